Background: an optimization exercise with open tools, aiming at small area. Do not read the settings as production practice.
Only simulation tests tie the RTL to the original design; equivalence was not proved.
Runs are listed by start time; runs that overlapped did not see each other's results, and the first one shown may already differ from the original design.
The series may have gaps, and a smaller design here may also do less where the tests do not look.
Power and IR drop assume default switching activity.

==> flow/design.v <==
package clkdiv_pkg;
  localparam longint unsigned CLK_FREQ_DEF = 64'd12_000_000;
  localparam int              CNT_W_DEF    = 32;
  localparam int              MIN_DIV      = 2;
  typedef struct packed {
    logic                 valid;
    logic [CNT_W_DEF-1:0] period;
    logic [CNT_W_DEF-1:0] high;
  } pend_t;
  function automatic longint unsigned hz_to_div(
    input longint unsigned freq,
    input longint unsigned clk_hz
  );
    hz_to_div = (freq == 0) ? 64'd0 : clk_hz / freq;
  endfunction
endpackage
module clkdiv_channel
#(
  parameter int               CNT_W   = clkdiv_pkg::CNT_W_DEF,
  parameter logic [CNT_W-1:0] RST_DIV = CNT_W'(4)
) (
  input  logic             clk,
  input  logic             rst,
  input  logic             en,
  input  logic             sync,
  input  logic             ld_valid,
  input  logic [CNT_W-1:0] ld_div,
  input  logic [CNT_W-1:0] ld_high,
  output logic             slot_full,
  output logic             div_clk,
  output logic             div_pulse
);
  localparam int PW = clkdiv_pkg::CNT_W_DEF;
  localparam logic [CNT_W-1:0] ONE = CNT_W'(1);
  localparam logic [CNT_W-1:0] MIN_P = CNT_W'(clkdiv_pkg::MIN_DIV);
  logic [CNT_W-1:0] cnt_q, cnt_d;
  logic [CNT_W-1:0] per_q, per_d;
  logic [CNT_W-1:0] high_q, high_d;
  clkdiv_pkg::pend_t            pend_q, pend_d;
  logic             clk_q, clk_d;
  logic             pulse_q, pulse_d;
  logic [CNT_W-1:0] ld_per;
  logic [CNT_W-1:0] ld_hi;
  logic             last;
  logic             wrap;
  always_comb begin
    ld_per = ld_div;
    if (ld_div < MIN_P) ld_per = MIN_P;
  end
  always_comb begin
    ld_hi = ld_high;
    if (ld_high < ONE) ld_hi = ONE;
    else if (ld_high > ld_per - ONE) ld_hi = ld_per - ONE;
  end
  always_comb begin
    cnt_d   = cnt_q;
    per_d   = per_q;
    high_d  = high_q;
    pend_d  = pend_q;
    clk_d   = clk_q;
    pulse_d = 1'b0;
    last    = (cnt_q == per_q - ONE);
    wrap    = en && !sync && last;
    if (pend_q.valid && (sync || wrap)) begin
      per_d        = pend_q.period[CNT_W-1:0];
      high_d       = pend_q.high[CNT_W-1:0];
      pend_d.valid = 1'b0;
    end
    if (sync) begin
      cnt_d = '0;
      clk_d = 1'b1;
    end else if (en) begin
      cnt_d   = last ? '0 : cnt_q + ONE;
      clk_d   = (cnt_d < high_d);
      pulse_d = wrap;
    end
    if (ld_valid && !pend_q.valid) begin
      pend_d.valid  = 1'b1;
      pend_d.period = PW'(ld_per);
      pend_d.high   = PW'(ld_hi);
    end
  end
  always_ff @(posedge clk or posedge rst) begin
    if (rst) begin
      cnt_q   <= '0;
      per_q   <= RST_DIV;
      high_q  <= RST_DIV >> 1;
      pend_q  <= '0;
      clk_q   <= 1'b1;
      pulse_q <= 1'b0;
    end else begin
      cnt_q   <= cnt_d;
      per_q   <= per_d;
      high_q  <= high_d;
      pend_q  <= pend_d;
      clk_q   <= clk_d;
      pulse_q <= pulse_d;
    end
  end
  assign slot_full = pend_q.valid;
  assign div_clk   = clk_q;
  assign div_pulse = pulse_q;
endmodule
module clkdiv_multi_hz
#(
  parameter longint unsigned CLK_FREQ   = clkdiv_pkg::CLK_FREQ_DEF,
  parameter int              CHANNELS   = 4,
  parameter int              CNT_W      = clkdiv_pkg::CNT_W_DEF,
  parameter longint unsigned DEFAULT_HZ = 1
) (
  input  logic                clk,
  input  logic                rst,
  input  logic [CHANNELS-1:0] enable,
  input  logic                sync,
  input  logic                          cfg_valid,
  output logic                          cfg_ready,
  input  logic [((CHANNELS > 1) ? $clog2(CHANNELS) : 1)-1:0] cfg_chan,
  input  logic [CNT_W-1:0]              cfg_div,
  input  logic [CNT_W-1:0]              cfg_high,
  output logic [CHANNELS-1:0] divided_clk,
  output logic [CHANNELS-1:0] divided_pulse
);
  localparam int CH_W = (CHANNELS > 1) ? $clog2(CHANNELS) : 1;
  localparam int NSLOT = 2 ** CH_W;
  localparam longint unsigned P0 = clkdiv_pkg::hz_to_div(DEFAULT_HZ, CLK_FREQ);
  localparam logic [CNT_W-1:0] RST_DIV = CNT_W'(P0);
  if (P0 < clkdiv_pkg::MIN_DIV || P0 >= (64'd1 << CNT_W)) begin : g_p0_bad
    $error("clkdiv_multi_hz: reset period out of range");
  end
  if (CNT_W > clkdiv_pkg::CNT_W_DEF) begin : g_w_bad
    $error("clkdiv_multi_hz: CNT_W wider than pending slot");
  end
  logic [CHANNELS-1:0] full;
  logic [NSLOT-1:0]    full_pad;
  logic                xfer;
  always_comb begin
    full_pad = '0;
    full_pad[CHANNELS-1:0] = full;
  end
  assign cfg_ready = ~full_pad[cfg_chan];
  assign xfer = cfg_valid & cfg_ready;
  for (genvar i = 0; i < CHANNELS; i++) begin : g_ch
    localparam logic [CH_W-1:0] IDX = CH_W'(i);
    logic ld;
    assign ld = xfer && (cfg_chan == IDX);
    clkdiv_channel #(
      .CNT_W   (CNT_W),
      .RST_DIV (RST_DIV)
    ) u_ch (
      .clk       (clk),
      .rst       (rst),
      .en        (enable[i]),
      .sync      (sync),
      .ld_valid  (ld),
      .ld_div    (cfg_div),
      .ld_high   (cfg_high),
      .slot_full (full[i]),
      .div_clk   (divided_clk[i]),
      .div_pulse (divided_pulse[i])
    );
  end
endmodule
module clkdiv_bank16 (
  input  logic        clk,
  input  logic        rst,
  input  logic [15:0] enable,
  input  logic        sync,
  input  logic        cfg_valid,
  output logic        cfg_ready,
  input  logic [3:0]  cfg_chan,
  input  logic [15:0] cfg_div,
  input  logic [15:0] cfg_high,
  output logic [15:0] divided_clk,
  output logic [15:0] divided_pulse
);
  clkdiv_multi_hz #(
    .CLK_FREQ   (64'd12_000_000),
    .CHANNELS   (16),
    .CNT_W      (16),
    .DEFAULT_HZ (64'd3_000_000)
  ) u_div (
    .clk           (clk),
    .rst           (rst),
    .enable        (enable),
    .sync          (sync),
    .cfg_valid     (cfg_valid),
    .cfg_ready     (cfg_ready),
    .cfg_chan      (cfg_chan),
    .cfg_div       (cfg_div),
    .cfg_high      (cfg_high),
    .divided_clk   (divided_clk),
    .divided_pulse (divided_pulse)
  );
endmodule
==> flow/run.sh <==
#!/bin/bash
# synth_recipe.tcl (not shown) runs the flow's synth.tcl, then flattens the netlist and writes it again
# the make line also repeats each setting of config.mk as NAME=value (left out here)
make -C /OpenROAD-flow-scripts/flow DESIGN_CONFIG=/design/flow/config.mk WORK_HOME=/design/flow/orfs CLKGATE_MAP_FILE= SYNTH_SCRIPT=/design/flow/synth_recipe.tcl finish
==> flow/config.mk <==
export PLATFORM = sky130hd
export DESIGN_NAME = clkdiv_bank16
export DESIGN_NICKNAME = clkdiv_bank16
export VERILOG_FILES = /design/flow/design.v
export SDC_FILE = /design/flow/constraint.sdc
export NUM_CORES = 4
export LEC_CHECK = 0
export CAP_MARGIN = 20
export CORE_MARGIN = 2
export CORE_UTILIZATION = 40
export SLEW_MARGIN = 20
==> flow/constraint.sdc <==
create_clock -name core_clock -period 6.5 [get_ports {clk}]
set_input_delay 1.3000 -clock core_clock [delete_from_list [all_inputs] [get_ports {clk}]]
set_output_delay 1.3000 -clock core_clock [all_outputs]
set_load 0.01 [all_outputs]
==> results of run 1 <==
==> state kept, by name, summed over array words and instances, names as in the netlist <==
| signal | flops |
|---|---|
| u_div.g_ch.u_ch.pulse_q | 16 |
| u_div.g_ch.u_ch.pend_q | 528 |
| u_div.g_ch.u_ch.clk_q | 16 |
| u_div.g_ch.u_ch.per_q | 256 |
| u_div.g_ch.u_ch.high_q | 256 |
| u_div.g_ch.u_ch.cnt_q | 256 |
==> per-layer routing <==
| metal | vias to the layer above | part of all wire [%] | global-route usage [%] |
|---|---|---|---|
| li1 | 24900 | - | - |
| met1 | 26500 | 44 | 29.3 |
| met2 | 1125 | 48 | 36.3 |
| met3 | 301 | 3.9 | 2.53 |
| met4 | 0 | 3.5 | 8.61 |
| met5 | - | 0 | 0 |
==> worst register-to-register path: cells and delay by family (launching register included) <==
family	cells	cell delay, ps
DFF	1	450
and+or+nand+nor	7	2440
xor gates and xnor gates	1	220
adders and majority gates	1	290
buffers and inverters	1	230
muxes	2	600
AOI/OAI and AO/OA	7	1380
==> layout make-up <==
| cell class | count | share of cell area (%) |
|---|---|---|
| repair buffers | 252 | 2.80 |
| flip-flops and latches | 1328 | 41.2 |
| well taps | 2355 | 3.65 |
| clock buffers | 198 | 4.93 |
| multi-input cells | 5056 | 44.6 |
| inverters | 340 | 1.59 |
| diodes | 14 | 0.0434 |
| clock inverters | 66 | 1.12 |
==> cell families after synthesis <==
group	share of synthesized area, %
AO/OA/AOI/OAI	9.69
XOR/XNOR	6.32
adder cells (fa/ha/maj)	5.01
buffers and inverters	4.50
flip-flops	46.1
multiplexers	12.9
AND/OR/NAND/NOR	15.5
==> stage by stage <==
stage	worst slack [ps]	cell area [µm²]	hold WS, ps	instances	utilization (%)
after global placement	-82.6	75800	454	9329	42.4
after detailed placement	-87.1	75800	459	9329	42.4
final	724	80800	469	9609	45.2
after floorplan	-13130	72200	442	7183	-
after global routing	362	80700	491	9598	45.2
after CTS	785	80700	473	9593	45.1
==> power by group through the flow <==
stage	Combinational (W)	Sequential [W]	Clock [W]
5_1_grt	0.00831	0.0123	0.00908
6_report	0.00740	0.0120	0.00852
3_3_place_gp	0.00713	0.0121	0
2_1_floorplan	0.00585	0.0115	0
3_5_place_dp	0.00739	0.0121	0
4_1_cts	0.00742	0.0120	0.00871
==> placed cells by master, fill, tap and decap left out, types with 21 or more instances in the layout <==
cell type | Yosys | routed
dfrtp_1 | 1280 | 1280
nor2_1 | 716 | 714
mux2_2 | 459 | 459
nand2_1 | 428 | 428
a21oi_1 | 434 | 420
mux2i_1 | 373 | 373
o21ai_0 | 356 | 356
xnor2_1 | 334 | 334
inv_1 | 336 | 334
ha_1 | 289 | 289
xor2_1 | 187 | 187
buf_4 | 35 | 147
clkbuf_16 | 0 | 143
nand3_1 | 137 | 137
nor3_1 | 146 | 135
and3_1 | 133 | 133
nand3b_1 | 96 | 96
nand4_1 | 91 | 91
nand2b_1 | 75 | 73
clkdlybuf4s50_1 | 0 | 73
nor2b_1 | 71 | 71
a21o_1 | 70 | 70
nor4_1 | 71 | 67
dfstp_2 | 48 | 48
or3_1 | 43 | 42
or4_1 | 37 | 37
clkbuf_1 | 333 | 35
a31oi_1 | 34 | 34
or2_2 | 30 | 30
a211oi_1 | 26 | 26
clkinv_2 | 0 | 26
o211ai_1 | 24 | 24
a2111oi_0 | 23 | 22
nor3b_1 | 21 | 21
==> worst paths after layout <==
path	startpoint	end	cells past startpoint
setup / recovery	cfg_div[7]	u_div.g_ch[10].u_ch.pend_q[7]$_DFFE_PP0P_	21
hold / removal	u_div.g_ch[11].u_ch.pend_q[45]$_DFFE_PP0P_	u_div.g_ch[11].u_ch.pend_q[45]$_DFFE_PP0P_	2
setup reg to reg	u_div.g_ch[10].u_ch.per_q[5]$_DFFE_PP0N_	u_div.g_ch[10].u_ch.clk_q$_DFFE_PP1P_	19
hold reg to reg	u_div.g_ch[11].u_ch.pend_q[45]$_DFFE_PP0P_	u_div.g_ch[11].u_ch.pend_q[45]$_DFFE_PP0P_	2
max in group asynchronous	rst	u_div.g_ch[12].u_ch.pend_q[36]$_DFFE_PP0P_	4
min in group asynchronous	rst	u_div.g_ch[9].u_ch.pend_q[33]$_DFFE_PP0P_	2
==> impl_metrics.csv, run 1 <==
group,metric,value,unit
outcome,status,"timing/DRC/antenna clean",
logic_synthesis,netlist_top_cells_area,"dfrtp_1 (44%), mux2_2 (7.2%), mux2i_1 (5.2%)",
global_routing,grt_use_total,21.9,%
sta,setup_viol,0,
critical_path,critPathRequiredTime,7120,ps
route,drtPass1Iterations,8,
cts,clock_path_buffers,3,
route,ant_nets,0,
power,power,0.0280,W
logic_synthesis,synth-edff-count,0,
critical_path,cp-end-kind,"register",
layout,fin_nets,7466,
floorplan,dieArea,184000,µm²
global_routing,grt_max_degree,155,
sta,finalCritPeriodShare,88.9,%
sta,grt_setup_unrepaired,"false",
power,p_seq_share,43.0,%
global_routing,antenna_found_initial,15,
route,vias_per_cell,5.50,
logic_synthesis,synthArstFlopShare,100,%
route,initialDrtViolationCount,4090,
logic_synthesis,synth_nets,7528,
cts,post-cts-setup-buffers,0,
critical_path,cp-start-kind,"input port",
cts,cts_resized,0,
cts,clk_pin_slew_worst_paths,50,ps
sta,drv_slew,0,
floorplan,row_count,155,
critical_path,cp_cell_sequence,"buf_2, or4_1, or4b_1, nor4_2, buf_4, nand2_1, nor2_1, nor2_4, ha_1, nand2_1, nor3_1, xnor2_1, ha_1, nand4_1, nor2_1, nand3_1, nor4_1, o21bai_4, buf_12, a21oi_4, o21ai_0",
sta,max_freq,173,MHz
power,p_int,0.0186,W
layout,multi_input_area,36100,µm²
min_path,worst_hold_path_type,"register to register",
global_routing,grt_overflow,0,
critical_path,critPathMaxFanout,16,
critical_path,reg2reg_slack,800,ps
logic_synthesis,netlist_top_cells_count,"dfrtp_1 (1280), nor2_1 (716), mux2_2 (459), a21oi_1 (434), nand2_1 (428)",
power,switchingPower,0.00937,W
logic_synthesis,synth.most_common_cell,"dfrtp_1",
power,vdd_ir_drop_max,0.246,mV
global_routing,grt_pass1_vias,51900,
logic_synthesis,synthCells,7183,
critical_path,cpMaxStageDelayCell,"a21oi_4",
cts,cts_max_level,4,
route,drt-total-wl,203000,µm
cts,clk_latency,800,ps
layout,fill_cells,16800,
global_routing,grt_pass1_wl,315000,µm
cts,root_buffer,"clkbuf_16",
logic_synthesis,synth_area,72200,µm²
cts,numCtsBuffers,143,
placed_design,io_buffers,88,
floorplan,io_pins,89,
layout,area_delta_synth_final,11.9,%
logic_synthesis,synthDistinctLibCells,95,
power,p_leak,38.3,nW
logic_synthesis,synth_top_cell_area_share,44.4,%
sta,clock-skew-final,42.5,ps
flow_run,maxCapViolations,0,
power,switching_share,33.5,%
placed_design,gp_congestion,0.870,
cts,tritoncts,"done",
logic_synthesis,ys_ff_latch,1328,
power,powerDensity,346,nW/µm²
power,combPwrFrac,26.5,%
floorplan,die_x,429,µm
sta,max_slew.worst_pin.slew,986,ps
layout,drive_above_1_share,14.5,%
placed_design,dp_hpwl,138000,µm
logic_synthesis,synthFlopType,"dfrtp_1",
logic_synthesis,avgSynthCellArea,10.1,µm²
critical_path,path_class,"input port to register",
sta,hold_viol,0,
logic_synthesis,yosysWarnings,2,
critical_path,critPathTopFamily,"simple AND/OR/NAND/NOR gates",
layout,seqCellArea,33300,µm²
route,wl_per_cell,21.2,µm
route,drc,0,
floorplan,start_util,40.4,%
critical_path,crit_buf_inv,3,
cts,postCtsHoldBufs,0,
sta,relSlewSlack,34.0,%
sta,tns,0,ps
floorplan,core_area,179000,µm²
logic_synthesis,yosysTopAreaCell,"dfrtp_1",
power,pwr-share-clk,30.5,%
sta,period_needed,5780,ps
logic_synthesis,ys_seq_area_share,46.1,%
critical_path,max_stage_delay,680,ps
cts,cts.sinks,1328,
floorplan,fp.dieH,429,µm
critical_path,cp.arrival,6390,ps
route,vias,52900,
==> run 2, diff against run 1 <==
==> flow/design.v (replaced) <==
package clkdiv_pkg;
  localparam longint unsigned CLK_FREQ_DEF = 64'd12_000_000;
  localparam int              CNT_W_DEF    = 32;
  localparam int              MIN_DIV      = 2;
  function automatic longint unsigned hz_to_div(
    input longint unsigned freq,
    input longint unsigned clk_hz
  );
    hz_to_div = (freq == 0) ? 64'd0 : clk_hz / freq;
  endfunction
endpackage
module clkdiv_channel
#(
  parameter int               CNT_W   = clkdiv_pkg::CNT_W_DEF,
  parameter logic [CNT_W-1:0] RST_DIV = CNT_W'(4)
) (
  input  logic             clk,
  input  logic             rst,
  input  logic             en,
  input  logic             sync,
  input  logic             ld_valid,
  input  logic [CNT_W-1:0] ld_hm,
  input  logic [CNT_W-1:0] ld_lm,
  output logic             slot_full,
  output logic             div_clk,
  output logic             div_pulse
);
  localparam logic [CNT_W-1:0] RST_HI = RST_DIV >> 1;
  localparam logic [CNT_W-1:0] RST_HM = RST_HI - CNT_W'(1);
  localparam logic [CNT_W-1:0] RST_LM = RST_DIV - CNT_W'(1) - RST_HI;
  logic [CNT_W:0]   y_q, y_d, y_dec;
  logic [CNT_W-1:0] hm_q, hm_d, lm_q, lm_d;
  logic [CNT_W-1:0] phm_q, plm_q;
  logic             pv_q, pv_d;
  logic             pulse_q;
  logic             last, wrap, restart, apply;
  logic [CNT_W+1:0] borrow;
  assign last    = y_q[CNT_W] && (y_q[CNT_W-1:0] == ~lm_q);
  assign wrap    = en && !sync && last;
  assign restart = sync || wrap;
  assign apply   = pv_q && restart;
  assign hm_d = apply ? phm_q : hm_q;
  assign lm_d = apply ? plm_q : lm_q;
  always_comb begin
    borrow[0] = en;
    for (int b = 0; b <= CNT_W; b++) begin
      y_dec[b]    = y_q[b] ^ borrow[b];
      borrow[b+1] = !y_q[b] & borrow[b];
    end
  end
  assign y_d  = restart ? {1'b0, hm_d} : y_dec;
  assign pv_d = pv_q ? !restart : ld_valid;
  always_ff @(posedge clk or posedge rst) begin
    if (rst) begin
      y_q     <= {1'b0, RST_HM};
      hm_q    <= RST_HM;
      lm_q    <= RST_LM;
      pv_q    <= 1'b0;
      pulse_q <= 1'b0;
    end else begin
      y_q     <= y_d;
      hm_q    <= hm_d;
      lm_q    <= lm_d;
      pv_q    <= pv_d;
      pulse_q <= wrap;
    end
  end
  always_ff @(posedge clk) begin
    if (!pv_q) begin
      phm_q <= ld_hm;
      plm_q <= ld_lm;
    end
  end
  assign slot_full = pv_q;
  assign div_clk   = !y_q[CNT_W];
  assign div_pulse = pulse_q;
endmodule
module clkdiv_multi_hz
#(
  parameter longint unsigned CLK_FREQ   = clkdiv_pkg::CLK_FREQ_DEF,
  parameter int              CHANNELS   = 4,
  parameter int              CNT_W      = clkdiv_pkg::CNT_W_DEF,
  parameter longint unsigned DEFAULT_HZ = 1
) (
  input  logic                clk,
  input  logic                rst,
  input  logic [CHANNELS-1:0] enable,
  input  logic                sync,
  input  logic                          cfg_valid,
  output logic                          cfg_ready,
  input  logic [((CHANNELS > 1) ? $clog2(CHANNELS) : 1)-1:0] cfg_chan,
  input  logic [CNT_W-1:0]              cfg_div,
  input  logic [CNT_W-1:0]              cfg_high,
  output logic [CHANNELS-1:0] divided_clk,
  output logic [CHANNELS-1:0] divided_pulse
);
  localparam int CH_W = (CHANNELS > 1) ? $clog2(CHANNELS) : 1;
  localparam int NSLOT = 2 ** CH_W;
  localparam longint unsigned P0 = clkdiv_pkg::hz_to_div(DEFAULT_HZ, CLK_FREQ);
  localparam logic [CNT_W-1:0] RST_DIV = CNT_W'(P0);
  localparam logic [CNT_W-1:0] ONE = CNT_W'(1);
  localparam logic [CNT_W-1:0] MIN_P = CNT_W'(clkdiv_pkg::MIN_DIV);
  if (P0 < clkdiv_pkg::MIN_DIV || P0 >= (64'd1 << CNT_W)) begin : g_p0_bad
    $error("clkdiv_multi_hz: reset period out of range");
  end
  logic [CNT_W-1:0] ld_per, ld_hi, ld_hm, ld_lm;
  always_comb begin
    ld_per = cfg_div;
    if (cfg_div < MIN_P) ld_per = MIN_P;
  end
  always_comb begin
    ld_hi = cfg_high;
    if (cfg_high < ONE) ld_hi = ONE;
    else if (cfg_high > ld_per - ONE) ld_hi = ld_per - ONE;
  end
  assign ld_hm = ld_hi - ONE;
  assign ld_lm = ld_per - ONE - ld_hi;
  logic [CHANNELS-1:0] full;
  logic [NSLOT-1:0]    full_pad;
  always_comb begin
    full_pad = '0;
    full_pad[CHANNELS-1:0] = full;
  end
  assign cfg_ready = ~full_pad[cfg_chan];
  for (genvar i = 0; i < CHANNELS; i++) begin : g_ch
    localparam logic [CH_W-1:0] IDX = CH_W'(i);
    logic ld;
    assign ld = cfg_valid && (cfg_chan == IDX);
    clkdiv_channel #(
      .CNT_W   (CNT_W),
      .RST_DIV (RST_DIV)
    ) u_ch (
      .clk       (clk),
      .rst       (rst),
      .en        (enable[i]),
      .sync      (sync),
      .ld_valid  (ld),
      .ld_hm     (ld_hm),
      .ld_lm     (ld_lm),
      .slot_full (full[i]),
      .div_clk   (divided_clk[i]),
      .div_pulse (divided_pulse[i])
    );
  end
endmodule
module clkdiv_bank16 (
  input  logic        clk,
  input  logic        rst,
  input  logic [15:0] enable,
  input  logic        sync,
  input  logic        cfg_valid,
  output logic        cfg_ready,
  input  logic [3:0]  cfg_chan,
  input  logic [15:0] cfg_div,
  input  logic [15:0] cfg_high,
  output logic [15:0] divided_clk,
  output logic [15:0] divided_pulse
);
  clkdiv_multi_hz #(
    .CLK_FREQ   (64'd12_000_000),
    .CHANNELS   (16),
    .CNT_W      (16),
    .DEFAULT_HZ (64'd3_000_000)
  ) u_div (
    .clk           (clk),
    .rst           (rst),
    .enable        (enable),
    .sync          (sync),
    .cfg_valid     (cfg_valid),
    .cfg_ready     (cfg_ready),
    .cfg_chan      (cfg_chan),
    .cfg_div       (cfg_div),
    .cfg_high      (cfg_high),
    .divided_clk   (divided_clk),
    .divided_pulse (divided_pulse)
  );
endmodule
--- a/flow/config.mk
+++ b/flow/config.mk
@@ -5,7 +5,10 @@
 export SDC_FILE = /design/flow/constraint.sdc
 export NUM_CORES = 4
 export LEC_CHECK = 0
+export ABC_AREA = 1
 export CAP_MARGIN = 20
 export CORE_MARGIN = 2
-export CORE_UTILIZATION = 40
+export CORE_UTILIZATION = 65
+export CTS_BUF_LIST = sky130_fd_sc_hd__clkbuf_8
+export CTS_CLUSTER_SIZE = 24
 export SLEW_MARGIN = 20
==> run 2 against run 1 <==
Power is 6.5% higher; final cell count down 30%; clock power shrank 18%; non-clock buffer count grew 16; global-route usage is 10 points higher; first-iteration DRC count is 26% lower; routed wire length shrank 34%; critical endpoint is now u_div.g_ch[11].u_ch.plm_q[11]$_DFFE_PN_; still clean; maximum frequency shrank 5.4%; sequential power rose by 26%.
==> impl_metrics.csv, run 2 <==
group,metric,value,unit
floorplan,io_pins,89,
layout,fin_nets,5710,
critical_path,path_class,"input port to register",
logic_synthesis,synth.most_common_cell,"nand2_1",
global_routing,grt_pass1_wl,208000,µm
sta,max_slew.worst_pin.slew,1140,ps
power,p_seq_share,50.8,%
logic_synthesis,ys_seq_area_share,65.0,%
critical_path,cp-start-kind,"input port",
cts,numCtsBuffers,206,
cts,tritoncts,"done",
critical_path,critPathLaunch,"cfg_div[13]",
logic_synthesis,synth_nets,5421,
power,switching_share,34.5,%
cts,root_buffer,"clkbuf_8",
layout,design_area,62600,µm²
route,drtPass1Iterations,6,
min_path,holdPathStages,2,
layout,drive_above_1_share,11.1,%
layout,largest_register_ffs,272,
floorplan,fp.dieH,295,µm
placed_design,pre_cts_slack,-383,ps
cts,clk_pin_slew_worst_paths,60,ps
global_routing,antenna_found_initial,20,
power,vdd_ir_drop_max,0.279,mV
cts,cts_max_level,4,
logic_synthesis,synthDistinctLibCells,55,
logic_synthesis,avgSynthCellArea,10.9,µm²
global_routing,grt_overflow,0,
sta,relSlewSlack,23.7,%
route,drt-total-wl,135000,µm
floorplan,row_count,106,
logic_synthesis,synth-edff-count,512,
critical_path,path_common_cell,"inv_1",
min_path,worstHoldStart,"u_div.g_ch[5].u_ch.plm_q[6]$_DFFE_PN_",
power,p_leak,29.6,nW
critical_path,worst-r2r-cell-count,18,
route,drc,0,
route,wl_per_cell,20.1,µm
layout,fill_cells,5779,
power,p_int,0.0195,W
route,initialDrtViolationCount,3030,
logic_synthesis,synthArstFlopShare,61.4,%
sta,grt_setup_unrepaired,"false",
sta,finalCritPeriodShare,93.9,%
placed_design,gp_congestion,0.902,
logic_synthesis,synth_top_cell_area_share,34.9,%
route,ant_nets,0,
placed_design,placed_cell_area,58300,µm²
floorplan,start_util,65.8,%
global_routing,grt_max_degree,139,
sta,setup_ws,397,ps
logic_synthesis,synthFlopType,"dfrtp_1",
power,switchingPower,0.0103,W
outcome,status,"timing/DRC/antenna clean",
min_path,worst_hold_path_type,"register to register",
logic_synthesis,ys_ff_latch,1328,
global_routing,grt_use_total,32.0,%
power,powerDensity,476,nW/µm²
sta,setup_viol,0,
sta,max_freq,164,MHz
cts,clk_latency,880,ps
sta,hold_viol,0,
critical_path,critPathMaxFanout,16,
sta,tns,0,ps
min_path,holdPathEnd,"u_div.g_ch[5].u_ch.lm_q[6]$_DFFE_PP0P_",
sta,drv_slew,0,
critical_path,cpMaxStageDelayCell,"xor2_4",
critical_path,cp-end-kind,"register",
floorplan,core_area,83800,µm²
sta,whs,421,ps
layout,finish.utilization,74.7,%
power,pwr-share-clk,23.4,%
logic_synthesis,netlist_top_cells_count,"nand2_1 (1911), dfrtp_1 (768), edfxtp_1 (512), inv_1 (398), o21ai_0 (313)",
placed_design,io_buffers,88,
cts,postCtsHoldBufs,0,
cts,post-cts-setup-buffers,0,
sta,period_needed,6100,ps
layout,mostFrequentLayoutCells,"nand2_1 (1911), dfrtp_1 (768), edfxtp_1 (512), inv_1 (486), o21ai_0 (313)",
route,vias_per_cell,5.44,
logic_synthesis,yosysWarnings,2,
critical_path,max_stage_delay,520,ps
layout,top_register,"u_div.g_ch.u_ch.y_q",
sta,clock-skew-final,34.1,ps
floorplan,dieArea,87200,µm²
placed_design,dp_hpwl,85200,µm
logic_synthesis,netlist_top_cells_area,"dfrtp_1 (35%), edfxtp_1 (28%), nand2_1 (13%)",
logic_synthesis,yosysTopAreaCell,"dfrtp_1",
route,vias,36400,
layout,seqCellArea,35900,µm²
layout,area_delta_synth_final,13.5,%
power,combPwrFrac,25.8,%
global_routing,grt_pass1_vias,35900,
layout,multi_input_area,17100,µm²
cts,clock_path_buffers,3,
logic_synthesis,synth_area,55100,µm²
floorplan,die_x,295,µm
critical_path,worstReg2RegStart,"u_div.g_ch[4].u_ch.y_q[0]$_DFF_PP1_",
cts,cts_resized,0,
critical_path,reg2reg_slack,2220,ps
flow_run,maxCapViolations,0,
layout,layout.cells.most_common,"nand2_1",
logic_synthesis,synthCells,5077,
cts,cts.sinks,1328,
critical_path,critPathRequiredTime,7070,ps
critical_path,r2r_end,"u_div.g_ch[4].u_ch.y_q[15]$_DFF_PP0_",
critical_path,cp.arrival,6670,ps
-- run 2: cell types whose count changed after synthesis, moves of 131 or more --
cell,before,now
and3_1,133,0
a21oi_1,434,36
mux2_2,459,0
dfrtp_1,1280,768
nand2_1,428,1911
mux2i_1,373,0
xnor2_1,334,137
xor2_1,187,56
nor2_1,716,109
edfxtp_1,0,512
clkbuf_1,333,53
-- run 2: power by group through the flow --
stage | clock network, W | registers, W | logic, W
floorplan | 0 | 0.0145 | 0.00514
global placement | 0 | 0.0151 | 0.00740
detailed placement | 0 | 0.0152 | 0.00766
CTS | 0.00706 | 0.0151 | 0.00772
global route | 0.00744 | 0.0155 | 0.00873
finish | 0.00696 | 0.0151 | 0.00769
-- run 2: per-stage QoR --
step           total power (W)  std cells
2_1_floorplan           0.0197       5077
3_3_place_gp            0.0225       6289
3_5_place_dp            0.0228       6291
4_1_cts                 0.0299       6685
5_1_grt                 0.0316       6688
6_report                0.0298       6696
-- run 2: layout make-up --
cell class | count | area share (%)
Multi-Input combinational cell | 3157 | 27.3
Clock inverter | 135 | 1.07
Clock buffer | 259 | 5.70
Antenna cell | 10 | 0.0400
Inverter | 405 | 2.44
Sequential cell | 1328 | 57.3
Tap cell | 1134 | 2.27
Timing Repair Buffer | 268 | 3.89
-- run 2: how the worst max path moves through the flow --
stage	end
6_report	u_div.g_ch[11].u_ch.plm_q[11]$_DFFE_PN_
5_1_grt	u_div.g_ch[8].u_ch.plm_q[11]$_DFFE_PN_
4_1_cts	u_div.g_ch[8].u_ch.plm_q[11]$_DFFE_PN_
3_5_place_dp	u_div.g_ch[0].u_ch.plm_q[11]$_DFFE_PN_
3_3_place_gp	u_div.g_ch[0].u_ch.plm_q[11]$_DFFE_PN_
2_1_floorplan	u_div.g_ch[0].u_ch.hm_q[10]$_DFF_PP0_
-- run 2: kinds of logic (layout without fill, tap and decap cells) --
kind of cell               after synthesis  in the layout  share of synthesized area (%)
adders and majority gates              288            288                           6.55
xor gates and xnor gates               193            193                           3.07
AOI/OAI and AO/OA                      444            444                           4.46
other                                    0             10                              0
and+or+nand+nor                       2232           2232                           16.3
DFF                                   1328           1328                           65.0
buffers and inverters                  592           1067                           4.57
-- run 2: routing by layer --
metal | track usage (%) | share of wire, % | up-vias
met2 | 47.9 | 45 | 1349
met1 | 47.2 | 44 | 17700
met5 | 0 | 0.055 | -
met4 | 11.3 | 2.7 | 10
met3 | 6.58 | 8.0 | 221
li1 | - | - | 17100
-- run 2: worst max-delay path: cells and delay by family --
family | cells | cell delay, ps
adders and majority gates | 3 | 720
AOI/OAI and AO/OA | 4 | 660
and+or+nand+nor | 16 | 1880
buffers and inverters | 10 | 1360
xor gates and xnor gates | 2 | 740
==> run 3, diff against run 2 <==
--- a/flow/design.v
+++ b/flow/design.v
@@ -28,51 +28,57 @@
   localparam logic [CNT_W-1:0] RST_HI = RST_DIV >> 1;
   localparam logic [CNT_W-1:0] RST_HM = RST_HI - CNT_W'(1);
   localparam logic [CNT_W-1:0] RST_LM = RST_DIV - CNT_W'(1) - RST_HI;
-  logic [CNT_W:0]   y_q, y_d, y_dec;
-  logic [CNT_W-1:0] hm_q, hm_d, lm_q, lm_d;
-  logic [CNT_W-1:0] phm_q, plm_q;
-  logic             pv_q, pv_d;
-  logic             pulse_q;
-  logic             last, wrap, restart, apply;
-  logic [CNT_W+1:0] borrow;
-  assign last    = y_q[CNT_W] && (y_q[CNT_W-1:0] == ~lm_q);
-  assign wrap    = en && !sync && last;
+  logic [CNT_W-1:0] y_q, y_d, y_dec, yn_q;
+  logic [CNT_W-1:0] lm_q, phm_q, plm_q, hm_use, lm_use;
+  logic             ph_q, pv_q, pulse_q, dflt_q;
+  logic             zero, fall, wrap, restart, apply, ld;
+  logic [CNT_W:0]   borrow;
+  assign y_q     = ~yn_q;
+  assign zero    = (y_q == '0);
+  assign fall    = en && !sync && ph_q && zero;
+  assign wrap    = en && !sync && !ph_q && zero;
   assign restart = sync || wrap;
   assign apply   = pv_q && restart;
-  assign hm_d = apply ? phm_q : hm_q;
-  assign lm_d = apply ? plm_q : lm_q;
+  assign ld      = ld_valid && !pv_q;
+  assign hm_use  = (dflt_q && !pv_q) ? RST_HM : phm_q;
+  assign lm_use  = dflt_q ? RST_LM : lm_q;
   always_comb begin
     borrow[0] = en;
-    for (int b = 0; b <= CNT_W; b++) begin
+    for (int b = 0; b < CNT_W; b++) begin
       y_dec[b]    = y_q[b] ^ borrow[b];
       borrow[b+1] = !y_q[b] & borrow[b];
     end
   end
-  assign y_d  = restart ? {1'b0, hm_d} : y_dec;
-  assign pv_d = pv_q ? !restart : ld_valid;
+  logic sel_h, sel_l, sel_c;
+  assign sel_h = restart;
+  assign sel_l = fall && !sync;
+  assign sel_c = !restart && !fall;
+  assign y_d = ({CNT_W{sel_h}} & hm_use) | ({CNT_W{sel_l}} & lm_use) |
+               ({CNT_W{sel_c}} & y_dec);
   always_ff @(posedge clk or posedge rst) begin
     if (rst) begin
-      y_q     <= {1'b0, RST_HM};
-      hm_q    <= RST_HM;
-      lm_q    <= RST_LM;
+      yn_q    <= ~RST_HM;
+      ph_q    <= 1'b1;
       pv_q    <= 1'b0;
       pulse_q <= 1'b0;
+      dflt_q  <= 1'b1;
     end else begin
-      y_q     <= y_d;
-      hm_q    <= hm_d;
-      lm_q    <= lm_d;
-      pv_q    <= pv_d;
+      yn_q    <= ~y_d;
+      ph_q    <= restart || (ph_q && !fall);
+      pv_q    <= pv_q ? !restart : ld_valid;
       pulse_q <= wrap;
+      dflt_q  <= dflt_q && !apply;
     end
   end
   always_ff @(posedge clk) begin
-    if (!pv_q) begin
+    if (ld) begin
       phm_q <= ld_hm;
       plm_q <= ld_lm;
     end
+    if (apply) lm_q <= plm_q;
   end
   assign slot_full = pv_q;
-  assign div_clk   = !y_q[CNT_W];
+  assign div_clk   = ph_q;
   assign div_pulse = pulse_q;
 endmodule
 module clkdiv_multi_hz
@@ -99,22 +105,18 @@
   localparam longint unsigned P0 = clkdiv_pkg::hz_to_div(DEFAULT_HZ, CLK_FREQ);
   localparam logic [CNT_W-1:0] RST_DIV = CNT_W'(P0);
   localparam logic [CNT_W-1:0] ONE = CNT_W'(1);
-  localparam logic [CNT_W-1:0] MIN_P = CNT_W'(clkdiv_pkg::MIN_DIV);
   if (P0 < clkdiv_pkg::MIN_DIV || P0 >= (64'd1 << CNT_W)) begin : g_p0_bad
     $error("clkdiv_multi_hz: reset period out of range");
   end
-  logic [CNT_W-1:0] ld_per, ld_hi, ld_hm, ld_lm;
-  always_comb begin
-    ld_per = cfg_div;
-    if (cfg_div < MIN_P) ld_per = MIN_P;
-  end
-  always_comb begin
-    ld_hi = cfg_high;
-    if (cfg_high < ONE) ld_hi = ONE;
-    else if (cfg_high > ld_per - ONE) ld_hi = ld_per - ONE;
-  end
-  assign ld_hm = ld_hi - ONE;
-  assign ld_lm = ld_per - ONE - ld_hi;
+  logic [CNT_W-1:0] dp, hp, sum, ld_hm, ld_lm;
+  logic             carry, over;
+  assign dp = {cfg_div[CNT_W-1:1], cfg_div[0] & (cfg_div[CNT_W-1:1] != '0)} |
+              ((cfg_div[CNT_W-1:1] == '0) ? CNT_W'(2) : '0);
+  assign hp = {cfg_high[CNT_W-1:1], cfg_high[0] | (cfg_high[CNT_W-1:1] == '0)};
+  assign {carry, sum} = {1'b0, dp} + {1'b0, ~hp};
+  assign over  = !carry;
+  assign ld_hm = over ? dp - CNT_W'(2) : hp - ONE;
+  assign ld_lm = over ? '0 : sum;
   logic [CHANNELS-1:0] full;
   logic [NSLOT-1:0]    full_pad;
   always_comb begin
==> flow/flow/run.sh (new file) <==
#!/bin/bash
# Standard ORFS layout (standard.sh, standard synthesis unchanged),
# with two placement/CTS options changed:
#  - port buffers use buf_1 instead of the default delay cell;
#  - CTS clusters up to 16 flip-flops per clkbuf_8 leaf buffer and inserts
#    no dummy loads.
# make's output goes to standard_make.log; ORFS keeps each tool's log
# under orfs/logs/.
set -euo pipefail
CTS="-sink_clustering_enable -repair_clock_nets -dont_use_dummy_load -sink_clustering_size 16 -sink_clustering_max_diameter 70 -buf_list sky130_fd_sc_hd__clkbuf_8"
bash standard.sh "CTS_ARGS=$CTS" "BUFFER_PORTS_ARGS=-buffer_cell sky130_fd_sc_hd__buf_1" finish > standard_make.log 2>&1
==> flow/standard.sh (new file) <==
#!/bin/bash
# synth_recipe.tcl (not shown) runs the flow's synth.tcl, then flattens the netlist and writes it again
# the make line also repeats each setting of config.mk as NAME=value (left out here)
make -C /OpenROAD-flow-scripts/flow DESIGN_CONFIG=/design/flow/config.mk WORK_HOME=/design/flow/orfs CLKGATE_MAP_FILE= SYNTH_SCRIPT=/design/flow/synth_recipe.tcl "${@:-finish}"
==> flow/config.mk (replaced) <==
export PLATFORM = sky130hd
export DESIGN_NAME = clkdiv_bank16
export DESIGN_NICKNAME = clkdiv_bank16
export VERILOG_FILES = /design/flow/design.v
export SDC_FILE = /design/flow/constraint.sdc
export NUM_CORES = 4
export LEC_CHECK = 0
export CAP_MARGIN = 20
export CORE_MARGIN = 2
export CORE_UTILIZATION = 65
export SLEW_MARGIN = 20
removed: flow/run.sh
==> run 3 against run 2 <==
Still clean; register-to-register slack improved by 250 ps; power shrank 60%; clock-buffer cell count decreased by 181; largest cell class unchanged; largest power group unchanged.
==> impl_metrics.csv, run 3 <==
group,metric,value,unit
critical_path,critPathRequiredTime,6800,ps
route,vias_per_cell,6.39,
sta,max_freq,191,MHz
sta,relSlewSlack,22.3,%
logic_synthesis,synthFlopType,"edfxtp_1",
power,p_leak,16.3,nW
floorplan,start_util,65.8,%
layout,drive_above_1_share,19.1,%
sta,clock-skew-final,56.6,ps
cts,cts_resized,0,
sta,tns,0,ps
layout,finish.utilization,70.2,%
cts,clk_latency,700,ps
global_routing,antenna_found_initial,18,
sta,max_slew.worst_pin.slew,1160,ps
flow_run,maxCapViolations,0,
layout,layout.cells.most_common,"edfxtp_1",
sta,grt_setup_unrepaired,"false",
layout,fin_nets,3051,
route,drc,0,
placed_design,io_buffers,88,
outcome,status,"timing/DRC/antenna clean",
cts,tritoncts,"done",
route,drt-total-wl,95200,µm
global_routing,grt_max_degree,147,
floorplan,die_x,259,µm
sta,drv_slew,0,
logic_synthesis,synthCells,2609,
route,vias,23000,
min_path,worst_hold_path_type,"register to register",
global_routing,grt_overflow,0,
route,initialDrtViolationCount,2285,
global_routing,grt_use_total,28.8,%
cts,clock_path_buffers,3,
layout,area_delta_synth_final,6.66,%
logic_synthesis,yosysTopAreaCell,"edfxtp_1",
floorplan,core_area,64500,µm²
cts,root_buffer,"clkbuf_8",
critical_path,critPathMaxFanout,16,
sta,finalCritPeriodShare,80.3,%
logic_synthesis,synth.most_common_cell,"edfxtp_1",
logic_synthesis,synthDistinctLibCells,56,
logic_synthesis,ys_ff_latch,1088,
layout,mostFrequentLayoutCells,"edfxtp_1 (768), nor2_1 (332), dfstp_2 (272), ha_1 (258), a221oi_1 (240)",
placed_design,dp_hpwl,58900,µm
layout,layout.cells.non_filler,3594,
logic_synthesis,avgSynthCellArea,16.3,µm²
power,vdd_ir_drop_max,0.225,mV
cts,cts.sinks,1088,
sta,setup_ws,1280,ps
layout,fill_cells,4254,
logic_synthesis,synth_area,42400,µm²
logic_synthesis,synth_top_cell_area_share,54.4,%
route,ant_nets,0,
logic_synthesis,netlist_top_cells_count,"edfxtp_1 (768), nor2_1 (358), dfstp_2 (272), ha_1 (258), a221oi_1 (240)",
floorplan,dieArea,67300,µm²
sta,setup_viol,0,
route,wl_per_cell,26.5,µm
cts,postCtsHoldBufs,0,
placed_design,gp_congestion,0.855,
logic_synthesis,yosysWarnings,2,
cts,numCtsBuffers,78,
critical_path,path_class,"input port to register",
logic_synthesis,synth_nets,2924,
logic_synthesis,synth-edff-count,768,
sta,hold_viol,0,
placed_design,pre_cts_slack,678,ps
floorplan,io_pins,89,
cts,post-cts-setup-buffers,0,
global_routing,grt_pass1_wl,142000,µm
cts,clk_pin_slew_worst_paths,100,ps
logic_synthesis,netlist_top_cells_area,"edfxtp_1 (54%), dfstp_2 (17%), ha_1 (7.6%)",
logic_synthesis,ys_seq_area_share,74.1,%
critical_path,cp-end-kind,"register",
placed_design,dp.cells,3506,
route,drtPass1Iterations,5,
floorplan,row_count,93,
floorplan,fp.dieH,259,µm
critical_path,cp-start-kind,"input port",
cts,cts_max_level,3,
sta,period_needed,5220,ps
logic_synthesis,synthArstFlopShare,29.4,%
global_routing,grt_pass1_vias,23100,
critical_path,cp.arrival,5520,ps
power,powerDensity,266,nW/µm²
-- run 3: area by class of cell --
class / count / area, µm² / area share, %
flip-flops and latches: 1088 / 31400 / 69.4
multi-input cells: 1371 / 10600 / 23.5
clock buffers: 78 / 1070 / 2.37
well taps: 855 / 1070 / 2.36
repair buffers: 160 / 903 / 2.00
inverters: 37 / 143 / 0.315
diodes: 5 / 12.5 / 0.0277
-- run 3: kinds of logic (layout without fill, tap and decap cells) --
family | Yosys count | count (layout) | share of synthesized area (%)
and+or+nand+nor | 672 | 672 | 7.78
buffers and inverters | 150 | 275 | 1.75
DFF | 1088 | 1088 | 74.1
other | 0 | 5 | 0
AOI/OAI and AO/OA | 368 | 368 | 7.03
muxes | 23 | 23 | 0.705
adders and majority gates | 259 | 259 | 7.66
xor gates and xnor gates | 49 | 49 | 1.01
-- run 3: final timing paths --
path / from / to / slack, ps / cells after the start
max in group asynchronous: rst / u_div.g_ch[11].u_ch.pv_q$_DFF_PP0_ / 4730 / 3
min in group asynchronous: rst / u_div.g_ch[0].u_ch.yn_q[0]$_DFF_PP0_ / 580 / 2
setup reg to reg: u_div.g_ch[10].u_ch.yn_q[0]$_DFF_PP0_ / u_div.g_ch[10].u_ch.yn_q[15]$_DFF_PP1_ / 2470 / 18
hold reg to reg: u_div.g_ch[11].u_ch.phm_q[9]$_DFFE_PP_ / u_div.g_ch[11].u_ch.yn_q[9]$_DFF_PP1_ / 370 / 1
hold / removal: u_div.g_ch[11].u_ch.phm_q[9]$_DFFE_PP_ / u_div.g_ch[11].u_ch.yn_q[9]$_DFF_PP1_ / 370 / 1
setup / recovery: cfg_div[6] / u_div.g_ch[4].u_ch.plm_q[11]$_DFFE_PP_ / 1280 / 13
-- run 3: worst max-delay path, stage by stage --
cell	delay (ps)
buf_1	150
nor4_1	480
nand3_1	300
o41ai_1	320
buf_4	190
inv_1	70
fa_1	370
nor2b_1	230
o31a_1	270
o211a_1	310
a21oi_4	100
o21a_1	410
nor2_2	980
-- run 3: layer usage --
| layer | global-route usage [%] | vias up | wire, µm | share of wire, % |
|---|---|---|---|---|
| met2 | 45.5 | 817 | 45700 | 48 |
| met4 | 10.3 | 2 | 3180 | 3.3 |
| met5 | 0 | - | 13 | 0.014 |
| li1 | - | 10300 | - | - |
| met1 | 41.9 | 11700 | 40000 | 42 |
| met3 | 4.03 | 168 | 6290 | 6.6 |
-- run 3: power by group --
part | total, W | switching [W] | leakage, nW | internal (W)
registers | 0.00793 | 0.000111 | 10.3 | 0.00782
clock network | 0.00305 | 0.00197 | 0.561 | 0.00108
logic | 0.00107 | 0.000754 | 5.40 | 0.000313
-- run 3: stage by stage --
| step | instance area [µm²] | hold WS, ps | total power (W) |
|---|---|---|---|
| floorplan | 42400 | 376 | 0.00857 |
| global placement | 44100 | 378 | 0.00910 |
| detailed placement | 44100 | 382 | 0.00914 |
| CTS | 45100 | 367 | 0.0121 |
| global route | 45200 | 383 | 0.0125 |
| finish | 45200 | 367 | 0.0120 |
==> run 4, diff against run 3 <==
--- a/flow/config.mk
+++ b/flow/config.mk
@@ -7,5 +7,6 @@
 export LEC_CHECK = 0
 export CAP_MARGIN = 20
 export CORE_MARGIN = 2
-export CORE_UTILIZATION = 65
+export CORE_UTILIZATION = 70
+export SETUP_SLACK_MARGIN = 0.15
 export SLEW_MARGIN = 20
==> run 4 against run 3 <==
Critical path depth up 2; final cell count is 2.1% lower; power fell by 0.36%; critical endpoint is now u_div.g_ch[4].u_ch.phm_q[4]$_DFFE_PP_; largest cell class unchanged; critical path type unchanged; flip-flop and latch count stayed put; still clean; sequential power is essentially flat.
==> impl_metrics.csv, run 4 <==
group,metric,value,unit
critical_path,cp.arrival,5570,ps
layout,finish.utilization,75.1,%
sta,tns,0,ps
critical_path,crit_buf_inv,5,
sta,period_needed,5160,ps
critical_path,path_common_cell,"buf_4",
global_routing,antenna_found_initial,4,
sta,finalCritPeriodShare,79.5,%
placed_design,dp_hpwl,59200,µm
sta,clock-skew-final,48.8,ps
sta,relSlewSlack,25.1,%
global_routing,grt_overflow,0,
floorplan,start_util,70.5,%
layout,drive_above_1_share,19.0,%
flow_run,maxCapViolations,0,
placed_design,pre_cts_slack,677,ps
logic_synthesis,netlist_top_cells_count,"edfxtp_1 (768), nor2_1 (358), dfstp_2 (272), ha_1 (258), a221oi_1 (240)",
route,vias_per_cell,6.59,
global_routing,grt_pass1_vias,23300,
critical_path,path_class,"input port to register",
logic_synthesis,synth_nets,2924,
outcome,status,"timing/DRC/antenna clean",
layout,multi_input_area,10600,µm²
route,ant_nets,0,
layout,mostFrequentLayoutCells,"edfxtp_1 (768), nor2_1 (332), dfstp_2 (272), ha_1 (258), a221oi_1 (240)",
cts,cts.sinks,1088,
layout,fin_nets,3050,
cts,clk_latency,700,ps
power,combPwrFrac,8.7,%
critical_path,critPathRequiredTime,6900,ps
power,p_seq_share,66.1,%
route,initialDrtViolationCount,2243,
global_routing,grt_use_total,30.6,%
layout,area_delta_synth_final,6.43,%
min_path,worst_hold_path_type,"register to register",
logic_synthesis,synthFlopType,"edfxtp_1",
layout,layout.cells.most_common,"edfxtp_1",
route,vias,23200,
logic_synthesis,synthCells,2609,
critical_path,cp-start-kind,"input port",
sta,max_freq,194,MHz
placed_design,io_buffers,88,
critical_path,cp_cell_sequence,"buf_1, nor4_1, nand3_1, o41ai_1, buf_4, inv_1, fa_1, nor2b_1, o31a_1, o211a_1, a21oi_4, o21ai_2, buf_12, mux2i_4, buf_4",
route,drc,0,
logic_synthesis,netlist_top_cells_area,"edfxtp_1 (54%), dfstp_2 (17%), ha_1 (7.6%)",
power,switching_share,23.2,%
placed_design,placed_cell_area,44000,µm²
placed_design,gp_congestion,0.931,
global_routing,grt_pass1_wl,141000,µm
logic_synthesis,synth-edff-count,768,
global_routing,grt_max_degree,160,
critical_path,critPathMaxFanout,16,
logic_synthesis,synthDistinctLibCells,56,
sta,grt_setup_unrepaired,"false",
logic_synthesis,synth_area,42400,µm²
power,powerDensity,266,nW/µm²
power,pwr-share-clk,25.2,%
sta,whs,364,ps
sta,drv_slew,0,
sta,setup_ws,1340,ps
critical_path,max_stage_delay,500,ps
floorplan,io_pins,89,
floorplan,fp.dieH,250,µm
layout,fill_cells,3558,
cts,root_buffer,"clkbuf_8",
floorplan,core_area,60100,µm²
route,drtPass1Iterations,7,
floorplan,row_count,90,
critical_path,cpMaxStageDelayCell,"nor4_1",
cts,numCtsBuffers,78,
layout,design_area,45100,µm²
critical_path,critPathTopFamily,"compound AO/OA/AOI/OAI gates",
sta,hold_viol,0,
logic_synthesis,synth_top_cell_area_share,54.4,%
floorplan,die_x,250,µm
cts,postCtsHoldBufs,0,
cts,cts_resized,0,
logic_synthesis,avgSynthCellArea,16.3,µm²
power,switchingPower,0.00279,W
route,wl_per_cell,26.6,µm
floorplan,dieArea,62600,µm²
cts,clock_path_buffers,3,
cts,post-cts-setup-buffers,0,
route,drt-total-wl,93400,µm
logic_synthesis,ys_ff_latch,1088,
layout,seqCellArea,31400,µm²
sta,setup_viol,0,
sta,max_slew.worst_pin.slew,1120,ps
power,p_int,0.00922,W
logic_synthesis,ys_seq_area_share,74.1,%
cts,cts_max_level,3,
logic_synthesis,synth.most_common_cell,"edfxtp_1",
power,vdd_ir_drop_max,0.260,mV
power,p_leak,16.3,nW
cts,clk_pin_slew_worst_paths,100,ps
logic_synthesis,yosysWarnings,2,
critical_path,cp-end-kind,"register",
cts,tritoncts,"done",
logic_synthesis,synthArstFlopShare,29.4,%
logic_synthesis,yosysTopAreaCell,"edfxtp_1",
==> run 4: cell counts after synthesis <==
Identical to the previous run, type by type.
==> run 4: per-stage QoR <==
| stage | cells | total power (W) |
|---|---|---|
| after global routing | 3516 | 0.0124 |
| after global placement | 3434 | 0.00908 |
| final | 3519 | 0.0120 |
| after floorplan | 2609 | 0.00857 |
| after CTS | 3512 | 0.0121 |
| after detailed placement | 3434 | 0.00912 |
==> run 4: final timing paths <==
kind | startpoint | to | slack (ps) | cells after the start
setup reg to reg | u_div.g_ch[0].u_ch.yn_q[0]$_DFF_PP0_ | u_div.g_ch[0].u_ch.yn_q[15]$_DFF_PP1_ | 2470 | 18
hold reg to reg | u_div.g_ch[11].u_ch.phm_q[7]$_DFFE_PP_ | u_div.g_ch[11].u_ch.yn_q[7]$_DFF_PP1_ | 360 | 1
hold / removal | u_div.g_ch[11].u_ch.phm_q[7]$_DFFE_PP_ | u_div.g_ch[11].u_ch.yn_q[7]$_DFF_PP1_ | 360 | 1
setup / recovery | cfg_div[7] | u_div.g_ch[4].u_ch.phm_q[4]$_DFFE_PP_ | 1340 | 15
min in group asynchronous | rst | u_div.g_ch[1].u_ch.pv_q$_DFF_PP0_ | 720 | 2
max in group asynchronous | rst | u_div.g_ch[11].u_ch.pv_q$_DFF_PP0_ | 4440 | 3
==> run 4: area by class of cell <==
| type | instances | area share (%) |
|---|---|---|
| inverters | 37 | 0.316 |
| well taps | 782 | 2.17 |
| repair buffers | 159 | 2.00 |
| clock buffers | 78 | 2.38 |
| multi-input cells | 1371 | 23.5 |
| diodes | 4 | 0.0222 |
| flip-flops and latches | 1088 | 69.6 |
==> run 4: cells by family (layout without fill, tap and decap cells) <==
family / count (synthesis) / in the layout / share of synthesized area, %
AO/OA/AOI/OAI: 368 / 368 / 7.03
XOR/XNOR: 49 / 49 / 1.01
adder cells (fa/ha/maj): 259 / 259 / 7.66
buffers and inverters: 150 / 274 / 1.75
flip-flops: 1088 / 1088 / 74.1
multiplexers: 23 / 23 / 0.705
other: 0 / 4 / 0
AND/OR/NAND/NOR: 672 / 672 / 7.78
==> run 4: metal layers <==
metal  wire length, µm  global-route usage (%)
met1             38200                    43.6
met2             45900                    49.8
met3              6180                    3.91
met4              3170                    10.4
met5                 0                       0
==> run 4: power groups by stage <==
stage	logic (W)	registers (W)	clock network (W)
2_1_floorplan	0.000543	0.00803	0
3_3_place_gp	0.00102	0.00806	0
3_5_place_dp	0.00104	0.00807	0
4_1_cts	0.00105	0.00793	0.00310
5_1_grt	0.00114	0.00795	0.00331
6_report	0.00105	0.00793	0.00302
==> run 4: worst register-to-register path: cells and delay by family, from the launching register on <==
kind,cells,cell delay (ps)
compound gates,1,270
xor+xnor,1,150
fa+ha+maj,15,3050
flops,1,400
simple gates,1,60
==> run 5, diff against run 4 <==
==> flow/flow/run.sh (replaced) <==
#!/bin/bash
# Standard ORFS layout (standard.sh, standard synthesis unchanged),
# with these changes:
#  - after the standard synthesis, its combinational logic is re-mapped
#    for area by ABC (flow/remap.tcl); every flip-flop instance keeps its
#    name and cell type. The standard netlist is kept as std_1_2_yosys.v.
#  - port buffers use buf_1 instead of the default delay cell;
#  - CTS clusters up to 16 flip-flops per clkbuf_8 leaf buffer and inserts
#    no dummy loads.
# Each tool's output goes to a log here (make_*.log, remap.log); ORFS
# keeps each step's log under orfs/logs/.
set -euo pipefail
CTS="-sink_clustering_enable -repair_clock_nets -dont_use_dummy_load -sink_clustering_size 16 -sink_clustering_max_diameter 70 -buf_list sky130_fd_sc_hd__clkbuf_8"
ARGS=("CTS_ARGS=$CTS" "BUFFER_PORTS_ARGS=-buffer_cell sky130_fd_sc_hd__buf_1")

bash standard.sh "${ARGS[@]}" synth > make_synth.log 2>&1

R=orfs/results/$FLOW_PLATFORM/clkdiv_bank16/base
cp "$R/1_2_yosys.v" std_1_2_yosys.v
REMAP_LIB="$FLOW_HOME/platforms/$FLOW_PLATFORM/lib/sky130_fd_sc_hd__tt_025C_1v80.lib" \
REMAP_IN=std_1_2_yosys.v REMAP_OUT=remap_1_2_yosys.v \
REMAP_SCRIPT="strash;&get,-n;&deepsyn,-T,60;&put;dch,-f;amap" \
REMAP_TOP="$FLOW_TOP" REMAP_STAT0=remap_stat_before.txt REMAP_STAT1=remap_stat_after.txt \
  yosys -c flow/remap.tcl > remap.log 2>&1
cp remap_1_2_yosys.v "$R/1_2_yosys.v"
rm -f "$R/1_synth.odb"

bash standard.sh "${ARGS[@]}" finish > make_finish.log 2>&1
==> flow/flow/remap.tcl (new file) <==
# Re-map the combinational logic of a mapped netlist for area; the
# flip-flop instances (names and cell types) are kept as they are.
yosys -import
set lib $::env(REMAP_LIB)
set in  $::env(REMAP_IN)
set out $::env(REMAP_OUT)
set scr $::env(REMAP_SCRIPT)
read_liberty -ignore_miss_func $lib
blackbox sky130_fd_sc_hd__df* sky130_fd_sc_hd__edf* sky130_fd_sc_hd__sdf* sky130_fd_sc_hd__dl* sky130_fd_sc_hd__sedf*
read_verilog $in
hierarchy -top $::env(REMAP_TOP)
tee -o $::env(REMAP_STAT0) stat -liberty $lib
flatten -noscopeinfo
opt_clean
abc -script +$scr -liberty $lib -dont_use *lpflow* -dont_use *probe*
setundef -zero
splitnets
opt_clean -purge
hilomap -singleton -hicell sky130_fd_sc_hd__conb_1 HI -locell sky130_fd_sc_hd__conb_1 LO
insbuf -buf sky130_fd_sc_hd__buf_4 A X
opt_clean -purge
tee -o $::env(REMAP_STAT1) stat -liberty $lib

write_verilog -noattr -nohex -nodec $out
--- a/flow/config.mk
+++ b/flow/config.mk
@@ -7,6 +7,5 @@
 export LEC_CHECK = 0
 export CAP_MARGIN = 20
 export CORE_MARGIN = 2
-export CORE_UTILIZATION = 70
-export SETUP_SLACK_MARGIN = 0.15
+export CORE_UTILIZATION = 65
 export SLEW_MARGIN = 20
==> run 5 against run 4 <==
Still clean; non-clock buffer count is 117 higher; via count is 8.9% higher; synthesized cell count is 5.3% higher; sequential share of layout area is 0.19 points higher; register-to-register slack worse by 320 ps; clock skew is 22 ps higher; maximum frequency is 14% lower; combinational power is 33% higher; routed wire length is 14% higher; hold slack worse by 8.4 ps; global-route usage is 3.1 points higher; critical path type unchanged; largest cell class unchanged; highest routed layer is now met5.
==> impl_metrics.csv, run 5 <==
group,metric,value,unit
placed_design,pre_cts_slack,-695,ps
placed_design,io_buffers,88,
cts,clk_latency,690,ps
sta,relSlewSlack,24.3,%
floorplan,dieArea,64200,µm²
power,p_leak,16.0,nW
critical_path,max_stage_delay,410,ps
route,initialDrtViolationCount,3689,
logic_synthesis,synthCells,2747,
critical_path,path_common_cell,"nand2_1",
route,vias,25200,
power,power,0.0126,W
critical_path,crit_end,"u_div.g_ch[3].u_ch.phm_q[5]$_DFFE_PP_",
cts,clk_pin_slew_worst_paths,100,ps
route,drtPass1Iterations,8,
sta,clock-skew-final,71.0,ps
critical_path,r2r_end,"u_div.g_ch[12].u_ch.yn_q[8]$_DFF_PP1_",
placed_design,dp_hpwl,69300,µm
floorplan,fp.dieH,253,µm
critical_path,critPathMaxFanout,8,
cts,root_buffer,"clkbuf_8",
route,ant_nets,0,
cts,postCtsHoldBufs,0,
min_path,holdPathStages,1,
layout,fin_nets,3126,
sta,finalCritPeriodShare,92.4,%
power,powerDensity,279,nW/µm²
cts,numCtsBuffers,77,
sta,max_slew.worst_pin.slew,1140,ps
critical_path,cpMaxStageDelayCell,"nor4_4",
floorplan,core_area,61600,µm²
global_routing,grt_pass1_wl,155000,µm
flow_run,maxCapViolations,0,
layout,drive_above_1_share,19.9,%
route,drt-total-wl,106000,µm
critical_path,cp-end-kind,"register",
logic_synthesis,synth_area,40400,µm²
route,vias_per_cell,6.46,
global_routing,grt_pass1_vias,24100,
min_path,worst_hold_path_type,"register to register",
route,drc,0,
cts,cts.sinks,1088,
route,wl_per_cell,27.3,µm
layout,mostFrequentLayoutCells,"edfxtp_1 (768), nor2_1 (635), dfstp_2 (272), and3_1 (197), a221oi_1 (176)",
sta,whs,356,ps
critical_path,critPathRequiredTime,7030,ps
critical_path,cp.arrival,6530,ps
critical_path,worst-r2r-cell-count,17,
power,vdd_ir_drop_max,0.203,mV
global_routing,grt_overflow,0,
layout,layout.cells.most_common,"edfxtp_1",
sta,drv_slew,0,
sta,setup_viol,0,
cts,tritoncts,"done",
cts,cts_max_level,3,
cts,clock_path_buffers,3,
floorplan,row_count,91,
sta,hold_viol,0,
floorplan,start_util,65.6,%
logic_synthesis,yosysWarnings,2,
sta,max_freq,167,MHz
logic_synthesis,avgSynthCellArea,14.7,µm²
critical_path,path_class,"input port to register",
layout,layout.cells.non_filler,3907,
global_routing,grt_use_total,33.6,%
floorplan,io_pins,89,
global_routing,grt_max_degree,137,
global_routing,antenna_found_initial,9,
sta,setup_ws,496,ps
placed_design,gp_congestion,0.929,
outcome,status,"timing/DRC/antenna clean",
layout,area_delta_synth_final,11.3,%
floorplan,die_x,253,µm
critical_path,cp-start-kind,"input port",
sta,period_needed,6000,ps
placed_design,dp.cells,3813,
critical_path,reg2reg_slack,2150,ps
layout,fill_cells,3915,
critical_path,worstReg2RegStart,"u_div.g_ch[12].u_ch.yn_q[1]$_DFF_PP1_",
critical_path,critPathLaunch,"cfg_high[12]",
logic_synthesis,synth_nets,2803,
[run 5: worst min path at each step]
stage	to	from	slack [ps]
floorplan	u_div.g_ch[12].u_ch.yn_q[10]$_DFF_PP1_	u_div.g_ch[12].u_ch.lm_q[10]$_DFFE_PP_	370
global placement	u_div.g_ch[5].u_ch.yn_q[1]$_DFF_PP1_	u_div.g_ch[5].u_ch.lm_q[1]$_DFFE_PP_	370
detailed placement	u_div.g_ch[1].u_ch.yn_q[4]$_DFF_PP1_	u_div.g_ch[1].u_ch.lm_q[4]$_DFFE_PP_	370
CTS	u_div.g_ch[4].u_ch.yn_q[11]$_DFF_PP1_	u_div.g_ch[4].u_ch.lm_q[11]$_DFFE_PP_	350
global route	u_div.g_ch[4].u_ch.yn_q[11]$_DFF_PP1_	u_div.g_ch[4].u_ch.lm_q[11]$_DFFE_PP_	380
finish	u_div.g_ch[4].u_ch.yn_q[11]$_DFF_PP1_	u_div.g_ch[4].u_ch.lm_q[11]$_DFFE_PP_	360
[run 5: what timing repair did]
| item | 4_1_cts | 5_1_grt |
|---|---|---|
| setup buffers | 0 | 12 |
| resized for setup | 2 | 20 |
| hold endpoints to repair | 0 | 0 |
| pin swaps | 0 | 15 |
| endpoints found under the setup margin | 13 | 480 |
| gates cloned | 0 | 1 |
[run 5: area by class of cell]
type / instances / area (µm²) / area share, %
antenna: 2 / 5.00 / 0.0111
sequential: 1088 / 31400 / 69.8
timing repair buffer: 276 / 2260 / 5.01
tap: 837 / 1050 / 2.33
clock buffer: 77 / 1060 / 2.35
multi-input combinational: 1504 / 8760 / 19.5
inverter: 123 / 477 / 1.06
[run 5: power by group]
part           internal, W  switching [W]  leakage, nW
Clock              0.00107        0.00199        0.554
Combinational     0.000517       0.000885         5.06
Sequential         0.00793       0.000179         10.4
[run 5: per-stage QoR]
stage	utilization [%]	instance area, µm²	setup TNS, ps
after global placement	70.7	43500	-270250
after global routing	73.1	45000	-1760
after detailed placement	70.8	43600	-267010
after floorplan	-	40500	0
after CTS	72.6	44700	0
final	73.1	45000	0
[run 5: metal layers]
metal	up-vias	global-route usage, %	part of all wire, %
met5	-	0	0.017
met4	4	9.92	2.8
met3	154	5.83	10
met2	1397	50.5	45
met1	12700	51.3	41
li1	10900	-	-
[run 5: critical path, delay by kind of cell]
family	cells	cell delay, ps
AOI/OAI and AO/OA	18	2520
buffers and inverters	6	860
and+or+nand+nor	17	1820
==> run 6, diff against run 5 <==
--- a/flow/flow/run.sh
+++ b/flow/flow/run.sh
@@ -19,7 +19,7 @@
 cp "$R/1_2_yosys.v" std_1_2_yosys.v
 REMAP_LIB="$FLOW_HOME/platforms/$FLOW_PLATFORM/lib/sky130_fd_sc_hd__tt_025C_1v80.lib" \
 REMAP_IN=std_1_2_yosys.v REMAP_OUT=remap_1_2_yosys.v \
-REMAP_SCRIPT="strash;&get,-n;&deepsyn,-T,60;&put;dch,-f;amap" \
+REMAP_SCRIPT="strash;&get,-n;&deepsyn,-T,60;&put;dch,-f;map,-a;amap" \
 REMAP_TOP="$FLOW_TOP" REMAP_STAT0=remap_stat_before.txt REMAP_STAT1=remap_stat_after.txt \
   yosys -c flow/remap.tcl > remap.log 2>&1
 cp remap_1_2_yosys.v "$R/1_2_yosys.v"
==> run 6 against run 5 <==
Still clean; hold slack got worse by 4.1 ps; maximum frequency decreased by 1.3%; register-to-register slack got worse by 590 ps; routed wire length decreased by 7.1%; final cell count decreased by 5.4%; synthesized area decreased by 1.8%; largest power group unchanged; utilization decreased by 0.75 points; critical path depth decreased by 3.
==> impl_metrics.csv, run 6 <==
group,metric,value,unit
global_routing,grt_use_total,31.9,%
route,drc,0,
logic_synthesis,avgSynthCellArea,15.2,µm²
cts,cts_max_level,3,
sta,clock-skew-final,65.6,ps
logic_synthesis,synth_area,39700,µm²
critical_path,worst-r2r-cell-count,40,
critical_path,crit_end,"u_div.g_ch[10].u_ch.plm_q[8]$_DFFE_PP_",
min_path,worst_hold_path_type,"register to register",
outcome,status,"timing/DRC/antenna clean",
sta,period_needed,6080,ps
critical_path,critPathLaunch,"cfg_high[12]",
sta,hold_viol,0,
floorplan,fp.dieH,251,µm
sta,finalCritPeriodShare,93.6,%
route,drt-total-wl,98900,µm
logic_synthesis,yosysWarnings,2,
flow_run,maxCapViolations,0,
sta,setup_viol,0,
power,p_int,0.00954,W
floorplan,core_area,60400,µm²
power,vdd_ir_drop_max,0.230,mV
critical_path,cp-end-kind,"register",
floorplan,dieArea,63100,µm²
layout,area_delta_synth_final,9.90,%
layout,mostFrequentLayoutCells,"edfxtp_1 (768), clkinv_1 (313), nand2_1 (276), dfstp_2 (272), o21ai_0 (269)",
placed_design,io_buffers,88,
critical_path,max_stage_delay,710,ps
critical_path,r2r_end,"u_div.g_ch[12].u_ch.yn_q[3]$_DFF_PP1_",
logic_synthesis,synthCells,2616,
critical_path,cp.arrival,6400,ps
route,initialDrtViolationCount,3521,
global_routing,grt_pass1_vias,23600,
layout,layout.cells.most_common,"edfxtp_1",
placed_design,dp_hpwl,63200,µm
floorplan,io_pins,89,
power,combPwrFrac,10.2,%
sta,drv_slew,0,
cts,numCtsBuffers,77,
cts,clk_latency,700,ps
sta,max_slew.worst_pin.slew,1150,ps
critical_path,cpMaxStageDelayCell,"nor2_2",
critical_path,critPathMaxFanout,16,
critical_path,critPathRequiredTime,6820,ps
cts,cts.sinks,1088,
layout,finish.utilization,72.3,%
route,wl_per_cell,26.8,µm
logic_synthesis,synth_nets,2672,
placed_design,pre_cts_slack,-463,ps
route,vias,23700,
cts,clock_path_buffers,3,
power,pwr-share-clk,23.9,%
floorplan,die_x,251,µm
floorplan,row_count,90,
cts,tritoncts,"done",
global_routing,antenna_found_initial,8,
global_routing,grt_overflow,0,
sta,relSlewSlack,23.4,%
layout,drive_above_1_share,19.4,%
sta,max_freq,164,MHz
power,switchingPower,0.00311,W
route,vias_per_cell,6.41,
critical_path,path_common_cell,"nand2_1",
sta,setup_ws,418,ps
critical_path,worstReg2RegStart,"u_div.g_ch[12].u_ch.yn_q[0]$_DFF_PP0_",
layout,fin_nets,2971,
power,p_leak,14.8,nW
global_routing,grt_max_degree,136,
placed_design,gp_congestion,0.886,
sta,grt_setup_unrepaired,"true",
global_routing,grt_pass1_wl,146000,µm
critical_path,cp-start-kind,"input port",
route,drtPass1Iterations,9,
power,powerDensity,290,nW/µm²
cts,root_buffer,"clkbuf_8",
power,power,0.0127,W
critical_path,reg2reg_slack,1560,ps
floorplan,start_util,65.8,%
power,p_seq_share,66.0,%
cts,clk_pin_slew_worst_paths,90,ps
power,switching_share,24.6,%
route,ant_nets,0,
critical_path,path_class,"input port to register",
[run 6: stage by stage]
stage                     hold slack (ps)  std cells  setup TNS [ps]  area [µm²]
after floorplan                       367       2616               0       39800
after global placement                369       3598          -29060       42200
after detailed placement              372       3603          -63340       42300
after CTS                             359       3680               0       43300
after global routing                  368       3695          -10420       43700
final                                 352       3696               0       43700
[run 6: worst min path at each step]
| stage | slack (ps) | cells past startpoint | end | from |
|---|---|---|---|---|
| floorplan | 370 | 1 | u_div.g_ch[0].u_ch.yn_q[10]$_DFF_PP1_ | u_div.g_ch[0].u_ch.phm_q[10]$_DFFE_PP_ |
| global placement | 370 | 1 | u_div.g_ch[10].u_ch.yn_q[8]$_DFF_PP1_ | u_div.g_ch[10].u_ch.phm_q[8]$_DFFE_PP_ |
| detailed placement | 370 | 1 | u_div.g_ch[7].u_ch.yn_q[10]$_DFF_PP1_ | u_div.g_ch[7].u_ch.phm_q[10]$_DFFE_PP_ |
| CTS | 360 | 1 | u_div.g_ch[10].u_ch.yn_q[8]$_DFF_PP1_ | u_div.g_ch[10].u_ch.phm_q[8]$_DFFE_PP_ |
| global route | 370 | 1 | u_div.g_ch[3].u_ch.yn_q[7]$_DFF_PP1_ | u_div.g_ch[3].u_ch.phm_q[7]$_DFFE_PP_ |
| finish | 350 | 1 | u_div.g_ch[15].u_ch.yn_q[12]$_DFF_PP1_ | u_div.g_ch[15].u_ch.phm_q[12]$_DFFE_PP_ |
[run 6: per-layer routing]
metal	global-route usage (%)	vias up	wire, µm
li1	-	10500	-
met1	46.0	11700	39300
met2	50.7	1257	46300
met3	5.90	164	10200
met4	9.76	4	3070
met5	0	-	27
[run 6: worst max-delay path: cells and delay by family]
kind                   cells  cell delay [ps]
AOI/OAI and AO/OA         16             2290
and+or+nand+nor           16             1990
buffers and inverters      6              800
[run 6: final cells by class]
type / instances / area [µm²]
Sequential cell: 1088 / 31400
Timing Repair Buffer: 252 / 1760
Fill cell: 3881 / 16700
Antenna cell: 1 / 2.50
Inverter: 315 / 1200
Clock buffer: 77 / 1060
Tap cell: 782 / 978
Multi-Input combinational cell: 1181 / 7260
[run 6: what timing repair did]
action                                  4_1_cts  5_1_grt
setup buffers                                 0       15
hold buffers                                  0        0
endpoints found under the setup margin        0      281
resized for setup                             0       11
[run 6: power groups by stage]
stage / sequential (W) / clock [W] / combinational [W]
6_report: 0.00835 / 0.00302 / 0.00129
5_1_grt: 0.00838 / 0.00329 / 0.00139
2_1_floorplan: 0.00834 / 0 / 0.000659
4_1_cts: 0.00834 / 0.00307 / 0.00123
3_5_place_dp: 0.00849 / 0 / 0.00123
3_3_place_gp: 0.00847 / 0 / 0.00118
==> run 7, diff against run 6 <==
--- a/flow/flow/run.sh
+++ b/flow/flow/run.sh
@@ -19,7 +19,7 @@
 cp "$R/1_2_yosys.v" std_1_2_yosys.v
 REMAP_LIB="$FLOW_HOME/platforms/$FLOW_PLATFORM/lib/sky130_fd_sc_hd__tt_025C_1v80.lib" \
 REMAP_IN=std_1_2_yosys.v REMAP_OUT=remap_1_2_yosys.v \
-REMAP_SCRIPT="strash;&get,-n;&deepsyn,-T,60;&put;dch,-f;map,-a;amap" \
+REMAP_SCRIPT="strash;&get,-n;&deepsyn,-T,60;&put;dch,-f;map,-D,3000" \
 REMAP_TOP="$FLOW_TOP" REMAP_STAT0=remap_stat_before.txt REMAP_STAT1=remap_stat_after.txt \
   yosys -c flow/remap.tcl > remap.log 2>&1
 cp remap_1_2_yosys.v "$R/1_2_yosys.v"
==> run 7 against run 6 <==
Non-clock buffer count down 23; combinational power grew 22%; synthesized cell count increased by 20%; final cell count grew 15%; global-route usage down 1.7 points; hold slack gained 23 ps; flip-flop and latch count unchanged; sequential share of layout area fell by 1.8 points; still clean.
==> impl_metrics.csv, run 7 <==
group,metric,value,unit
sta,grt_setup_unrepaired,"false",
logic_synthesis,synth_nets,3193,
cts,clk_pin_slew_worst_paths,100,ps
global_routing,grt_max_degree,140,
route,drtPass1Iterations,6,
global_routing,grtUsageMet1,46.0,%
global_routing,grt_pass1_vias,24200,
layout,area_delta_synth_final,8.66,%
floorplan,core_area,62900,µm²
route,initialDrtViolationCount,2508,
critical_path,cpMaxStageDelayCell,"o21ai_2",
layout,mostFrequentLayoutCells,"edfxtp_1 (768), clkinv_1 (522), nor2_1 (394), nand2_1 (372), dfstp_2 (272)",
sta,hold_viol,0,
power,powerDensity,290,nW/µm²
placed_design,gp_congestion,0.883,
sta,whs,375,ps
floorplan,fp.dieH,256,µm
cts,tritoncts,"done",
global_routing,grt_use_total,30.2,%
sta,period_needed,5860,ps
critical_path,r2r_end,"u_div.g_ch[9].u_ch.yn_q[11]$_DFF_PP1_",
logic_synthesis,synth_area,41200,µm²
sta,drv_slew,0,
cts,root_buffer,"clkbuf_8",
layout,layout.cells.most_common,"edfxtp_1",
floorplan,start_util,65.6,%
sta,relSlewSlack,23.2,%
sta,max_freq,171,MHz
flow_run,maxCapViolations,0,
power,vdd_ir_drop_max,0.256,mV
cts,cts.sinks,1088,
cts,numCtsBuffers,78,
layout,drive_above_1_share,17.2,%
critical_path,cp.arrival,6190,ps
layout,finish.utilization,71.2,%
critical_path,critPathRequiredTime,6830,ps
min_path,worst_hold_path_type,"register to register",
sta,finalCritPeriodShare,90.2,%
critical_path,path_common_cell,"nand2_1",
global_routing,use_met3,5.56,%
floorplan,dieArea,65400,µm²
critical_path,reg2reg_slack,1310,ps
global_routing,antenna_found_initial,14,
cts,clk_latency,680,ps
floorplan,row_count,92,
floorplan,die_x,256,µm
logic_synthesis,synthCells,3137,
outcome,status,"timing/DRC/antenna clean",
placed_design,io_buffers,88,
logic_synthesis,avgSynthCellArea,13.1,µm²
critical_path,worstReg2RegStart,"u_div.g_ch[9].u_ch.yn_q[1]$_DFF_PP1_",
global_routing,grtUsageMet2,45.9,%
logic_synthesis,yosysWarnings,2,
sta,max_slew.worst_pin.slew,1150,ps
route,ant_nets,0,
layout,fin_nets,3470,
cts,clock_path_buffers,3,
critical_path,critPathMaxFanout,16,
global_routing,grt_pass1_wl,147000,µm
sta,tns,0,ps
critical_path,cp-start-kind,"input port",
critical_path,critPathLaunch,"cfg_high[13]",
critical_path,path_class,"input port to register",
critical_path,worst-r2r-cell-count,30,
sta,setup_viol,0,
route,vias,25100,
floorplan,io_pins,89,
global_routing,grt_overflow,0,
placed_design,dp_hpwl,61700,µm
route,wl_per_cell,22.8,µm
power,p_leak,15.4,nW
critical_path,cp-end-kind,"register",
sta,clock-skew-final,60.4,ps
cts,cts_max_level,3,
power,power,0.0130,W
critical_path,crit_end,"u_div.g_ch[3].u_ch.phm_q[8]$_DFFE_PP_",
critical_path,max_stage_delay,770,ps
route,vias_per_cell,5.89,
route,drt-total-wl,97200,µm
route,drc,0,
global_routing,busiest_layer,"met1",
run 7: final cells by class:
class | count | area (µm²)
Sequential cell | 1088 | 31400
Fill cell | 4297 | 18100
Multi-Input combinational cell | 1493 | 7800
Inverter | 524 | 1980
Timing Repair Buffer | 229 | 1440
Clock buffer | 78 | 1070
Tap cell | 846 | 1060
Antenna cell | 2 | 5.00
run 7: what timing repair did:
action	in CTS	in global routing
gates resized for setup	0	1
hold buffers	0	0
setup buffers	0	0
endpoints found under the setup margin	0	16
run 7: power breakdown:
part,internal (W),switching (W)
Clock,0.00108,0.00195
Combinational,0.000448,0.00113
Sequential,0.00816,0.000205
run 7: layer usage:
| layer | routed length (µm) | vias to the layer above |
|---|---|---|
| met5 | 81 | - |
| met4 | 2480 | 12 |
| met3 | 8910 | 160 |
| met2 | 44400 | 1081 |
| met1 | 41300 | 12400 |
| li1 | - | 11500 |
run 7: worst max-delay path, delay by kind of cell:
kind            cells  cell delay (ps)
simple gates       17             2120
compound gates     13             2220
buf+inv             3              530
run 7: how the worst min path moves through the flow:
stage          depth (start not counted)                                    start                                     end
6_report                               1    u_div.g_ch[9].u_ch.lm_q[10]$_DFFE_PP_   u_div.g_ch[9].u_ch.yn_q[10]$_DFF_PP1_
5_1_grt                                1    u_div.g_ch[9].u_ch.lm_q[10]$_DFFE_PP_   u_div.g_ch[9].u_ch.yn_q[10]$_DFF_PP1_
4_1_cts                                1    u_div.g_ch[9].u_ch.lm_q[10]$_DFFE_PP_   u_div.g_ch[9].u_ch.yn_q[10]$_DFF_PP1_
3_5_place_dp                           1  u_div.g_ch[10].u_ch.phm_q[15]$_DFFE_PP_  u_div.g_ch[10].u_ch.yn_q[15]$_DFF_PP1_
3_3_place_gp                           1   u_div.g_ch[14].u_ch.phm_q[3]$_DFFE_PP_   u_div.g_ch[14].u_ch.yn_q[3]$_DFF_PP1_
2_1_floorplan                          1   u_div.g_ch[12].u_ch.lm_q[10]$_DFFE_PP_  u_div.g_ch[12].u_ch.yn_q[10]$_DFF_PP1_
run 7: metrics by stage:
stage	setup WS, ps	instance area, µm²	instances
6_report	637	44800	4260
5_1_grt	11.6	44800	4259
4_1_cts	664	44700	4257
3_5_place_dp	-35.5	43700	4179
3_3_place_gp	47.8	43600	4179
2_1_floorplan	449	41200	3137
==> run 8, diff against run 7 <==
--- a/flow/design.v
+++ b/flow/design.v
@@ -28,42 +28,45 @@
   localparam logic [CNT_W-1:0] RST_HI = RST_DIV >> 1;
   localparam logic [CNT_W-1:0] RST_HM = RST_HI - CNT_W'(1);
   localparam logic [CNT_W-1:0] RST_LM = RST_DIV - CNT_W'(1) - RST_HI;
-  logic [CNT_W-1:0] y_q, y_d, y_dec, yn_q;
-  logic [CNT_W-1:0] lm_q, phm_q, plm_q, hm_use, lm_use;
-  logic             ph_q, pv_q, pulse_q, dflt_q;
+  logic [CNT_W-1:0] y_q, y_d, y_dec, yn_q, y_cur;
+  logic [CNT_W-1:0] lm_q, phm_q, plm_q;
+  logic             ph_q, pv_q, pulse_q, dflt_q, yr_q;
   logic             zero, fall, wrap, restart, apply, ld;
   logic [CNT_W:0]   borrow;
   assign y_q     = ~yn_q;
-  assign zero    = (y_q == '0);
+  assign y_cur   = yr_q ? RST_HM : y_q;
+  assign zero    = (y_cur == '0);
   assign fall    = en && !sync && ph_q && zero;
   assign wrap    = en && !sync && !ph_q && zero;
   assign restart = sync || wrap;
   assign apply   = pv_q && restart;
   assign ld      = ld_valid && !pv_q;
-  assign hm_use  = (dflt_q && !pv_q) ? RST_HM : phm_q;
-  assign lm_use  = dflt_q ? RST_LM : lm_q;
   always_comb begin
     borrow[0] = en;
     for (int b = 0; b < CNT_W; b++) begin
-      y_dec[b]    = y_q[b] ^ borrow[b];
-      borrow[b+1] = !y_q[b] & borrow[b];
+      y_dec[b]    = y_cur[b] ^ borrow[b];
+      borrow[b+1] = !y_cur[b] & borrow[b];
     end
   end
-  logic sel_h, sel_l, sel_c;
-  assign sel_h = restart;
-  assign sel_l = fall && !sync;
-  assign sel_c = !restart && !fall;
-  assign y_d = ({CNT_W{sel_h}} & hm_use) | ({CNT_W{sel_l}} & lm_use) |
+  logic use_rst_h, sel_hp, sel_hc, sel_lp, sel_lc, sel_c;
+  assign use_rst_h = dflt_q && !pv_q;
+  assign sel_hp = restart && !use_rst_h;
+  assign sel_hc = restart && use_rst_h;
+  assign sel_lp = fall && !dflt_q;
+  assign sel_lc = fall && dflt_q;
+  assign sel_c  = !restart && !fall;
+  assign y_d = ({CNT_W{sel_hp}} & phm_q) | ({CNT_W{sel_hc}} & RST_HM) |
+               ({CNT_W{sel_lp}} & lm_q)  | ({CNT_W{sel_lc}} & RST_LM) |
                ({CNT_W{sel_c}} & y_dec);
   always_ff @(posedge clk or posedge rst) begin
     if (rst) begin
-      yn_q    <= ~RST_HM;
+      yr_q    <= 1'b1;
       ph_q    <= 1'b1;
       pv_q    <= 1'b0;
       pulse_q <= 1'b0;
       dflt_q  <= 1'b1;
     end else begin
-      yn_q    <= ~y_d;
+      yr_q    <= 1'b0;
       ph_q    <= restart || (ph_q && !fall);
       pv_q    <= pv_q ? !restart : ld_valid;
       pulse_q <= wrap;
@@ -71,6 +74,7 @@
     end
   end
   always_ff @(posedge clk) begin
+    yn_q <= ~y_d;
     if (ld) begin
       phm_q <= ld_hm;
       plm_q <= ld_lm;
--- a/flow/flow/run.sh
+++ b/flow/flow/run.sh
@@ -19,7 +19,7 @@
 cp "$R/1_2_yosys.v" std_1_2_yosys.v
 REMAP_LIB="$FLOW_HOME/platforms/$FLOW_PLATFORM/lib/sky130_fd_sc_hd__tt_025C_1v80.lib" \
 REMAP_IN=std_1_2_yosys.v REMAP_OUT=remap_1_2_yosys.v \
-REMAP_SCRIPT="strash;&get,-n;&deepsyn,-T,60;&put;dch,-f;map,-D,3000" \
+REMAP_SCRIPT="strash;&get,-n;&deepsyn,-T,60;&put;dch,-f;map,-a;amap" \
 REMAP_TOP="$FLOW_TOP" REMAP_STAT0=remap_stat_before.txt REMAP_STAT1=remap_stat_after.txt \
   yosys -c flow/remap.tcl > remap.log 2>&1
 cp remap_1_2_yosys.v "$R/1_2_yosys.v"
==> run 8 against run 7 <==
Still clean; sequential share of layout area decreased by 0.56 points; synthesized area decreased by 5.2%; cell area decreased by 4.2%; clock power increased by 1%; clock skew decreased by 10 ps; hold slack improved by 20 ps; via count decreased by 1.8%; worst setup slack got worse by 50 ps; first-iteration DRC count increased by 33%; highest routed layer unchanged; critical path type unchanged; power decreased by 4.4%; critical path depth increased by 9.
==> impl_metrics.csv, run 8 <==
group,metric,value,unit
cts,cts_max_level,3,
global_routing,grt_pass1_wl,148000,µm
critical_path,critPathRequiredTime,6920,ps
min_path,worstHoldStart,"u_div.g_ch[6].u_ch.plm_q[9]$_DFFE_PP_",
route,vias_per_cell,6.19,
sta,hold_viol,0,
cts,root_buffer,"clkbuf_8",
power,switching_share,24.5,%
sta,max_freq,169,MHz
global_routing,grt_overflow,0,
power,switchingPower,0.00304,W
route,drtPass1Iterations,8,
logic_synthesis,synthCells,2923,
placed_design,pre_cts_slack,-717,ps
power,power,0.0124,W
critical_path,path_common_cell,"nand2_1",
route,ant_nets,0,
logic_synthesis,synth_nets,2979,
logic_synthesis,synth_area,39100,µm²
route,drc,0,
flow_run,maxCapViolations,0,
min_path,worst_hold_path_type,"register to register",
layout,design_area,42900,µm²
sta,tns,0,ps
floorplan,row_count,89,
critical_path,cp-start-kind,"input port",
route,vias,24600,
cts,clk_pin_slew_worst_paths,110,ps
layout,fin_nets,3262,
critical_path,path_class,"input port to register",
placed_design,gp_congestion,0.914,
power,pwr-share-clk,24.8,%
critical_path,worstReg2RegStart,"u_div.g_ch[6].u_ch.yn_q[1]$_DFF_P_",
power,powerDensity,289,nW/µm²
power,p_int,0.00935,W
sta,max_slew.worst_pin.slew,1220,ps
sta,period_needed,5910,ps
layout,mostFrequentLayoutCells,"edfxtp_1 (768), clkinv_1 (347), nor2_1 (334), o21ai_0 (319), dfxtp_1 (256)",
floorplan,start_util,65.9,%
cts,numCtsBuffers,78,
route,wl_per_cell,25.0,µm
layout,area_delta_synth_final,9.85,%
logic_synthesis,yosysWarnings,2,
sta,relSlewSlack,18.5,%
sta,setup_viol,0,
floorplan,dieArea,62100,µm²
layout,layout.cells.most_common,"edfxtp_1",
critical_path,cp.arrival,6330,ps
power,vdd_ir_drop_max,0.177,mV
route,drt-total-wl,99700,µm
outcome,status,"timing/DRC/antenna clean",
cts,tritoncts,"done",
cts,clock_path_buffers,3,
sta,finalCritPeriodShare,91.0,%
global_routing,antenna_found_initial,12,
power,p_leak,14.5,nW
layout,drive_above_1_share,9.61,%
critical_path,cp-end-kind,"register",
critical_path,max_stage_delay,440,ps
power,p_seq_share,65.6,%
route,initialDrtViolationCount,3330,
critical_path,cpMaxStageDelayCell,"or4_1",
global_routing,grt_use_total,32.6,%
floorplan,fp.dieH,249,µm
sta,setup_ws,587,ps
cts,cts.sinks,1089,
floorplan,die_x,249,µm
placed_design,placed_cell_area,41800,µm²
sta,drv_slew,0,
global_routing,grt_max_degree,50,
power,combPwrFrac,9.6,%
sta,clock-skew-final,50.0,ps
floorplan,core_area,59200,µm²
logic_synthesis,avgSynthCellArea,13.4,µm²
global_routing,grt_pass1_vias,23600,
placed_design,dp_hpwl,64300,µm
critical_path,critPathLaunch,"cfg_div[8]",
floorplan,io_pins,89,
placed_design,io_buffers,88,
cts,clk_latency,700,ps
critical_path,critPathMaxFanout,16,
-- run 8: layout make-up --
class                           count  area (µm²)
Tap cell                          773         967
Fill cell                        3891       16300
Inverter                          350        1320
Antenna cell                        3        7.51
Multi-Input combinational cell   1452        7870
Sequential cell                  1089       29900
Timing Repair Buffer              235        1810
Clock buffer                       78        1070
-- run 8: what timing repair did --
action | 4_1_cts | 5_1_grt
gates resized for setup | 0 | 14
setup buffers | 0 | 1
setup endpoints to repair | 0 | 485
hold buffers | 0 | 0
-- run 8: power by group through the flow --
| stage | logic (W) | clock network [W] | registers [W] |
|---|---|---|---|
| 2_1_floorplan | 0.000567 | 0 | 0.00818 |
| 3_3_place_gp | 0.00114 | 0 | 0.00827 |
| 3_5_place_dp | 0.00118 | 0 | 0.00829 |
| 4_1_cts | 0.00118 | 0.00311 | 0.00813 |
| 5_1_grt | 0.00128 | 0.00334 | 0.00817 |
| 6_report | 0.00119 | 0.00307 | 0.00813 |
-- run 8: worst max-delay path: cells and delay by family --
kind / cells / cell delay, ps
AO/OA/AOI/OAI: 16 / 1910
buffers and inverters: 8 / 1050
AND/OR/NAND/NOR: 18 / 2100
-- run 8: metrics by stage --
stage               instances  hold slack, ps  util [%]
floorplan                2923             397         -
global placement         3897             401      70.5
detailed placement       3897             405      70.5
CTS                      3975             393      72.3
global route             3978             400      72.4
finish                   3980             395      72.4
-- run 8: routing by layer --
metal  wire length (µm)  GRT usage, %  vias to the layer above
met4               3410          10.4                        6
met3              11600          6.88                      205
met2              43700          48.4                     1304
met5                 40             0                        -
li1                   -             -                    11200
met1              40900          49.1                    11900
-- run 8: worst paths after layout --
path | to | cells past startpoint | slack (ps)
max reg2reg | u_div.g_ch[6].u_ch.yn_q[4]$_DFF_P_ | 26 | 1180
min in group asynchronous | u_div.g_ch[6].u_ch.pv_q$_DFF_PP0_ | 2 | 540
min reg2reg | u_div.g_ch[6].u_ch.lm_q[9]$_DFFE_PP_ | 0 | 390
max in group asynchronous | u_div.g_ch[12].u_ch.pulse_q$_DFF_PP0_ | 3 | 4690
min | u_div.g_ch[6].u_ch.lm_q[9]$_DFFE_PP_ | 0 | 390
max | u_div.g_ch[12].u_ch.phm_q[5]$_DFFE_PP_ | 42 | 590
==> run 9, diff against run 8 <==
--- a/flow/design.v
+++ b/flow/design.v
@@ -18,6 +18,7 @@
   input  logic             rst,
   input  logic             en,
   input  logic             sync,
+  input  logic             fresh,
   input  logic             ld_valid,
   input  logic [CNT_W-1:0] ld_hm,
   input  logic [CNT_W-1:0] ld_lm,
@@ -30,11 +31,11 @@
   localparam logic [CNT_W-1:0] RST_LM = RST_DIV - CNT_W'(1) - RST_HI;
   logic [CNT_W-1:0] y_q, y_d, y_dec, yn_q, y_cur;
   logic [CNT_W-1:0] lm_q, phm_q, plm_q;
-  logic             ph_q, pv_q, pulse_q, dflt_q, yr_q;
+  logic             ph_q, pv_q, pulse_q, dflt_q;
   logic             zero, fall, wrap, restart, apply, ld;
   logic [CNT_W:0]   borrow;
   assign y_q     = ~yn_q;
-  assign y_cur   = yr_q ? RST_HM : y_q;
+  assign y_cur   = fresh ? RST_HM : y_q;
   assign zero    = (y_cur == '0);
   assign fall    = en && !sync && ph_q && zero;
   assign wrap    = en && !sync && !ph_q && zero;
@@ -60,13 +61,11 @@
                ({CNT_W{sel_c}} & y_dec);
   always_ff @(posedge clk or posedge rst) begin
     if (rst) begin
-      yr_q    <= 1'b1;
       ph_q    <= 1'b1;
       pv_q    <= 1'b0;
       pulse_q <= 1'b0;
       dflt_q  <= 1'b1;
     end else begin
-      yr_q    <= 1'b0;
       ph_q    <= restart || (ph_q && !fall);
       pv_q    <= pv_q ? !restart : ld_valid;
       pulse_q <= wrap;
@@ -128,6 +127,11 @@
     full_pad[CHANNELS-1:0] = full;
   end
   assign cfg_ready = ~full_pad[cfg_chan];
+  logic fresh_q;
+  always_ff @(posedge clk or posedge rst) begin
+    if (rst) fresh_q <= 1'b1;
+    else     fresh_q <= 1'b0;
+  end
   for (genvar i = 0; i < CHANNELS; i++) begin : g_ch
     localparam logic [CH_W-1:0] IDX = CH_W'(i);
     logic ld;
@@ -140,6 +144,7 @@
       .rst       (rst),
       .en        (enable[i]),
       .sync      (sync),
+      .fresh     (fresh_q),
       .ld_valid  (ld),
       .ld_hm     (ld_hm),
       .ld_lm     (ld_lm),
==> run 9 against run 8 <==
Power is 0.26% lower; clock power about the same; still clean on timing, DRC and antenna; combinational power about the same; synthesized cell count is the same; highest routed layer unchanged; worst setup slack got worse by 64 ps; utilization barely moved; critical path depth shrank 1; cell area about the same; synthesized area is the same; largest power group unchanged; clock-buffer cell count unchanged; largest cell class unchanged; critical endpoint is now u_div.g_ch[10].u_ch.phm_q[9]$_DFFE_PP_.
==> impl_metrics.csv, run 9 <==
group,metric,value,unit
sta,relSlewSlack,24.4,%
global_routing,grt_pass1_wl,145000,µm
layout,area_delta_synth_final,9.79,%
power,p_seq_share,65.9,%
sta,hold_viol,0,
critical_path,path_class,"input port to register",
power,vdd_ir_drop_max,0.185,mV
layout,seqCellArea,29900,µm²
power,combPwrFrac,9.5,%
cts,clk_pin_slew_worst_paths,100,ps
placed_design,dp_hpwl,66200,µm
layout,num_antenna_cells,0,
global_routing,grt_max_degree,50,
floorplan,start_util,65.9,%
power,switchingPower,0.00302,W
floorplan,row_count,89,
min_path,holdPathEnd,"u_div.g_ch[11].u_ch.lm_q[11]$_DFFE_PP_",
cts,postCtsHoldBufs,0,
power,powerDensity,288,nW/µm²
cts,cts.sinks,1089,
route,drt-total-wl,99600,µm
sta,max_slew.worst_pin.slew,1130,ps
critical_path,cp-start-kind,"input port",
layout,design_area,42900,µm²
floorplan,core_area,59200,µm²
sta,period_needed,5980,ps
cts,numCtsBuffers,78,
critical_path,critPathRequiredTime,6870,ps
sta,finalCritPeriodShare,92.0,%
power,p_int,0.00934,W
sta,drv_slew,0,
sta,setup_viol,0,
cts,cts_max_level,3,
floorplan,dieArea,62100,µm²
cts,tritoncts,"done",
route,routed.top_layer,"met5",
critical_path,cpMaxStageDelayCell,"or4_1",
placed_design,placed_cell_area,41700,µm²
sta,clock-skew-final,85.1,ps
route,drt-met1-wl,40300,µm
min_path,holdPathStages,0,
critical_path,worstReg2RegStart,"u_div.g_ch[6].u_ch.yn_q[1]$_DFF_P_",
layout,multi_input_area,7900,µm²
route,wl_met3,12900,µm
power,switching_share,24.4,%
power,p_leak,14.5,nW
critical_path,critPathMaxFanout,16,
floorplan,fp.dieH,249,µm
route,ant_nets,0,
cts,clock_path_buffers,3,
floorplan,die_x,249,µm
layout,drive_above_1_share,9.95,%
outcome,status,"timing/DRC/antenna clean",
layout,mostFrequentLayoutCells,"edfxtp_1 (768), clkinv_1 (346), nor2_1 (335), o21ai_0 (317), dfxtp_1 (256)",
critical_path,max_stage_delay,450,ps
global_routing,grt_overflow,0,
route,vias_per_cell,6.19,
power,pwr-share-clk,24.7,%
route,vias,24700,
logic_synthesis,synth_area,39100,µm²
route,wl_met2,43300,µm
placed_design,gp_congestion,0.911,
route,drtPass1Iterations,6,
global_routing,antenna_found_initial,7,
global_routing,grt_use_total,32.3,%
logic_synthesis,synthCells,2923,
layout,fill_cells,3920,
cts,root_buffer,"clkbuf_8",
critical_path,path_common_cell,"nand2_1",
critical_path,worst-r2r-cell-count,27,
sta,max_freq,167,MHz
critical_path,cp-end-kind,"register",
logic_synthesis,avgSynthCellArea,13.4,µm²
route,drc,0,
layout,layout.cells.most_common,"edfxtp_1",
sta,whs,360,ps
logic_synthesis,yosysWarnings,2,
floorplan,io_pins,89,
cts,clk_latency,700,ps
critical_path,r2r_end,"u_div.g_ch[6].u_ch.yn_q[2]$_DFF_P_",
route,initialDrtViolationCount,3374,
flow_run,maxCapViolations,0,
critical_path,cp.arrival,6350,ps
placed_design,io_buffers,88,
route,wl_per_cell,25.0,µm
layout,fin_nets,3273,
global_routing,grt_pass1_vias,23500,
min_path,worstHoldStart,"u_div.g_ch[11].u_ch.plm_q[11]$_DFFE_PP_",
logic_synthesis,synth_nets,2979,
critical_path,reg2reg_slack,1440,ps
min_path,worst_hold_path_type,"register to register",
==> run 9: routing by layer <==
metal	track usage (%)	up-vias
met2	47.3	1384
met5	0	-
met1	47.4	11900
met3	9.34	162
li1	-	11200
met4	10.7	6
==> run 9: area by class of cell <==
cell class,count,share of cell area [%]
Tap cell,773,2.26
Multi-Input combinational cell,1452,18.4
Sequential cell,1089,69.6
Timing Repair Buffer,246,4.12
Inverter,350,3.08
Clock buffer,78,2.50
==> run 9: what timing repair did <==
| item | CTS | global route |
|---|---|---|
| setup endpoints to repair | 30 | 495 |
| pin swaps | 0 | 4 |
| resized for setup | 3 | 17 |
| setup buffers | 0 | 1 |
==> run 9: worst max-delay path by stage <==
stage               depth (start not counted)                                endpoint       start
finish                                     41  u_div.g_ch[10].u_ch.phm_q[9]$_DFFE_PP_  cfg_div[9]
global route                               41  u_div.g_ch[10].u_ch.phm_q[9]$_DFFE_PP_  cfg_div[9]
CTS                                        39  u_div.g_ch[10].u_ch.plm_q[5]$_DFFE_PP_  cfg_div[9]
detailed placement                         39  u_div.g_ch[12].u_ch.plm_q[6]$_DFFE_PP_  cfg_div[9]
global placement                           39  u_div.g_ch[12].u_ch.plm_q[4]$_DFFE_PP_  cfg_div[8]
floorplan                                  38   u_div.g_ch[0].u_ch.plm_q[0]$_DFFE_PP_  cfg_div[9]
==> run 9: power groups by stage <==
stage / Combinational (W) / Sequential (W) / Clock [W]
after floorplan: 0.000567 / 0.00818 / 0
after global placement: 0.00111 / 0.00828 / 0
after detailed placement: 0.00115 / 0.00829 / 0
after CTS: 0.00115 / 0.00814 / 0.00310
after global routing: 0.00126 / 0.00817 / 0.00333
final: 0.00117 / 0.00814 / 0.00305
==> run 9: metrics by stage <==
stage / instances / utilization [%] / power (W) / TNS, ps / setup WS [ps]
floorplan: 2923 / - / 0.00875 / 0 / 2.52
global placement: 3907 / 70.4 / 0.00939 / -152550 / -528
detailed placement: 3907 / 70.4 / 0.00944 / -251200 / -770
CTS: 3985 / 72.3 / 0.0124 / 0 / 97.6
global route: 3988 / 72.4 / 0.0128 / -2.53 / -2.53
finish: 3988 / 72.4 / 0.0124 / 0 / 523
==> run 9: worst max-delay path: cells and delay by family <==
family          cells  cell delay (ps)
compound gates     17             2090
buf+inv             5              580
simple gates       19             2380
==> run 10, diff against run 9 <==
--- a/flow/flow/run.sh
+++ b/flow/flow/run.sh
@@ -19,7 +19,7 @@
 cp "$R/1_2_yosys.v" std_1_2_yosys.v
 REMAP_LIB="$FLOW_HOME/platforms/$FLOW_PLATFORM/lib/sky130_fd_sc_hd__tt_025C_1v80.lib" \
 REMAP_IN=std_1_2_yosys.v REMAP_OUT=remap_1_2_yosys.v \
-REMAP_SCRIPT="strash;&get,-n;&deepsyn,-T,60;&put;dch,-f;map,-a;amap" \
+REMAP_SCRIPT="strash;&get,-n;&deepsyn,-T,180;&put;dch,-f;map,-a;amap" \
 REMAP_TOP="$FLOW_TOP" REMAP_STAT0=remap_stat_before.txt REMAP_STAT1=remap_stat_after.txt \
   yosys -c flow/remap.tcl > remap.log 2>&1
 cp remap_1_2_yosys.v "$R/1_2_yosys.v"
==> run 10 against run 9 <==
Utilization up 0.33 points; sequential share of layout area down 0.32 points; critical path type unchanged; non-clock buffer count unchanged; critical endpoint is now u_div.g_ch[5].u_ch.plm_q[4]$_DFFE_PP_; still clean; worst setup slack worse by 69 ps.
==> impl_metrics.csv, run 10 <==
group,metric,value,unit
outcome,status,"timing/DRC/antenna clean",
route,vias,24400,
route,drt-total-wl,100000,µm
critical_path,path_class,"input port to register",
cts,tritoncts,"done",
cts,cts.sinks,1089,
route,initialDrtViolationCount,2905,
global_routing,grt_overflow,0,
placed_design,dp.cells,3866,
cts,clk_pin_slew_worst_paths,100,ps
power,powerDensity,282,nW/µm²
global_routing,grt_max_degree,38,
flow_run,maxCapViolations,0,
sta,grt_setup_unrepaired,"false",
sta,clock-skew-final,90.0,ps
route,drtPass1Iterations,9,
floorplan,fp.dieH,249,µm
layout,mostFrequentLayoutCells,"edfxtp_1 (768), nor2_1 (329), clkinv_1 (323), dfxtp_1 (256), o21ai_0 (253)",
logic_synthesis,synth_area,39100,µm²
logic_synthesis,yosysWarnings,2,
floorplan,die_x,249,µm
layout,layout.cells.most_common,"edfxtp_1",
placed_design,gp_congestion,0.896,
cts,clk_latency,700,ps
layout,design_area,43100,µm²
power,vdd_ir_drop_max,0.241,mV
sta,finalCritPeriodShare,93.0,%
global_routing,grt_pass1_wl,148000,µm
critical_path,critPathMaxFanout,14,
placed_design,io_buffers,88,
floorplan,dieArea,62100,µm²
cts,numCtsBuffers,78,
critical_path,critPathLaunch,"cfg_div[10]",
sta,hold_viol,0,
logic_synthesis,synthCells,2885,
critical_path,cpMaxStageDelayCell,"or4_4",
floorplan,core_area,59200,µm²
layout,area_delta_synth_final,10.2,%
critical_path,reg2reg_slack,1720,ps
critical_path,cp-start-kind,"input port",
critical_path,worstReg2RegStart,"u_div.g_ch[8].u_ch.yn_q[0]$_DFF_P_",
global_routing,grt_use_total,32.6,%
route,drc,0,
route,wl_per_cell,25.4,µm
sta,setup_viol,0,
critical_path,worst-r2r-cell-count,38,
sta,tns,0,ps
min_path,worst_hold_path_type,"register to register",
global_routing,grt_pass1_vias,23600,
cts,clock_path_buffers,3,
logic_synthesis,avgSynthCellArea,13.5,µm²
critical_path,critPathRequiredTime,6900,ps
placed_design,placed_cell_area,41900,µm²
critical_path,cp.arrival,6450,ps
floorplan,start_util,66.0,%
layout,fin_nets,3235,
route,vias_per_cell,6.18,
critical_path,max_stage_delay,440,ps
placed_design,dp_hpwl,66400,µm
layout,layout.cells.non_filler,3952,
cts,root_buffer,"clkbuf_8",
critical_path,crit_end,"u_div.g_ch[5].u_ch.plm_q[4]$_DFFE_PP_",
sta,max_freq,165,MHz
route,ant_nets,0,
critical_path,r2r_end,"u_div.g_ch[8].u_ch.yn_q[15]$_DFF_P_",
power,p_leak,14.6,nW
power,power,0.0121,W
layout,drive_above_1_share,10.9,%
sta,drv_slew,0,
floorplan,row_count,89,
critical_path,cp-end-kind,"register",
floorplan,io_pins,89,
cts,cts_max_level,3,
sta,relSlewSlack,21.9,%
critical_path,path_common_cell,"nand2_1",
global_routing,antenna_found_initial,5,
sta,period_needed,6050,ps
logic_synthesis,synth_nets,2941,
min_path,holdPathStages,0,
sta,max_slew.worst_pin.slew,1170,ps
[run 10: critical path: cells and delay by family]
family / cells / cell delay (ps)
buf+inv: 9 / 1270
compound gates: 17 / 2100
simple gates: 12 / 1750
[run 10: layer usage]
metal | vias up | routed length (µm) | track usage, %
met5 | - | 12 | 0
met1 | 11900 | 41400 | 48.1
li1 | 11200 | - | -
met4 | 2 | 3250 | 10.2
met3 | 167 | 11100 | 7.38
met2 | 1215 | 44600 | 49.0
[run 10: worst min-delay path by stage]
stage	endpoint	start	slack, ps
floorplan	u_div.g_ch[4].u_ch.yn_q[15]$_DFF_P_	u_div.g_ch[4].u_ch.phm_q[15]$_DFFE_PP_	400
global placement	u_div.g_ch[0].u_ch.lm_q[1]$_DFFE_PP_	u_div.g_ch[0].u_ch.plm_q[1]$_DFFE_PP_	400
detailed placement	u_div.g_ch[0].u_ch.lm_q[0]$_DFFE_PP_	u_div.g_ch[0].u_ch.plm_q[0]$_DFFE_PP_	400
CTS	u_div.g_ch[5].u_ch.lm_q[8]$_DFFE_PP_	u_div.g_ch[5].u_ch.plm_q[8]$_DFFE_PP_	360
global route	u_div.g_ch[5].u_ch.lm_q[8]$_DFFE_PP_	u_div.g_ch[5].u_ch.plm_q[8]$_DFFE_PP_	360
finish	u_div.g_ch[5].u_ch.lm_q[8]$_DFFE_PP_	u_div.g_ch[5].u_ch.plm_q[8]$_DFFE_PP_	360
[run 10: metrics by stage]
stage / setup WS (ps) / hold WS (ps) / util [%]
floorplan: -283 / 397 / -
global placement: -594 / 400 / 70.6
detailed placement: -502 / 405 / 70.7
CTS: 125 / 359 / 72.5
global route: 6.71 / 364 / 72.7
finish: 454 / 363 / 72.7
[run 10: timing repair]
item | CTS | global route
hold buffers | 0 | 0
setup buffers | 0 | 5
resized for setup | 0 | 8
endpoints found under the setup margin | 0 | 453
[run 10: final cells by class]
type	instances	area, µm²
multi-input combinational	1434	8180
inverter	330	1270
antenna	2	5.00
fill	3846	16200
sequential	1089	29900
clock buffer	78	1070
timing repair buffer	246	1730
tap	773	967
[run 10: power by group]
part | switching (W) | total (W) | internal [W]
registers | 0.000173 | 0.00798 | 0.00781
logic | 0.000756 | 0.00110 | 0.000341
clock network | 0.00197 | 0.00305 | 0.00108
==> run 11, diff against run 10 <==
--- a/flow/config.mk
+++ b/flow/config.mk
@@ -5,7 +5,7 @@
 export SDC_FILE = /design/flow/constraint.sdc
 export NUM_CORES = 4
 export LEC_CHECK = 0
-export CAP_MARGIN = 20
+export CAP_MARGIN = 10
 export CORE_MARGIN = 2
 export CORE_UTILIZATION = 65
-export SLEW_MARGIN = 20
+export SLEW_MARGIN = 10
==> run 11 against run 10 <==
Clock-buffer cell count stayed put; clock skew is 22 ps lower; critical path depth is 1 lower; flip-flop and latch count stayed put; power is 0.13% higher; final cell count hardly changed.
==> impl_metrics.csv, run 11 <==
group,metric,value,unit
route,vias,24600,
logic_synthesis,yosysWarnings,2,
critical_path,cp.arrival,6430,ps
floorplan,start_util,66.0,%
layout,multi_input_area,8160,µm²
logic_synthesis,avgSynthCellArea,13.5,µm²
global_routing,grt_pass1_vias,23600,
critical_path,r2r_end,"u_div.g_ch[8].u_ch.yn_q[5]$_DFF_P_",
route,drtPass1Iterations,9,
logic_synthesis,synth_area,39100,µm²
route,drc,0,
floorplan,die_x,249,µm
critical_path,critPathLaunch,"cfg_div[10]",
sta,tns,0,ps
sta,setup_viol,0,
sta,max_freq,164,MHz
route,initialDrtViolationCount,3384,
cts,clock_path_buffers,3,
sta,clock-skew-final,68.4,ps
layout,area_delta_synth_final,10.3,%
logic_synthesis,synthCells,2885,
floorplan,io_pins,89,
sta,drv_slew,0,
placed_design,io_buffers,88,
outcome,status,"timing/DRC/antenna clean",
cts,tritoncts,"done",
layout,layout.cells.most_common,"edfxtp_1",
layout,drive_above_1_share,10.9,%
sta,whs,365,ps
cts,root_buffer,"clkbuf_8",
sta,finalCritPeriodShare,93.7,%
critical_path,path_class,"input port to register",
global_routing,grt_pass1_wl,147000,µm
sta,max_slew.worst_pin.slew,1160,ps
critical_path,path_common_cell,"nand2_1",
cts,clk_latency,710,ps
cts,clk_pin_slew_worst_paths,90,ps
critical_path,worst-r2r-cell-count,38,
power,p_leak,14.6,nW
route,drt-total-wl,100000,µm
critical_path,max_stage_delay,770,ps
global_routing,antenna_found_initial,7,
layout,design_area,43100,µm²
logic_synthesis,synth_nets,2941,
placed_design,placed_cell_area,41800,µm²
cts,postCtsHoldBufs,0,
global_routing,grt_use_total,32.6,%
critical_path,crit_end,"u_div.g_ch[9].u_ch.plm_q[5]$_DFFE_PP_",
cts,cts.sinks,1089,
route,wl_per_cell,25.4,µm
sta,relSlewSlack,22.1,%
cts,cts_max_level,3,
flow_run,maxCapViolations,0,
layout,fill_cells,3846,
layout,mostFrequentLayoutCells,"edfxtp_1 (768), nor2_1 (331), clkinv_1 (323), dfxtp_1 (256), o21ai_0 (253)",
layout,fin_nets,3237,
placed_design,gp_congestion,0.896,
floorplan,fp.dieH,249,µm
critical_path,critPathMaxFanout,16,
critical_path,cp-start-kind,"input port",
route,ant_nets,0,
power,power,0.0121,W
floorplan,dieArea,62100,µm²
sta,grt_setup_unrepaired,"false",
critical_path,critPathRequiredTime,6850,ps
critical_path,worstReg2RegStart,"u_div.g_ch[8].u_ch.yn_q[0]$_DFF_P_",
route,vias_per_cell,6.22,
sta,period_needed,6090,ps
placed_design,dp.cells,3865,
cts,numCtsBuffers,78,
global_routing,grt_max_degree,38,
power,vdd_ir_drop_max,0.211,mV
power,powerDensity,282,nW/µm²
critical_path,cpMaxStageDelayCell,"nor2_2",
floorplan,row_count,89,
layout,layout.cells.non_filler,3955,
min_path,worst_hold_path_type,"register to register",
floorplan,core_area,59200,µm²
layout,seqCellArea,29900,µm²
critical_path,reg2reg_slack,1730,ps
placed_design,dp_hpwl,66300,µm
critical_path,cp-end-kind,"register",
sta,hold_viol,0,
global_routing,grt_overflow,0,
run 11: final cells by class:
class | count | share of cell area [%]
Inverter | 330 | 2.94
Sequential cell | 1089 | 69.3
Multi-Input combinational cell | 1434 | 18.9
Tap cell | 773 | 2.24
Clock buffer | 78 | 2.49
Timing Repair Buffer | 248 | 4.07
Antenna cell | 3 | 0.0174
run 11: routing by layer:
layer / part of all wire, % / GRT usage [%]
met1: 40 / 47.3
met2: 44 / 48.5
met3: 12 / 8.10
met4: 3.8 / 11.9
met5: 0.013 / 1.93
run 11: timing repair:
item / CTS / global route
hold endpoints to repair: 0 / 0
setup buffers: 0 / 8
setup endpoints to repair: 0 / 456
gates resized for setup: 0 / 10
run 11: worst max-delay path, delay by kind of cell:
kind	cells	cell delay, ps
buffers and inverters	9	920
AND/OR/NAND/NOR	11	2430
AO/OA/AOI/OAI	17	1740
run 11: how the worst min path moves through the flow:
stage	from	to	slack (ps)	cells past startpoint
6_report	u_div.g_ch[5].u_ch.plm_q[8]$_DFFE_PP_	u_div.g_ch[5].u_ch.lm_q[8]$_DFFE_PP_	370	0
5_1_grt	u_div.g_ch[5].u_ch.plm_q[8]$_DFFE_PP_	u_div.g_ch[5].u_ch.lm_q[8]$_DFFE_PP_	360	0
4_1_cts	u_div.g_ch[5].u_ch.plm_q[8]$_DFFE_PP_	u_div.g_ch[5].u_ch.lm_q[8]$_DFFE_PP_	350	0
3_5_place_dp	u_div.g_ch[0].u_ch.plm_q[0]$_DFFE_PP_	u_div.g_ch[0].u_ch.lm_q[0]$_DFFE_PP_	400	0
3_3_place_gp	u_div.g_ch[0].u_ch.plm_q[1]$_DFFE_PP_	u_div.g_ch[0].u_ch.lm_q[1]$_DFFE_PP_	400	0
2_1_floorplan	u_div.g_ch[4].u_ch.phm_q[15]$_DFFE_PP_	u_div.g_ch[4].u_ch.yn_q[15]$_DFF_P_	400	1
run 11: per-stage QoR:
| step | setup slack (ps) | util (%) |
|---|---|---|
| after floorplan | -283 | - |
| after global placement | -594 | 70.6 |
| after detailed placement | -643 | 70.6 |
| after CTS | 60.7 | 72.4 |
| after global routing | 11.1 | 72.7 |
| final | 413 | 72.7 |
run 11: where the power goes:
part	total (W)	internal, W	leakage [nW]	switching [W]
logic	0.00110	0.000344	4.20	0.000758
registers	0.00799	0.00781	9.88	0.000177
clock network	0.00306	0.00108	0.561	0.00198
total	0.0121	0.00923	14.6	0.00291
==> run 12, diff against run 11 <==
--- a/flow/design.v
+++ b/flow/design.v
@@ -31,10 +31,11 @@
   localparam logic [CNT_W-1:0] RST_LM = RST_DIV - CNT_W'(1) - RST_HI;
   logic [CNT_W-1:0] y_q, y_d, y_dec, yn_q, y_cur;
   logic [CNT_W-1:0] lm_q, phm_q, plm_q;
-  logic             ph_q, pv_q, pulse_q, dflt_q;
+  logic             ph_q, pv_q, pulse_q, dflt_q, dflt_r;
   logic             zero, fall, wrap, restart, apply, ld;
   logic [CNT_W:0]   borrow;
   assign y_q     = ~yn_q;
+  assign dflt_q  = dflt_r || fresh;
   assign y_cur   = fresh ? RST_HM : y_q;
   assign zero    = (y_cur == '0);
   assign fall    = en && !sync && ph_q && zero;
@@ -64,16 +65,15 @@
       ph_q    <= 1'b1;
       pv_q    <= 1'b0;
       pulse_q <= 1'b0;
-      dflt_q  <= 1'b1;
     end else begin
       ph_q    <= restart || (ph_q && !fall);
       pv_q    <= pv_q ? !restart : ld_valid;
       pulse_q <= wrap;
-      dflt_q  <= dflt_q && !apply;
     end
   end
   always_ff @(posedge clk) begin
-    yn_q <= ~y_d;
+    yn_q   <= ~y_d;
+    dflt_r <= dflt_q && !apply;
     if (ld) begin
       phm_q <= ld_hm;
       plm_q <= ld_lm;
--- a/flow/flow/run.sh
+++ b/flow/flow/run.sh
@@ -19,7 +19,7 @@
 cp "$R/1_2_yosys.v" std_1_2_yosys.v
 REMAP_LIB="$FLOW_HOME/platforms/$FLOW_PLATFORM/lib/sky130_fd_sc_hd__tt_025C_1v80.lib" \
 REMAP_IN=std_1_2_yosys.v REMAP_OUT=remap_1_2_yosys.v \
-REMAP_SCRIPT="strash;&get,-n;&deepsyn,-T,180;&put;dch,-f;map,-a;amap" \
+REMAP_SCRIPT="strash;&get,-n;&deepsyn,-T,60;&put;dch,-f;map,-a;amap" \
 REMAP_TOP="$FLOW_TOP" REMAP_STAT0=remap_stat_before.txt REMAP_STAT1=remap_stat_after.txt \
   yosys -c flow/remap.tcl > remap.log 2>&1
 cp remap_1_2_yosys.v "$R/1_2_yosys.v"
--- a/flow/config.mk
+++ b/flow/config.mk
@@ -5,7 +5,7 @@
 export SDC_FILE = /design/flow/constraint.sdc
 export NUM_CORES = 4
 export LEC_CHECK = 0
-export CAP_MARGIN = 10
+export CAP_MARGIN = 20
 export CORE_MARGIN = 2
 export CORE_UTILIZATION = 65
-export SLEW_MARGIN = 10
+export SLEW_MARGIN = 20
==> run 12 against run 11 <==
Power rose by 9.0%; global-route usage fell by 0.45 points; largest power group unchanged; worst setup slack improved by 400 ps; hold slack improved by 12 ps.
==> impl_metrics.csv, run 12 <==
group,metric,value,unit
cts,cts.sinks,1089,
flow_run,maxCapViolations,0,
route,ant_nets,0,
power,p_seq_share,63.6,%
route,drt-total-wl,97000,µm
cts,numCtsBuffers,78,
outcome,status,"timing/DRC/antenna clean",
sta,finalCritPeriodShare,87.5,%
route,wl_per_cell,25.6,µm
sta,max_slew.worst_pin.slew,1210,ps
critical_path,worst-r2r-cell-count,35,
sta,period_needed,5690,ps
cts,post-cts-setup-buffers,0,
floorplan,fp.dieH,247,µm
logic_synthesis,synth_area,38500,µm²
layout,fin_nets,3062,
route,vias,23900,
cts,clk_latency,690,ps
cts,clock_path_buffers,3,
layout,mostFrequentLayoutCells,"edfxtp_1 (768), clkinv_1 (345), o21ai_0 (282), dfxtp_1 (272), nand2_1 (253)",
floorplan,row_count,89,
layout,fill_cells,3874,
min_path,worst_hold_path_type,"register to register",
critical_path,critPathLaunch,"cfg_div[9]",
sta,max_freq,176,MHz
cts,clk_pin_slew_worst_paths,100,ps
power,vdd_ir_drop_max,0.276,mV
global_routing,grt_pass1_wl,142000,µm
cts,root_buffer,"clkbuf_8",
critical_path,max_stage_delay,270,ps
placed_design,io_buffers,88,
route,vias_per_cell,6.32,
power,p_int,0.00976,W
critical_path,r2r_end,"u_div.g_ch[2].u_ch.yn_q[7]$_DFF_P_",
cts,cts_resized,0,
global_routing,antenna_found_initial,15,
global_routing,grt_pass1_vias,23000,
critical_path,critPathTopFamily,"compound AO/OA/AOI/OAI gates",
layout,layout.cells.most_common,"edfxtp_1",
floorplan,core_area,58800,µm²
route,initialDrtViolationCount,3162,
global_routing,grt_max_degree,50,
layout,drive_above_1_share,9.62,%
sta,setup_viol,0,
logic_synthesis,avgSynthCellArea,14.1,µm²
critical_path,worstReg2RegStart,"u_div.g_ch[2].u_ch.yn_q[0]$_DFF_P_",
critical_path,cp-start-kind,"input port",
cts,postCtsHoldBufs,0,
power,powerDensity,313,nW/µm²
placed_design,dp.cells,3698,
critical_path,path_class,"input port to register",
critical_path,critPathRequiredTime,6900,ps
power,power,0.0132,W
floorplan,die_x,247,µm
critical_path,critPathMaxFanout,16,
power,p_leak,14.0,nW
critical_path,cp.arrival,6090,ps
floorplan,start_util,65.5,%
layout,layout.cells.non_filler,3782,
power,pwr-share-clk,23.0,%
critical_path,crit_end,"u_div.g_ch[8].u_ch.phm_q[2]$_DFFE_PP_",
placed_design,placed_cell_area,41100,µm²
global_routing,grt_use_total,32.2,%
placed_design,gp_congestion,0.831,
global_routing,grt_overflow,0,
power,switchingPower,0.00348,W
logic_synthesis,yosysWarnings,2,
layout,area_delta_synth_final,9.68,%
critical_path,reg2reg_slack,1880,ps
logic_synthesis,synth_nets,2783,
power,switching_share,26.3,%
route,drc,0,
floorplan,dieArea,61200,µm²
critical_path,crit_buf_inv,5,
floorplan,io_pins,89,
critical_path,cpMaxStageDelayCell,"nor4_2",
sta,relSlewSlack,19.1,%
power,combPwrFrac,13.5,%
placed_design,dp_hpwl,64000,µm
sta,clock-skew-final,102,ps
sta,tns,0,ps
cts,cts_max_level,3,
sta,hold_viol,0,
critical_path,crit_cells,39,
route,drtPass1Iterations,9,
layout,design_area,42200,µm²
logic_synthesis,synthCells,2727,
sta,grt_setup_unrepaired,"false",
cts,tritoncts,"done",
critical_path,cp-end-kind,"register",
sta,drv_slew,0,
-- run 12: cell count changes in the layout (fill, tap and decap cells not counted), sizes merged, moves of 18 or more --
| cell | delta |
|---|---|
| o22ai | -20 |
| nand2 | +41 |
| o211ai | -21 |
| clkinv | +18 |
| o21ai | +22 |
| nor2b | -19 |
| nor2 | -105 |
| a21oi | -107 |
| a222oi | +111 |
| a21boi | -23 |
-- run 12: power groups by stage --
stage	clock (W)	sequential (W)	combinational, W
6_report	0.00304	0.00841	0.00179
3_3_place_gp	0	0.00853	0.00169
2_1_floorplan	0	0.00843	0.00102
3_5_place_dp	0	0.00856	0.00177
4_1_cts	0.00309	0.00841	0.00177
5_1_grt	0.00332	0.00847	0.00195
-- run 12: final cells by class --
class | count | area [µm²] | share of cell area [%]
Antenna cell | 5 | 12.5 | 0.0296
Clock buffer | 78 | 1070 | 2.54
Inverter | 348 | 1310 | 3.10
Multi-Input combinational cell | 1258 | 7430 | 17.6
Sequential cell | 1089 | 29800 | 70.4
Tap cell | 773 | 967 | 2.29
Timing Repair Buffer | 231 | 1690 | 4.01
-- run 12: through the flow --
stage               setup WS, ps  hold slack (ps)  utilization, %
floorplan                    249              397               -
global placement           -14.0              401            69.9
detailed placement          -174              405            69.9
CTS                          411              383            71.8
global route                13.4              386            71.8
finish                       815              377            71.8
-- run 12: worst reg2reg max path: cells and delay by family, from the launching register on --
kind,cells,cell delay (ps)
AO/OA/AOI/OAI,1,310
buffers and inverters,14,1470
flip-flops,1,340
AND/OR/NAND/NOR,20,2310
-- run 12: worst min path at each step --
stage               depth (start not counted)                                      to                                    start  slack, ps
global route                                0    u_div.g_ch[0].u_ch.lm_q[4]$_DFFE_PP_    u_div.g_ch[0].u_ch.plm_q[4]$_DFFE_PP_        390
detailed placement                          0  u_div.g_ch[10].u_ch.lm_q[15]$_DFFE_PP_  u_div.g_ch[10].u_ch.plm_q[15]$_DFFE_PP_        400
floorplan                                   1    u_div.g_ch[14].u_ch.yn_q[15]$_DFF_P_  u_div.g_ch[14].u_ch.phm_q[15]$_DFFE_PP_        400
global placement                            0  u_div.g_ch[15].u_ch.lm_q[10]$_DFFE_PP_  u_div.g_ch[15].u_ch.plm_q[10]$_DFFE_PP_        400
CTS                                         0    u_div.g_ch[0].u_ch.lm_q[4]$_DFFE_PP_    u_div.g_ch[0].u_ch.plm_q[4]$_DFFE_PP_        380
finish                                      0    u_div.g_ch[0].u_ch.lm_q[4]$_DFFE_PP_    u_div.g_ch[0].u_ch.plm_q[4]$_DFFE_PP_        380
-- run 12: layer usage --
metal	up-vias	global-route usage [%]	share of wire [%]	wire length, µm
met3	175	6.37	11	10800
li1	10900	-	-	-
met4	4	11.3	3.3	3240
met5	-	0	0.032	31
met2	1325	49.9	46	44500
met1	11500	46.2	40	38400
==> run 13, diff against run 12 <==
--- a/flow/flow/run.sh
+++ b/flow/flow/run.sh
@@ -5,12 +5,12 @@
 #    for area by ABC (flow/remap.tcl); every flip-flop instance keeps its
 #    name and cell type. The standard netlist is kept as std_1_2_yosys.v.
 #  - port buffers use buf_1 instead of the default delay cell;
-#  - CTS clusters up to 16 flip-flops per clkbuf_8 leaf buffer and inserts
+#  - CTS clusters up to 18 flip-flops per clkbuf_8 leaf buffer and inserts
 #    no dummy loads.
 # Each tool's output goes to a log here (make_*.log, remap.log); ORFS
 # keeps each step's log under orfs/logs/.
 set -euo pipefail
-CTS="-sink_clustering_enable -repair_clock_nets -dont_use_dummy_load -sink_clustering_size 16 -sink_clustering_max_diameter 70 -buf_list sky130_fd_sc_hd__clkbuf_8"
+CTS="-sink_clustering_enable -repair_clock_nets -dont_use_dummy_load -sink_clustering_size 18 -sink_clustering_max_diameter 70 -buf_list sky130_fd_sc_hd__clkbuf_8"
 ARGS=("CTS_ARGS=$CTS" "BUFFER_PORTS_ARGS=-buffer_cell sky130_fd_sc_hd__buf_1")
 
 bash standard.sh "${ARGS[@]}" synth > make_synth.log 2>&1
==> run 13 against run 12 <==
Combinational power about the same; first-iteration DRC count rose by 4.1%; non-clock buffer count is the same; still clean on timing, DRC and antenna; maximum frequency fell by 0.38%; critical path type unchanged; clock power decreased by 4%; utilization down 0.18 points; final cell count decreased by 0.26%; synthesized cell count stayed put; sequential share of layout area increased by 0.17 points.
==> impl_metrics.csv, run 13 <==
group,metric,value,unit
route,vias_per_cell,6.31,
global_routing,grt_overflow,0,
power,p_seq_share,64.1,%
global_routing,antenna_found_initial,15,
floorplan,die_x,247,µm
cts,cts.sinks,1089,
cts,clk_pin_slew_worst_paths,100,ps
layout,layout.cells.most_common,"edfxtp_1",
placed_design,placed_cell_area,41100,µm²
route,initialDrtViolationCount,3291,
critical_path,cpMaxStageDelayCell,"o32a_1",
critical_path,worstReg2RegStart,"u_div.g_ch[0].u_ch.yn_q[0]$_DFF_P_",
layout,design_area,42100,µm²
critical_path,cp-end-kind,"register",
floorplan,row_count,89,
min_path,worstHoldStart,"u_div.g_ch[10].u_ch.plm_q[15]$_DFFE_PP_",
logic_synthesis,avgSynthCellArea,14.1,µm²
logic_synthesis,synth_nets,2783,
cts,clock_path_buffers,3,
sta,relSlewSlack,23.2,%
power,vdd_ir_drop_max,0.241,mV
placed_design,gp_congestion,0.831,
power,p_int,0.00967,W
flow_run,maxCapViolations,0,
route,wl_per_cell,25.7,µm
sta,max_freq,175,MHz
layout,fin_nets,3055,
route,drt-total-wl,96800,µm
placed_design,pre_cts_slack,-174,ps
layout,fill_cells,3870,
sta,max_slew.worst_pin.slew,1150,ps
floorplan,io_pins,89,
power,switchingPower,0.00345,W
sta,setup_ws,793,ps
placed_design,dp_hpwl,64000,µm
critical_path,path_class,"input port to register",
logic_synthesis,yosysWarnings,2,
power,combPwrFrac,13.6,%
layout,area_delta_synth_final,9.41,%
layout,mostFrequentLayoutCells,"edfxtp_1 (768), clkinv_1 (345), o21ai_0 (282), dfxtp_1 (272), nand2_1 (253)",
critical_path,max_stage_delay,340,ps
layout,multi_input_area,7430,µm²
sta,clock-skew-final,87.8,ps
power,power,0.0131,W
cts,postCtsHoldBufs,0,
critical_path,critPathMaxFanout,16,
route,drtPass1Iterations,6,
critical_path,critPathLaunch,"cfg_div[11]",
min_path,worst_hold_path_type,"register to register",
cts,post-cts-setup-buffers,0,
floorplan,fp.dieH,247,µm
logic_synthesis,synth_area,38500,µm²
power,p_leak,14.0,nW
floorplan,core_area,58800,µm²
layout,seqCellArea,29800,µm²
power,powerDensity,311,nW/µm²
floorplan,start_util,65.5,%
global_routing,grt_use_total,32.3,%
power,switching_share,26.3,%
cts,tritoncts,"done",
sta,hold_viol,0,
global_routing,grt_pass1_vias,22800,
critical_path,critPathRequiredTime,6820,ps
power,pwr-share-clk,22.3,%
layout,drive_above_1_share,9.41,%
cts,root_buffer,"clkbuf_8",
placed_design,io_buffers,88,
cts,cts_resized,0,
sta,setup_viol,0,
global_routing,grt_pass1_wl,142000,µm
route,drc,0,
cts,numCtsBuffers,71,
cts,clk_latency,680,ps
critical_path,cp.arrival,6030,ps
route,vias,23800,
cts,cts_max_level,3,
sta,grt_setup_unrepaired,"false",
route,ant_nets,0,
global_routing,grt_max_degree,50,
outcome,status,"timing/DRC/antenna clean",
floorplan,dieArea,61200,µm²
sta,period_needed,5710,ps
critical_path,cp-start-kind,"input port",
sta,finalCritPeriodShare,87.8,%
logic_synthesis,synthCells,2727,
sta,drv_slew,0,
## run 13: cell type report
type	count	share of cell area, %
timing repair buffer	231	4.02
multi-input combinational	1258	17.6
inverter	348	3.11
sequential	1089	70.6
antenna	2	0.0119
clock buffer	71	2.32
tap	773	2.30
## run 13: path summary, 6_finish.rpt
kind                                                            to  slack, ps  cells past startpoint
max in group asynchronous    u_div.g_ch[13].u_ch.pulse_q$_DFF_PP0_       4880                      3
max reg2reg                     u_div.g_ch[0].u_ch.yn_q[4]$_DFF_P_       1940                     38
min                         u_div.g_ch[10].u_ch.lm_q[15]$_DFFE_PP_        360                      0
min reg2reg                 u_div.g_ch[10].u_ch.lm_q[15]$_DFFE_PP_        360                      0
min in group asynchronous     u_div.g_ch[3].u_ch.pulse_q$_DFF_PP0_        920                      3
max                        u_div.g_ch[10].u_ch.phm_q[13]$_DFFE_PP_        790                     38
## run 13: layer usage
layer | part of all wire [%] | vias up | global-route usage, %
li1 | - | 10800 | -
met1 | 40 | 11600 | 46.6
met2 | 46 | 1229 | 50.1
met3 | 11 | 175 | 6.10
met4 | 3.4 | 6 | 11.1
met5 | 0.037 | - | 0
## run 13: power by group through the flow
stage                     Combinational [W]  Clock [W]  Sequential [W]
final                               0.00178    0.00293         0.00841
after floorplan                     0.00102          0         0.00843
after global routing                0.00195    0.00320         0.00847
after detailed placement            0.00177          0         0.00856
after global placement              0.00169          0         0.00853
after CTS                           0.00177    0.00297         0.00841
## run 13: through the flow
step                      instances  TNS [ps]  hold slack [ps]  util [%]
after floorplan                2727         0              397         -
after global placement         3698      -196              401      69.9
after global routing           3771         0              367      71.7
after CTS                      3769         0              360      71.6
after detailed placement       3698     -2780              405      69.9
final                          3772         0              359      71.7
## run 13: worst max-delay path: cells and delay by family
kind                   cells  cell delay (ps)
AOI/OAI and AO/OA         16             2170
buffers and inverters      4              490
and+or+nand+nor           18             2030
==> run 14, diff against run 13 <==
--- a/flow/flow/run.sh
+++ b/flow/flow/run.sh
@@ -19,7 +19,7 @@
 cp "$R/1_2_yosys.v" std_1_2_yosys.v
 REMAP_LIB="$FLOW_HOME/platforms/$FLOW_PLATFORM/lib/sky130_fd_sc_hd__tt_025C_1v80.lib" \
 REMAP_IN=std_1_2_yosys.v REMAP_OUT=remap_1_2_yosys.v \
-REMAP_SCRIPT="strash;&get,-n;&deepsyn,-T,60;&put;dch,-f;map,-a;amap" \
+REMAP_SCRIPT="strash;&get,-n;&deepsyn,-T,60;&put;dch,-f;map,-a;amap;strash;&get,-n;&deepsyn,-T,30;&put;dch,-f;map,-a;amap" \
 REMAP_TOP="$FLOW_TOP" REMAP_STAT0=remap_stat_before.txt REMAP_STAT1=remap_stat_after.txt \
   yosys -c flow/remap.tcl > remap.log 2>&1
 cp remap_1_2_yosys.v "$R/1_2_yosys.v"
==> run 14 against run 13 <==
Still clean; sequential power about the same; routed wire length up 2.7%; global-route usage up 0.69 points; utilization up 0.18 points; synthesized area about the same; clock skew down 16 ps; clock power about the same; highest routed layer unchanged.
==> impl_metrics.csv, run 14 <==
group,metric,value,unit
power,p_int,0.00966,W
layout,drive_above_1_share,9.68,%
route,ant_nets,0,
layout,design_area,42200,µm²
global_routing,grt_overflow,0,
placed_design,pre_cts_slack,-379,ps
critical_path,path_class,"input port to register",
critical_path,critPathRequiredTime,6880,ps
cts,tritoncts,"done",
placed_design,gp_congestion,0.864,
floorplan,io_pins,89,
sta,period_needed,5920,ps
layout,fin_nets,3075,
global_routing,busiest_layer,"met2",
floorplan,fp.dieH,247,µm
sta,finalCritPeriodShare,91.0,%
global_routing,grt_pass1_vias,23000,
power,powerDensity,311,nW/µm²
power,switching_share,26.4,%
power,vdd_ir_drop_max,0.239,mV
floorplan,core_area,58800,µm²
global_routing,grtUsageMet2,51.1,%
sta,relSlewSlack,25.6,%
global_routing,grtUsageMet1,48.0,%
critical_path,cp-start-kind,"input port",
critical_path,cp.arrival,6300,ps
floorplan,start_util,65.5,%
sta,clock-skew-final,72.0,ps
logic_synthesis,synth_area,38500,µm²
global_routing,use_met3,5.82,%
route,drtPass1Iterations,7,
sta,max_freq,169,MHz
cts,clk_latency,700,ps
critical_path,critPathMaxFanout,16,
global_routing,grt_pass1_wl,144000,µm
sta,setup_ws,584,ps
logic_synthesis,synthCells,2737,
layout,area_delta_synth_final,9.71,%
critical_path,cpMaxStageDelayCell,"or4_4",
logic_synthesis,yosysWarnings,2,
cts,clk_pin_slew_worst_paths,110,ps
power,combPwrFrac,13.8,%
route,drt-total-wl,99500,µm
sta,setup_viol,0,
critical_path,max_stage_delay,460,ps
route,initialDrtViolationCount,3456,
critical_path,cp-end-kind,"register",
logic_synthesis,synth_nets,2793,
route,vias,24100,
floorplan,row_count,89,
power,p_seq_share,63.9,%
cts,numCtsBuffers,70,
power,p_leak,14.0,nW
logic_synthesis,avgSynthCellArea,14.1,µm²
sta,hold_viol,0,
route,vias_per_cell,6.36,
min_path,worst_hold_path_type,"register to register",
floorplan,die_x,247,µm
global_routing,grt_use_total,32.9,%
placed_design,dp_hpwl,64900,µm
floorplan,dieArea,61200,µm²
sta,max_slew.worst_pin.slew,1110,ps
sta,whs,384,ps
global_routing,antenna_found_initial,8,
global_routing,grt_max_degree,50,
critical_path,path_common_cell,"nand2_1",
placed_design,io_buffers,88,
sta,drv_slew,0,
outcome,status,"timing/DRC/antenna clean",
route,wl_per_cell,26.2,µm
power,power,0.0131,W
sta,grt_setup_unrepaired,"false",
flow_run,maxCapViolations,0,
cts,cts_max_level,3,
route,drc,0,
placed_design,placed_cell_area,41200,µm²
layout,mostFrequentLayoutCells,"edfxtp_1 (768), clkinv_1 (345), o21ai_0 (280), nand2_1 (272), dfxtp_1 (272)",
cts,root_buffer,"clkbuf_8",
cts,clock_path_buffers,3,
cts,cts.sinks,1089,
layout,layout.cells.most_common,"edfxtp_1",
power,switchingPower,0.00347,W
power,pwr-share-clk,22.3,%
[run 14: final cells by class]
cell class                 count  area, µm²
inverter                     348       1310
timing repair inverter         1       7.51
tap                          773        967
antenna                        2       5.00
clock buffer                  70        963
timing repair buffer         241       1780
sequential                  1089      29800
multi-input combinational   1268       7450
fill                        3796      16600
[run 14: metrics by stage]
step | std cells | TNS [ps] | util [%]
floorplan | 2737 | -48.6 | -
global placement | 3716 | -34680 | 70.1
detailed placement | 3716 | -63620 | 70.1
CTS | 3786 | 0 | 71.7
global route | 3791 | 0 | 71.8
finish | 3792 | 0 | 71.8
[run 14: routing by layer]
layer | wire, µm | share of wire [%]
met1 | 40100 | 40
met3 | 10600 | 11
met2 | 45600 | 46
met4 | 3100 | 3.1
met5 | 23 | 0.023
[run 14: critical path, delay by kind of cell]
| family | cells | cell delay [ps] |
|---|---|---|
| compound gates | 13 | 1610 |
| buf+inv | 4 | 590 |
| simple gates | 23 | 2780 |
[run 14: worst paths after layout]
check | end | from | slack, ps | cells past startpoint
worst min register to register | u_div.g_ch[0].u_ch.lm_q[4]$_DFFE_PP_ | u_div.g_ch[0].u_ch.plm_q[4]$_DFFE_PP_ | 380 | 0
worst min-delay path | u_div.g_ch[0].u_ch.lm_q[4]$_DFFE_PP_ | u_div.g_ch[0].u_ch.plm_q[4]$_DFFE_PP_ | 380 | 0
max in group asynchronous | u_div.g_ch[1].u_ch.pv_q$_DFF_PP0_ | rst | 4910 | 3
worst max register to register | u_div.g_ch[1].u_ch.yn_q[3]$_DFF_P_ | u_div.g_ch[1].u_ch.yn_q[0]$_DFF_P_ | 1870 | 35
worst max-delay path | u_div.g_ch[2].u_ch.phm_q[6]$_DFFE_PP_ | cfg_div[12] | 580 | 40
min in group asynchronous | u_div.g_ch[3].u_ch.pulse_q$_DFF_PP0_ | rst | 860 | 3
[run 14: timing repair]
action	4_1_cts	5_1_grt
setup buffers	0	3
hold buffers	0	0
hold endpoints to repair	0	0
gates resized for setup	0	6
setup endpoints to repair	0	436
[run 14: power groups by stage]
stage	Clock, W	Sequential [W]	Combinational [W]
global placement	0	0.00851	0.00171
CTS	0.00296	0.00839	0.00179
finish	0.00293	0.00839	0.00181
detailed placement	0	0.00854	0.00179
floorplan	0	0.00843	0.000996
global route	0.00319	0.00845	0.00197

## port drivers added, routing unchanged
The results above use ideal ports. As a check the final layouts listed here were re-extracted and re-timed, cells and wires unchanged. Step 1 sets driving cells, clkbuf_16 on the clock port and buf_2 on the other inputs (assumed; they add their load-dependent delay and slew). Step 2, shift: input delay + t, output delay - t, t = (earliest + latest rising clock arrival at the registers) / 2. This alone moves slack from input paths to output paths. Three values: no drivers, after step 1, after step 2; two values: the first two.
run | t, ns | slack for setup (ns) | worst setup path at the end | latest minus earliest clock arrival (ns) | worst register clock-pin slew, ns
run 1 | 0.869 | 0.724 / 0.790 / -0.079 | input to register | 0.044 / 0.044 | 0.07 / 0.07
run 2 | 0.930 | 0.397 / 0.441 / -0.489 | input to register | 0.039 / 0.039 | 0.07 / 0.07
run 3 | 0.730 | 1.277 / 1.312 / 0.582 | input to register | 0.082 / 0.082 | 0.10 / 0.10
run 4 | 0.736 | 1.335 / 1.378 / 0.643 | input to register | 0.052 / 0.053 | 0.10 / 0.10
run 5 | 0.720 | 0.496 / 0.534 / -0.185 | input to register | 0.071 / 0.071 | 0.10 / 0.10
run 6 | 0.726 | 0.418 / 0.452 / -0.274 | input to register | 0.071 / 0.070 | 0.11 / 0.11
run 7 | 0.707 | 0.637 / 0.674 / -0.033 | input to register | 0.061 / 0.062 | 0.10 / 0.10
run 8 | 0.739 | 0.587 / 0.621 / -0.118 | input to register | 0.059 / 0.058 | 0.11 / 0.11
run 9 | 0.719 | 0.523 / 0.561 / -0.158 | input to register | 0.086 / 0.086 | 0.10 / 0.10
run 10 | 0.720 | 0.454 / 0.496 / -0.224 | input to register | 0.101 / 0.100 | 0.11 / 0.11
run 11 | 0.735 | 0.413 / 0.453 / -0.282 | input to register | 0.083 / 0.082 | 0.10 / 0.10
run 12 | 0.708 | 0.815 / 0.854 / 0.146 | input to register | 0.102 / 0.102 | 0.10 / 0.10
run 13 | 0.713 | 0.793 / 0.834 / 0.121 | input to register | 0.111 / 0.111 | 0.11 / 0.11
run 14 | 0.718 | 0.584 / 0.618 / -0.100 | input to register | 0.073 / 0.073 | 0.11 / 0.11
With both steps, setup timing fails in 10 of these runs, where it was met with ideal ports. The setup slack of run 2, which loses most, moves by +0.044 ns with the drivers and by -0.886 ns with both steps.
